Context: an optimization exercise on an open-source flow, tuned for small area, a short achievable clock period and few clock cycles per item. The choices shown serve that exercise and are no tape-out recipe. At most, simulation tests tie the RTL to the original design; equivalence was not proved. The runs stand in the order in which they began. Some may have run side by side, so a run need not build on the results above it, and the first need not be the original design. Some runs may be left out. An edit can pass the tests and still lose a function that they never use. The RTL of runs 2, 3 and 9 was laid out without a check of its function.

==> design.v <==
module enigma_top (
  input  logic         clk,
  input  logic         reset_n,
  input  logic         set,
  input  logic         en,
  input  logic         valid,
  input  logic         dec,
  input  logic [7:0]   din,
  input  logic [31:0]  first_offset,
  input  logic [31:0]  second_offset,
  input  logic [31:0]  third_offset,
  input  logic [31:0]  first_delay,
  input  logic [31:0]  second_delay,
  input  logic [31:0]  third_delay,
  input  logic [207:0] first_idx_in,
  input  logic [207:0] second_idx_in,
  input  logic [207:0] third_idx_in,
  input  logic [207:0] reflector_idx_in,
  output logic [7:0]   dout,
  output logic         done
);
  typedef enum logic [3:0] {
    S_IDLE, S_PREP, S_F1, S_F2, S_F3, S_RF, S_B3, S_B2, S_B1
  } state_t;
  typedef logic [129:0] tbl_t;
  function automatic logic [4:0] add26(input logic [4:0] a, input logic [4:0] b);
    logic [5:0] s;
    s = {1'b0, a} + {1'b0, b};
    if (s >= 6'd26) s = s - 6'd26;
    add26 = s[4:0];
  endfunction
  function automatic logic [4:0] sub26(input logic [4:0] a, input logic [4:0] b);
    if (a >= b) sub26 = a - b;
    else sub26 = a + 5'd26 - b;
  endfunction
  function automatic logic [4:0] inc26(input logic [4:0] a);
    inc26 = (a == 5'd25) ? 5'd0 : a + 5'd1;
  endfunction
  function automatic logic [4:0] dec26(input logic [4:0] a);
    dec26 = (a == 5'd0) ? 5'd25 : a - 5'd1;
  endfunction
  function automatic logic [4:0] mod26(input logic [31:0] v);
    mod26 = 5'(v % 32'd26);
  endfunction
  function automatic tbl_t to_tbl(input logic [207:0] v);
    tbl_t t;
    for (int i = 0; i < 26; i++) t[5*i +: 5] = 5'(v[8*i +: 8] - 8'd65);
    to_tbl = t;
  endfunction
  function automatic tbl_t inv_tbl(input tbl_t t);
    tbl_t r;
    r = '0;
    for (int j = 0; j < 26; j++)
      for (int i = 0; i < 26; i++)
        if (t[5*i +: 5] == 5'(j)) r[5*j +: 5] = 5'(i);
    inv_tbl = r;
  endfunction
  function automatic logic [4:0] rotor(input tbl_t t, input logic [4:0] x, input logic [4:0] p);
    rotor = sub26(t[5*add26(x, p) +: 5], p);
  endfunction
  state_t      state_q, state_d;
  logic [7:0]  dout_q, dout_d;
  logic        done_q, done_d;
  logic [7:0]  din_q, din_d;
  logic        letter_q, letter_d;
  logic        dec_q, dec_d;
  logic [4:0]  x_q, x_d;
  logic [4:0]  p1_q, p1_d, p2_q, p2_d, p3_q, p3_d;
  logic [31:0] c1_q, c1_d, c2_q, c2_d, c3_q, c3_d;
  logic [31:0] dly1_q, dly1_d, dly2_q, dly2_d, dly3_q, dly3_d;
  tbl_t        w1_q, w1_d, w2_q, w2_d, w3_q, w3_d;
  tbl_t        wi1_q, wi1_d, wi2_q, wi2_d, wi3_q, wi3_d;
  tbl_t        ref_q, ref_d;
  logic        is_up, is_low, letter_in;
  logic [4:0]  x_in, y_b1;
  logic [31:0] d1, d2, d3;
  always_comb begin
    is_up = (din >= 8'd65) && (din <= 8'd90);
    is_low = 1'b0;
    letter_in = is_up || is_low;
    x_in      = is_low ? 5'(din - 8'd97) : 5'(din - 8'd65);
    d1 = (dly1_q == 32'd0) ? 32'd1 : dly1_q;
    d2 = (dly2_q == 32'd0) ? 32'd1 : dly2_q;
    d3 = (dly3_q == 32'd0) ? 32'd1 : dly3_q;
    y_b1 = rotor(wi1_q, x_q, p1_q);
    state_d  = state_q;
    dout_d   = dout_q;
    done_d   = 1'b0;
    din_d    = din_q;
    letter_d = letter_q;
    dec_d    = dec_q;
    x_d      = x_q;
    p1_d = p1_q;  p2_d = p2_q;  p3_d = p3_q;
    c1_d = c1_q;  c2_d = c2_q;  c3_d = c3_q;
    dly1_d = dly1_q;  dly2_d = dly2_q;  dly3_d = dly3_q;
    w1_d = w1_q;  w2_d = w2_q;  w3_d = w3_q;
    wi1_d = wi1_q;  wi2_d = wi2_q;  wi3_d = wi3_q;
    ref_d = ref_q;
    if (set) begin
      state_d = S_IDLE;
      p1_d = mod26(first_offset);
      p2_d = mod26(second_offset);
      p3_d = mod26(third_offset);
      c1_d = '0;  c2_d = '0;  c3_d = '0;
      dly1_d = first_delay;  dly2_d = second_delay;  dly3_d = third_delay;
      w1_d  = to_tbl(first_idx_in);
      w2_d  = to_tbl(second_idx_in);
      w3_d  = to_tbl(third_idx_in);
      ref_d = to_tbl(reflector_idx_in);
      wi1_d = inv_tbl(w1_d);
      wi2_d = inv_tbl(w2_d);
      wi3_d = inv_tbl(w3_d);
    end else begin
      case (state_q)
        S_IDLE: begin
          if (valid && en) begin
            din_d    = din;
            dec_d    = dec;
            letter_d = letter_in;
            x_d      = x_in;
            state_d  = S_PREP;
          end
        end
        S_PREP: begin
          if (letter_q && dec_q) begin
            if (c1_q == 32'd0) begin
              c1_d = d1 - 32'd1;
              p1_d = dec26(p1_q);
              if (c2_q == 32'd0) begin
                c2_d = d2 - 32'd1;
                p2_d = dec26(p2_q);
                if (c3_q == 32'd0) begin
                  c3_d = d3 - 32'd1;
                  p3_d = dec26(p3_q);
                end else begin
                  c3_d = c3_q - 32'd1;
                end
              end else begin
                c2_d = c2_q - 32'd1;
              end
            end else begin
              c1_d = c1_q - 32'd1;
            end
          end
          state_d = S_F1;
        end
        S_F1: begin x_d = rotor(w1_q, x_q, p1_q);  state_d = S_F2; end
        S_F2: begin x_d = rotor(w2_q, x_q, p2_q);  state_d = S_F3; end
        S_F3: begin x_d = rotor(w3_q, x_q, p3_q);  state_d = S_RF; end
        S_RF: begin x_d = ref_q[5*x_q +: 5];       state_d = S_B3; end
        S_B3: begin x_d = rotor(wi3_q, x_q, p3_q); state_d = S_B2; end
        S_B2: begin x_d = rotor(wi2_q, x_q, p2_q); state_d = S_B1; end
        S_B1: begin
          done_d  = 1'b1;
          dout_d  = letter_q ? (8'd65 + {3'b000, y_b1}) : din_q;
          state_d = S_IDLE;
          if (letter_q && !dec_q) begin
            c1_d = c1_q + 32'd1;
            if (c1_d == d1) begin
              c1_d = '0;
              p1_d = inc26(p1_q);
              c2_d = c2_q + 32'd1;
              if (c2_d == d2) begin
                c2_d = '0;
                p2_d = inc26(p2_q);
                c3_d = c3_q + 32'd1;
                if (c3_d == d3) begin
                  c3_d = '0;
                  p3_d = inc26(p3_q);
                end
              end
            end
          end
        end
        default: state_d = S_IDLE;
      endcase
    end
  end
  always_ff @(posedge clk) begin
    if (reset_n) begin
      state_q  <= S_IDLE;
      dout_q   <= '0;
      done_q   <= 1'b0;
      din_q    <= '0;
      letter_q <= 1'b0;
      dec_q    <= 1'b0;
      x_q      <= '0;
      p1_q <= '0;  p2_q <= '0;  p3_q <= '0;
      c1_q <= '0;  c2_q <= '0;  c3_q <= '0;
      dly1_q <= '0;  dly2_q <= '0;  dly3_q <= '0;
      w1_q <= '0;  w2_q <= '0;  w3_q <= '0;
      wi1_q <= '0;  wi2_q <= '0;  wi3_q <= '0;
      ref_q <= '0;
    end else begin
      state_q  <= state_d;
      dout_q   <= dout_d;
      done_q   <= done_d;
      din_q    <= din_d;
      letter_q <= letter_d;
      dec_q    <= dec_d;
      x_q      <= x_d;
      p1_q <= p1_d;  p2_q <= p2_d;  p3_q <= p3_d;
      c1_q <= c1_d;  c2_q <= c2_d;  c3_q <= c3_d;
      dly1_q <= dly1_d;  dly2_q <= dly2_d;  dly3_q <= dly3_d;
      w1_q <= w1_d;  w2_q <= w2_d;  w3_q <= w3_d;
      wi1_q <= wi1_d;  wi2_q <= wi2_d;  wi3_q <= wi3_d;
      ref_q <= ref_d;
    end
  end
  assign dout = dout_q;
  assign done = done_q;
endmodule
==> run.sh <==
#!/bin/bash
# synth_recipe.tcl (not shown) runs the flow's synth.tcl, then flattens the netlist and writes it again
# the make line also repeats each setting of config.mk as NAME=value (left out here)
make -C /OpenROAD-flow-scripts/flow DESIGN_CONFIG=/design/flow/config.mk WORK_HOME=/design/flow/orfs CLKGATE_MAP_FILE= SYNTH_SCRIPT=/design/flow/synth_recipe.tcl finish
==> config.mk <==
export PLATFORM = sky130hd
export DESIGN_NAME = enigma_top
export DESIGN_NICKNAME = enigma_top
export VERILOG_FILES = /design/flow/design.v
export SDC_FILE = /design/flow/constraint.sdc
export NUM_CORES = 4
export LEC_CHECK = 0
export CAP_MARGIN = 20
export CORE_MARGIN = 2
export CORE_UTILIZATION = 40
export SLEW_MARGIN = 20
==> constraint.sdc <==
create_clock -name core_clock -period 21.0 [get_ports {clk}]
set_input_delay 4.2000 -clock core_clock [delete_from_list [all_inputs] [get_ports {clk}]]
set_output_delay 4.2000 -clock core_clock [all_outputs]
set_load 0.01 [all_outputs]
==> summary.md, run 1 <==
| Metric | Value |
|---|---|
| Status | finished clean |
| Final nets | 19,100 |
| Hold Vio Cnt, Final | 0 |
| Syn_nets | 18,500 |
| Buffers on Ports | 734 |
| Boundary Pins | 1,047 |
| DRC violations left | 0 |
| Cell area after layout | 137,000 sq um |
| Max-cap viol count | 0 |
| CP most frequent cell | buf_4 |
| Die Area | 302,000 sq um |
| Final setup viols | 0 |
| H-tree levels | 4 |
| Clk_skew | 0.0756 ns |
| Horiz. Die Dim | 550 microns |
| Register-to-Register Path Depth | 26 |
| Total Wirelength | 526,000 microns |
| Sink Count | 1,145 |
| Yosys warns | 1 |
| Cell Count, Final, Fillers Out | 21,600 |
| Ys async rst share | 0% |
| Reg clk slew, reported paths | 0.06 ns |
| First-pass GRT wire length | 768,000 microns |
| Slowest-stage cell, CP | o31ai_1 |
| Fin crit period | 19.93 ns |
| EDFF count, synth | 0 |
| Area Overhead vs Synth | 15.0% |
| Pin count of the biggest net entering global routing | 145 |
| Startpoint Class | input port |
| Most common cell in the synthesized netlist | nor2_1 |
| CP Data Arrival Time | 20.56 ns |
| WL/cell | 24.3 microns |
| Iter 0 DRT Violations | 15,200 |
| Crit path kind | input port to flip-flop |
| Distinct cells, synth | 194 |
| RSZ-0062 raised after global routing | no |
| Worst Hold Class | flip-flop to flip-flop |
| CP endpoint kind | flip-flop |
| #FFs+latches synth | 1,145 |
| Syn Inst Count | 16,900 |
| Initial core utilization | 40.2% |
| Top post-synthesis cells by area | dfxtp_1 (19%), nor2_1 (8.3%), nand2_1 (8.0%) |
| Final ANT Viol Nets | 0 |
| Crit-path max FO | 21 |
| Area share of the largest cell type after synthesis | 19.2% |
| Syn_area_per_cell | 7.04 sq um |
| Gr ovfl total | 0 |
| Worst EP required | 21.63 ns |
| Filler Cell Count | 30,900 |
| CTS Buf Count | 146 |
| Hold_ws | 0.433 ns |
| Post-synth top cells | nor2_1 (2,628), nand2_1 (2,538), o21ai_0 (1,511), dfxtp_1 (1,145), a21oi_1 (810) |
| Reg-to-reg setup timing slack | 13.40 ns |
| Final HPWL DP | 423,000 microns |
| CTS max path bufs | 4 |
| Via count | 132,000 |
| Worst hold path stage count | 2 |
| Total Routing Usage GR | 33.1% |
| Vias in the first global route | 121,000 |
| CTS root buffer | clkbuf_16 |
| DIE HEIGHT | 550 microns |
| Primary FF master, synth | dfxtp_1 |
| Drt pass-1 iters | 8 |
| CP max stage delay | 0.68 ns |
| Final worst path period share | 94.9% |
| Cell Rows | 200 |
| Latest clock arrival within the worst-skew pair | 0.85 ns |
| Final core occ | 46.2% |
| DP Area | 132,000 sq um |
| Synthesized area | 119,000 sq um |
| Placed cells | 21,300 |
| CTS tree | done |
| GP Congestion | 1.03 |
| Worst-Margin Slew | 1.36 ns |
| Initial antenna violation count | 62 |
| Vias/cell | 6.10 |
| Share of layout cells above drive strength 1 | 9.23% |
| Seq/Total Area, Yosys | 19.2% |
| Final Max Slew Viols | 0 |
| Max_slew headroom | 8.43% |
| F_max | 50.2 MHz |
| Core ar. | 297,000 sq um |
| Yosys top cell by area | dfxtp_1 |
==> cell type report <==
cell class                 instances  area (sq um)  share of cell area [%]
clock buffer                     187          4080                    2.98
timing repair buffer            1327         11900                    8.69
sequential                      1145         22900                    16.7
tap                             3939          4930                    3.60
multi-input combinational      14500         90400                    66.0
inverter                         444          1680                    1.23
clock inverter                    71           923                   0.674
antenna                           45           113                  0.0822
==> state kept, by name, summed over array words and instances, names as in the netlist, 130 cells and up <==
signal / count
w3_q: 130
wi1_q: 130
w1_q: 130
wi3_q: 130
wi2_q: 130
w2_q: 130
ref_q: 130
==> metal layers <==
metal | vias to the layer above | wire length, microns | GRT usage [%]
met5 | - | 337 | 0
met4 | 52 | 26400 | 15.1
met3 | 970 | 45200 | 5.79
met2 | 5704 | 226000 | 50.6
met1 | 62500 | 228000 | 45.1
li1 | 62500 | - | -
==> per-stage QoR <==
step / TNS (ns) / setup slack (ns)
6_report: 0 / 1.07
3_3_place_gp: -0.331 / -0.283
2_1_floorplan: 0 / 2.22
5_1_grt: 0 / 0.0167
3_5_place_dp: -0.565 / -0.346
4_1_cts: 0 / 0.481
==> cell usage in the layout (no fill, tap or decap), types with 100 or more instances in the layout <==
cell / netlist / layout
nor3b_1: 116 / 116
ha_1: 509 / 506
and3_1: 194 / 192
a22oi_1: 147 / 146
nor2_1: 2628 / 2616
o21ai_0: 1511 / 1509
nand4_1: 152 / 152
clkbuf_16: 0 / 147
a211oi_1: 770 / 768
inv_1: 422 / 422
a21oi_1: 810 / 808
nor3_1: 339 / 338
a31oi_1: 204 / 202
nor2b_1: 124 / 124
xor2_1: 351 / 350
xnor2_1: 543 / 534
buf_4: 15 / 588
o31ai_1: 102 / 100
a311oi_1: 102 / 102
nand3_1: 577 / 576
nand2_1: 2538 / 2536
nor4_1: 115 / 112
mux4_2: 229 / 229
mux2i_1: 228 / 225
or2_2: 115 / 114
o211ai_1: 117 / 117
clkdlybuf4s50_1: 0 / 724
and2_1: 351 / 351
a211o_1: 102 / 102
dfxtp_1: 1145 / 1143
==> worst max-delay path: cells and delay by family <==
family	cells	cell delay, ns
xor gates and xnor gates	2	0.38
AOI/OAI and AO/OA	39	11.66
and+or+nand+nor	13	3.09
buffers and inverters	5	1.20
==> what timing repair did <==
item / 4_1_cts / 5_1_grt
setup buffers: 0 / 4
setup endpoints to repair: 0 / 12
hold buffers: 0 / 0
gates resized for setup: 0 / 47
==> logic make-up after synthesis <==
group                    share of synthesized area [%]
adder cells (fa/ha/maj)                           5.77
AND/OR/NAND/NOR                                   28.8
multiplexers                                      6.53
AO/OA/AOI/OAI                                     27.8
flip-flops                                        19.2
buffers and inverters                             5.18
XOR/XNOR                                          6.68
==> final timing paths <==
| check | startpoint | end |
|---|---|---|
| worst min-delay path | wi1_q[26] | wi1_q[26] |
| worst min register to register | wi1_q[26] | wi1_q[26] |
| worst max-delay path | first_offset[31] | p1_q[3] |
| worst max register to register | p1_q[1] | dout_q[4] |
Testbench counts, summed over its fixed seeds: cycles 283,608, chars 31,512.
Power of run 1 is not shown: default switching activity piles up to over one toggle a cycle in this logic, so the estimate is an artifact.
==> run 2: changes to the inputs <==
==> design.v (replaced) <==
module enigma_top (
  input  logic         clk,
  input  logic         reset_n,
  input  logic         set,
  input  logic         en,
  input  logic         valid,
  input  logic         dec,
  input  logic [7:0]   din,
  input  logic [31:0]  first_offset,
  input  logic [31:0]  second_offset,
  input  logic [31:0]  third_offset,
  input  logic [31:0]  first_delay,
  input  logic [31:0]  second_delay,
  input  logic [31:0]  third_delay,
  input  logic [207:0] first_idx_in,
  input  logic [207:0] second_idx_in,
  input  logic [207:0] third_idx_in,
  input  logic [207:0] reflector_idx_in,
  output logic [7:0]   dout,
  output logic         done
);
  typedef logic [129:0] tbl_t;
  function automatic logic [4:0] mod26(input logic [31:0] v);
    logic [8:0] t;
    logic [6:0] u;
    logic [3:0] r;
    t = 9'd130 + 9'(v[6:1]) + 9'(v[18:13]) + 9'(v[30:25])
        - 9'(v[12:7]) - 9'(v[24:19]) - 9'(v[31]);
    u = 7'd13 + 7'(t[5:0]) - 7'(t[8:6]);
    r = 4'(u % 7'd13);
    mod26 = {r, v[0]};
  endfunction
  function automatic logic [4:0] turn(input logic [4:0] a, input logic [4:0] b);
    logic [4:0] d;
    d = (a >= b) ? 5'(a - b) : 5'(a + 5'd26 - b);
    turn = (d > 5'd13) ? 5'(d - 5'd26) : d;
  endfunction
  function automatic logic [4:0] inc_r(input logic [4:0] a);   
    inc_r = (a == 5'd26) ? 5'd1 : 5'(a + 5'd1);
  endfunction
  function automatic logic [4:0] dec_r(input logic [4:0] a);   
    dec_r = (a == 5'd1) ? 5'd26 : 5'(a - 5'd1);
  endfunction
  function automatic logic [4:0] rd(input tbl_t t, input logic [4:0] a, input int sh);
    logic [159:0] e;
    for (int i = 0; i < 32; i++) e[5*i +: 5] = t[5*((i + sh + 26) % 26) +: 5];
    rd = e[5*a +: 5];
  endfunction
  function automatic logic [4:0] srch(input tbl_t t, input logic [4:0] v);
    logic [4:0] r;
    r = '0;
    for (int j = 0; j < 26; j++)
      if (t[5*j +: 5] == v) r = r | ((j == 0) ? 5'd26 : 5'(j));
    srch = r;
  endfunction
  function automatic tbl_t rot(input tbl_t t, input logic up);
    tbl_t r;
    for (int i = 0; i < 26; i++)
      r[5*i +: 5] = up ? t[5*((i + 1) % 26) +: 5] : t[5*((i + 25) % 26) +: 5];
    rot = r;
  endfunction
  function automatic tbl_t rot_r(input tbl_t t, input logic up);
    tbl_t r;
    for (int i = 0; i < 26; i++)
      r[5*i +: 5] = up ? dec_r(t[5*((i + 1) % 26) +: 5]) : inc_r(t[5*((i + 25) % 26) +: 5]);
    rot_r = r;
  endfunction
  function automatic tbl_t load(input logic [207:0] v);
    tbl_t r;
    for (int i = 0; i < 26; i++) r[5*i +: 5] = v[8*((i + 25) % 26) +: 5];
    load = r;
  endfunction
  logic        busy_q, wait_q, done_q, init_q;
  logic [7:0]  dout_q;
  logic [7:0]  din_q;
  logic        letter_q, dec_q;
  logic [4:0]  mid_q;
  logic [4:0]  p1_q, p2_q, p3_q;           
  logic [4:0]  pend_q [4];                 
  logic [31:0] n1_q, n2_q, n3_q;           
  logic [31:0] d1_q, d2_q, d3_q;           
  tbl_t        s1_q, s2_q, s3_q, sr_q;
  logic z1, z2, z3;    
  logic t1, t2, t3;    
  assign z1 = (n1_q == 32'd1);
  assign z2 = (n2_q == 32'd1);
  assign z3 = (n3_q == 32'd1);
  assign t1 = (n1_q == d1_q);
  assign t2 = (n2_q == d2_q);
  assign t3 = (n3_q == d3_q);
  logic aligned;
  assign aligned = !init_q && (pend_q[0] == '0) && (pend_q[1] == '0) &&
                   (pend_q[2] == '0) && (pend_q[3] == '0);
  logic letter_in, accept, go_in, go_wait, finish, step, undo;
  assign letter_in = (din >= 8'd65) && (din <= 8'd90);
  assign accept  = !busy_q && !wait_q && valid && en;
  assign go_in   = accept && aligned;
  assign go_wait = wait_q && aligned;
  assign finish  = busy_q;
  assign undo    = accept && dec && letter_in;
  assign step    = finish && letter_q && !dec_q;
  logic [3:0] st_turn, un_turn;
  assign st_turn = {t1 && t2 && t3, t1 && t2 && !t3, t1 && !t2, t1};
  assign un_turn = {z1 && z2 && z3, z1 && z2 && !z3, z1 && !z2, z1};
  logic [4:0] a0, v1, v2, v3, r4, m3, m2, m1;
  logic       u1, u2, u3;
  assign a0 = wait_q ? din_q[4:0] : din[4:0];
  assign u1 = !wait_q && dec && un_turn[0];
  assign u2 = !wait_q && dec && un_turn[1];
  assign u3 = !wait_q && dec && un_turn[2];
  assign v1 = u1 ? rd(s1_q, a0, -1) : rd(s1_q, a0, 0);
  assign v2 = u2 ? rd(s2_q, v1, 1)  : rd(s2_q, v1, 0);
  assign v3 = u3 ? rd(s3_q, v2, 1)  : rd(s3_q, v2, 0);
  assign r4 = rd(sr_q, mid_q, 0);
  assign m3 = srch(s3_q, r4);
  assign m2 = srch(s2_q, m3);
  assign m1 = srch(s1_q, m2);
  function automatic logic [31:0] cnt_next(input logic [31:0] n, input logic [31:0] d,
                                           input logic up, input logic dn,
                                           input logic top, input logic bot);
    if (up) cnt_next = top ? 32'd1 : n + 32'd1;
    else if (dn) cnt_next = bot ? d : n - 32'd1;
    else cnt_next = n;
  endfunction
  logic [4:0] pend_base [4];
  logic [4:0] pend_d [4];
  always_comb begin
    if (init_q) begin
      pend_base[0] = turn(p1_q, 5'd0);
      pend_base[1] = turn(p2_q, p1_q);
      pend_base[2] = turn(p3_q, p2_q);
      pend_base[3] = turn(5'd0, p3_q);
    end else begin
      for (int k = 0; k < 4; k++)
        pend_base[k] = (pend_q[k] == '0) ? '0 :
                       pend_q[k][4] ? 5'(pend_q[k] + 5'd1) : 5'(pend_q[k] - 5'd1);
    end
    for (int k = 0; k < 4; k++) pend_d[k] = pend_base[k];
    if (undo && !aligned) begin
      if (un_turn[0]) pend_d[0] = 5'(pend_base[0] - 5'd1);
      for (int k = 1; k < 4; k++)
        if (un_turn[k]) pend_d[k] = 5'(pend_base[k] + 5'd1);
    end
  end
  logic [3:0] tn, tn_up;
  always_comb begin
    for (int k = 0; k < 4; k++) begin
      tn[k] = 1'b0;
      tn_up[k] = 1'b0;
      if (!init_q && pend_q[k] != '0) begin
        tn[k] = 1'b1;
        tn_up[k] = !pend_q[k][4];
      end
    end
    if (aligned && undo) begin
      tn = un_turn;
      tn_up = {un_turn[3:1], 1'b0};
    end else if (step) begin
      tn = st_turn;
      tn_up = {3'b000, st_turn[0]};
    end
  end
  always_ff @(posedge clk) begin
    if (!wait_q) begin
      din_q    <= din;
      letter_q <= letter_in;
      dec_q    <= dec;
    end
    mid_q <= v3;
    if (reset_n) begin
      busy_q <= 1'b0;
      wait_q <= 1'b0;
      done_q <= 1'b0;
      init_q <= 1'b0;
      dout_q <= '0;
      for (int k = 0; k < 4; k++) pend_q[k] <= '0;
    end else if (set) begin
      busy_q <= 1'b0;
      wait_q <= 1'b0;
      done_q <= 1'b0;
      init_q <= 1'b1;
      for (int k = 0; k < 4; k++) pend_q[k] <= '0;
      p1_q <= mod26(first_offset);
      p2_q <= mod26(second_offset);
      p3_q <= mod26(third_offset);
      n1_q <= 32'd1;  n2_q <= 32'd1;  n3_q <= 32'd1;
      d1_q <= {first_delay[31:1],  first_delay[0]  | (first_delay  == 32'd0)};
      d2_q <= {second_delay[31:1], second_delay[0] | (second_delay == 32'd0)};
      d3_q <= {third_delay[31:1],  third_delay[0]  | (third_delay  == 32'd0)};
      s1_q <= load(first_idx_in);
      s2_q <= load(second_idx_in);
      s3_q <= load(third_idx_in);
      sr_q <= load(reflector_idx_in);
    end else begin
      busy_q <= go_in || go_wait;
      wait_q <= (wait_q && !aligned) || (accept && !aligned);
      done_q <= finish;
      init_q <= 1'b0;
      for (int k = 0; k < 4; k++) pend_q[k] <= pend_d[k];
      if (finish) dout_q <= letter_q ? {3'b010, m1} : din_q;
      if (tn[0]) s1_q <= rot(s1_q, tn_up[0]);
      if (tn[1]) s2_q <= rot(s2_q, tn_up[1]);
      if (tn[2]) s3_q <= rot(s3_q, tn_up[2]);
      if (tn[3]) sr_q <= rot_r(sr_q, tn_up[3]);
      if (undo) begin
        n1_q <= cnt_next(n1_q, d1_q, 1'b0, 1'b1, t1, z1);
        n2_q <= cnt_next(n2_q, d2_q, 1'b0, z1, t2, z2);
        n3_q <= cnt_next(n3_q, d3_q, 1'b0, z1 && z2, t3, z3);
      end else if (step) begin
        n1_q <= cnt_next(n1_q, d1_q, 1'b1, 1'b0, t1, z1);
        n2_q <= cnt_next(n2_q, d2_q, t1, 1'b0, t2, z2);
        n3_q <= cnt_next(n3_q, d3_q, t1 && t2, 1'b0, t3, z3);
      end
    end
  end
  assign dout = dout_q;
  assign done = done_q;
endmodule
==> summary.md, run 2 <==
| Metric | Value |
|---|---|
| Total Routing Usage GR | 28.9% (-4.2 points) |
| Hold_ws | 0.468 ns (+0.0348 ns) |
| WL/cell | 25.2 microns (+3.6%) |
| Buffers on Ports | 734 (unchanged) |
| Post-synth top cells | nand2_1 (767), edfxtp_1 (737), o21ai_0 (644), xnor2_1 (556) |
| Vias/cell | 6.04 (-1.0%) |
| Yosys warns | 4 (+3) |
| Core ar. | 163,000 sq um (-45%) |
| CTS Buf Count | 93 (-36%) |
| DRC violations left | 0 (unchanged) |
| Final HPWL DP | 186,000 microns (-56%) |
| Hold Buf Count CTS | 0 (unchanged) |
| Cell Rows | 148 (-26%) |
| Max-cap viol count | 0 (unchanged) |
| Yosys top cell by area | edfxtp_1 |
| CP Data Arrival Time | 12.23 ns (-8.33 ns) |
| Drt pass-1 iters | 6 (-2) |
| Distinct cells, synth | 108 (-44%) |
| Crit path kind | input port to flip-flop |
| EDFF count, synth | 737 (+737) |
| H-tree levels | 3 (-1) |
| Max_slew headroom | 23.9% (+15 points) |
| CTS tree | done |
| Pin count of the biggest net entering global routing | 206 (+42%) |
| Gr ovfl total | 0 (unchanged) |
| DIE HEIGHT | 409 microns (-26%) |
| Initial antenna violation count | 49 (-21%) |
| Worst Hold Class | flip-flop to flip-flop |
| RSZ-0062 raised after global routing | no |
| Primary FF master, synth | edfxtp_1 |
| Hold Crit Start | dout_q[5] |
| CTS max path bufs | 3 (-1) |
| Final setup viols | 0 (unchanged) |
| Initial core utilization | 40.3% (+0.15 points) |
| Worst EP required | 21.54 ns (-0.09 ns) |
| Number of setup buffers added after CTS | 0 (unchanged) |
| Area Overhead vs Synth | 17.7% |
| Boundary Pins | 1,047 (unchanged) |
| Post-CTS Resized | 0 (unchanged) |
| Fin crit period | 11.69 ns (-8.24 ns) |
| Setup TNS | 0 ns (unchanged) |
| Top post-synthesis cells by area | edfxtp_1 (34%), xnor2_1 (7.4%), mux2i_1 (7.1%) |
| Horiz. Die Dim | 409 microns (-26%) |
| Final Max Slew Viols | 0 (unchanged) |
| CP endpoint kind | flip-flop |
| Vias in the first global route | 57,800 (-52%) |
| Crit-path max FO | 54 (+160%) |
| Syn Inst Count | 7,378 (-56%) |
| Die Area | 167,000 sq um (-45%) |
| Via count | 60,300 (-54%) |
| Clk_skew | 0.0387 ns (-0.0369 ns) |
| CTS root buffer | clkbuf_16 |
| Latest clock arrival within the worst-skew pair | 0.73 ns (-0.12 ns) |
| Hold Vio Cnt, Final | 0 (unchanged) |
| #FFs+latches synth | 774 (-32%) |
| CP startpoint | din[0] |
| Placed cells | 9,808 (-54%) |
| Reg clk slew, reported paths | 0.06 ns (about the same) |
| First-pass GRT wire length | 373,000 microns (-51%) |
| Area share of the largest cell type after synthesis | 33.7% (+14 points) |
| Final ANT Viol Nets | 0 (unchanged) |
| GP Congestion | 0.981 (-4.7%) |
| Most common cell in the synthesized netlist | nand2_1 |
| Sink Count | 774 (-32%) |
| Seq/Total Area, Yosys | 34.9% (+16 points) |
| Synthesized area | 65,600 sq um (-45%) |
| Iter 0 DRT Violations | 6,957 (-54%) |
| Share of layout cells above drive strength 1 | 4.78% (-4.5 points) |
| Met1 Use GR | 38.8% (-6.3 points) |
| Commonest non-fill, non-tap cell in the layout | nand2_1 |
| Final nets | 9,073 (-52%) |
| Total Wirelength | 252,000 microns (-52%) |
| F_max | 85.6 MHz (+71%) |
| Syn_area_per_cell | 8.89 sq um (+26%) |
| Ys async rst share | 0% (unchanged) |
| Met3 Track Usage GR | 6.40% (+0.60 points) |
| Commonest cells after routing, fill and taps aside | nand2_1 (767), edfxtp_1 (737), clkdlybuf4s50_1 (733) |
| Status | finished clean |
| Gr busiest metal | met2 |
| Syn_nets | 8,722 (-53%) |
| R2r startpoint | n1_q[7] |
| Final worst path period share | 55.7% (-39 points) |
| Worst-Margin Slew | 1.14 ns (-0.218 ns) |
| Startpoint Class | input port |
| Met2 Usage GRT | 44.9% (-5.7 points) |
| Cell Count, Final, Fillers Out | 9,994 (-54%) |
-- run 2: metrics by stage --
| step | area (sq um) | util, % | worst slack (ns) |
|---|---|---|---|
| detailed placement | 74200 | 45.6 | 8.79 |
| global route | 77200 | 47.4 | 8.91 |
| CTS | 77100 | 47.4 | 9.52 |
| global placement | 74200 | 45.6 | 8.85 |
| finish | 77200 | 47.4 | 9.31 |
| floorplan | 65600 | - | 8.32 |
-- run 2: layout make-up --
| cell class | instances | area (sq um) |
|---|---|---|
| fillers | 15600 | 85600 |
| diodes | 15 | 37.5 |
| well taps | 2175 | 2720 |
| flip-flops and latches | 774 | 22900 |
| clock inverters | 57 | 498 |
| inverters | 369 | 1390 |
| repair buffers | 831 | 8120 |
| clock buffers | 113 | 2440 |
| multi-input cells | 5660 | 39100 |
-- run 2: cells by family after synthesis --
| logic type | share of synthesized area [%] |
|---|---|
| buf+inv | 5.90 |
| flops | 34.9 |
| simple gates | 15.3 |
| compound gates | 18.7 |
| mux | 8.20 |
| fa+ha+maj | 6.68 |
| xor+xnor | 10.4 |
-- run 2: final timing paths --
kind,depth (start not counted),end,slack (ns)
worst min register to register,2,dout_q[5],0.47
worst max register to register,23,mid_q[4],12.17
worst min-delay path,2,dout_q[5],0.47
worst max-delay path,20,mid_q[4],9.31
-- run 2: worst max-delay path: stages --
cell and delay (ns):
clkdlybuf4s50_1 0.65, mux2_2 0.76, nor2_1 0.27, nand3_1 0.50, o221ai_1 0.23, a21o_1 0.18
o311ai_0 0.82, o211ai_1 0.45, a21oi_1 0.61, nand3_1 0.15, o22a_1 0.22, a21oi_1 0.26
a21oi_4 0.10, nand3_2 0.10, buf_4 0.52, nand2_2 0.73, o21ai_0 0.52, o22ai_1 0.12
a2111oi_0 0.54, o311ai_1 0.26
-- run 2: metal layers --
layer / routed length [microns] / share of wire [%] / vias up
li1: - / - / 27600
met1: 105000 / 42 / 29200
met2: 112000 / 44 / 2927
met3: 23600 / 9.4 / 507
met4: 11200 / 4.4 / 58
met5: 376 / 0.15 / -
Power of run 2 is left out for the same reason.
==> run 3: changes to the inputs <==
--- a/design.v
+++ b/design.v
@@ -20,15 +20,20 @@
   output logic         done
 );
   typedef logic [129:0] tbl_t;
-  function automatic logic [4:0] mod26(input logic [31:0] v);
+  function automatic logic [9:0] fold26(input logic [31:0] v);
+    logic [7:0] pa, pb;
     logic [8:0] t;
+    pa = 8'(v[6:1]) + 8'(v[18:13]) + 8'(v[30:25]);
+    pb = 8'(v[12:7]) + 8'(v[24:19]) + 8'(v[31]);
+    t = 9'(pa) + 9'd130 - 9'(pb);
+    fold26 = {t, v[0]};
+  endfunction
+  function automatic logic [4:0] red26(input logic [9:0] f);
     logic [6:0] u;
     logic [3:0] r;
-    t = 9'd130 + 9'(v[6:1]) + 9'(v[18:13]) + 9'(v[30:25])
-        - 9'(v[12:7]) - 9'(v[24:19]) - 9'(v[31]);
-    u = 7'd13 + 7'(t[5:0]) - 7'(t[8:6]);
+    u = 7'd13 + 7'(f[6:1]) - 7'(f[9:7]);
     r = 4'(u % 7'd13);
-    mod26 = {r, v[0]};
+    red26 = {r, f[0]};
   endfunction
   function automatic logic [4:0] turn(input logic [4:0] a, input logic [4:0] b);
     logic [4:0] d;
@@ -41,10 +46,19 @@
   function automatic logic [4:0] dec_r(input logic [4:0] a);   
     dec_r = (a == 5'd1) ? 5'd26 : 5'(a - 5'd1);
   endfunction
-  function automatic logic [4:0] rd(input tbl_t t, input logic [4:0] a, input int sh);
-    logic [159:0] e;
-    for (int i = 0; i < 32; i++) e[5*i +: 5] = t[5*((i + sh + 26) % 26) +: 5];
-    rd = e[5*a +: 5];
+  function automatic logic [25:0] dcd(input logic [4:0] a);
+    logic [25:0] h;
+    for (int j = 0; j < 26; j++) h[j] = (a == 5'(j)) || (j == 0 && a == 5'd26);
+    dcd = h;
+  endfunction
+  function automatic logic [4:0] sel(input tbl_t t, input logic [25:0] h);
+    logic [4:0] r;
+    r = '0;
+    for (int j = 0; j < 26; j++) r = r | (t[5*j +: 5] & {5{h[j]}});
+    sel = r;
+  endfunction
+  function automatic logic [25:0] hrot(input logic [25:0] h, input logic up);
+    hrot = up ? {h[0], h[25:1]} : {h[24:0], h[25]};
   endfunction
   function automatic logic [4:0] srch(input tbl_t t, input logic [4:0] v);
     logic [4:0] r;
@@ -75,7 +89,7 @@
   logic [7:0]  din_q;
   logic        letter_q, dec_q;
   logic [4:0]  mid_q;
-  logic [4:0]  p1_q, p2_q, p3_q;           
+  logic [9:0]  f1_q, f2_q, f3_q;           
   logic [4:0]  pend_q [4];                 
   logic [31:0] n1_q, n2_q, n3_q;           
   logic [31:0] d1_q, d2_q, d3_q;           
@@ -108,28 +122,44 @@
   assign u1 = !wait_q && dec && un_turn[0];
   assign u2 = !wait_q && dec && un_turn[1];
   assign u3 = !wait_q && dec && un_turn[2];
-  assign v1 = u1 ? rd(s1_q, a0, -1) : rd(s1_q, a0, 0);
-  assign v2 = u2 ? rd(s2_q, v1, 1)  : rd(s2_q, v1, 0);
-  assign v3 = u3 ? rd(s3_q, v2, 1)  : rd(s3_q, v2, 0);
-  assign r4 = rd(sr_q, mid_q, 0);
+  logic [25:0] h1, h2, h3;
+  assign h1 = dcd(a0);
+  assign v1 = sel(s1_q, u1 ? hrot(h1, 1'b1) : h1);
+  assign h2 = dcd(v1);
+  assign v2 = sel(s2_q, u2 ? hrot(h2, 1'b0) : h2);
+  assign h3 = dcd(v2);
+  assign v3 = sel(s3_q, u3 ? hrot(h3, 1'b0) : h3);
+  assign r4 = sel(sr_q, dcd(mid_q));
   assign m3 = srch(s3_q, r4);
   assign m2 = srch(s2_q, m3);
   assign m1 = srch(s1_q, m2);
-  function automatic logic [31:0] cnt_next(input logic [31:0] n, input logic [31:0] d,
-                                           input logic up, input logic dn,
-                                           input logic top, input logic bot);
-    if (up) cnt_next = top ? 32'd1 : n + 32'd1;
-    else if (dn) cnt_next = bot ? d : n - 32'd1;
-    else cnt_next = n;
-  endfunction
+  logic [2:0] lvl;       
+  logic [31:0] cx, cy;
+  always_comb begin
+    if (busy_q) lvl = {t1 && t2 && !t3, t1 && !t2, !t1};
+    else        lvl = {z1 && z2 && !z3, z1 && !z2, !z1};
+    cx = lvl[0] ? n1_q : lvl[1] ? n2_q : n3_q;
+    begin
+      logic c;
+      c = 1'b1;
+      for (int i = 0; i < 32; i++) begin
+        cy[i] = cx[i] ^ c;
+        c = c & (cx[i] ^ !busy_q);
+      end
+    end
+  end
+  logic [4:0] p1, p2, p3;
+  assign p1 = red26(f1_q);
+  assign p2 = red26(f2_q);
+  assign p3 = red26(f3_q);
   logic [4:0] pend_base [4];
   logic [4:0] pend_d [4];
   always_comb begin
     if (init_q) begin
-      pend_base[0] = turn(p1_q, 5'd0);
-      pend_base[1] = turn(p2_q, p1_q);
-      pend_base[2] = turn(p3_q, p2_q);
-      pend_base[3] = turn(5'd0, p3_q);
+      pend_base[0] = turn(p1, 5'd0);
+      pend_base[1] = turn(p2, p1);
+      pend_base[2] = turn(p3, p2);
+      pend_base[3] = turn(5'd0, p3);
     end else begin
       for (int k = 0; k < 4; k++)
         pend_base[k] = (pend_q[k] == '0) ? '0 :
@@ -180,9 +210,9 @@
       done_q <= 1'b0;
       init_q <= 1'b1;
       for (int k = 0; k < 4; k++) pend_q[k] <= '0;
-      p1_q <= mod26(first_offset);
-      p2_q <= mod26(second_offset);
-      p3_q <= mod26(third_offset);
+      f1_q <= fold26(first_offset);
+      f2_q <= fold26(second_offset);
+      f3_q <= fold26(third_offset);
       n1_q <= 32'd1;  n2_q <= 32'd1;  n3_q <= 32'd1;
       d1_q <= {first_delay[31:1],  first_delay[0]  | (first_delay  == 32'd0)};
       d2_q <= {second_delay[31:1], second_delay[0] | (second_delay == 32'd0)};
@@ -202,14 +232,10 @@
       if (tn[1]) s2_q <= rot(s2_q, tn_up[1]);
       if (tn[2]) s3_q <= rot(s3_q, tn_up[2]);
       if (tn[3]) sr_q <= rot_r(sr_q, tn_up[3]);
-      if (undo) begin
-        n1_q <= cnt_next(n1_q, d1_q, 1'b0, 1'b1, t1, z1);
-        n2_q <= cnt_next(n2_q, d2_q, 1'b0, z1, t2, z2);
-        n3_q <= cnt_next(n3_q, d3_q, 1'b0, z1 && z2, t3, z3);
-      end else if (step) begin
-        n1_q <= cnt_next(n1_q, d1_q, 1'b1, 1'b0, t1, z1);
-        n2_q <= cnt_next(n2_q, d2_q, t1, 1'b0, t2, z2);
-        n3_q <= cnt_next(n3_q, d3_q, t1 && t2, 1'b0, t3, z3);
+      if (undo || step) begin
+        n1_q <= lvl[0] ? cy : (busy_q ? 32'd1 : d1_q);
+        if (!lvl[0]) n2_q <= lvl[1] ? cy : (busy_q ? 32'd1 : d2_q);
+        if (!lvl[0] && !lvl[1]) n3_q <= lvl[2] ? cy : (busy_q ? 32'd1 : d3_q);
       end
     end
   end
==> summary.md, run 3 <==
| Metric | Value |
|---|---|
| First-pass GRT wire length | 360,000 microns (-3.5%) |
| Total Routing Usage GR | 30.7% (+1.9 points) |
| Hold_ws | 0.473 ns (+0.00507 ns) |
| Horiz. Die Dim | 396 microns (-3.3%) |
| Largest family of logic cells by synthesized area | compound AO/OA/AOI/OAI gates |
| WL/cell | 27.4 microns (+8.7%) |
| M1 wire length | 109,000 microns (+4.0%) |
| GP Congestion | 1.02 (+3.7%) |
| Mux contribution to synthesized area | 9.04% (+0.85 points) |
| Setup TNS | 0 ns (unchanged) |
| Vias in the first global route | 52,300 (-9.5%) |
| Commonest non-fill, non-tap cell in the layout | o21ai_0 |
| Total Wirelength | 250,000 microns (-0.63%) |
| DR WL met3 | 21,700 microns (-8.0%) |
| Worst Hold Class | flip-flop to flip-flop |
| Number of setup buffers added after CTS | 0 (unchanged) |
| Top post-synthesis cells by area | edfxtp_1 (37%), mux2i_1 (7.9%), o21ai_0 (6.2%) |
| Crit path kind | input port to flip-flop |
| Buffers on Ports | 734 (unchanged) |
| Boundary Pins | 1,047 (unchanged) |
| Status | finished clean |
| Worst EP required | 21.59 ns (+0.05 ns) |
| Distinct cells, synth | 97 (-10%) |
| Yosys top cell by area | edfxtp_1 |
| Final Max Slew Viols | 0 (unchanged) |
| Drt pass-1 iters | 8 (+2) |
| Cell Rows | 143 (-3.4%) |
| H-tree levels | 3 (unchanged) |
| Ys async rst share | 0% (unchanged) |
| Post-synthesis xor/xnor area fraction | 9.44% (-0.95 points) |
| Reg clk slew, reported paths | 0.06 ns (about the same) |
| CP endpoint kind | flip-flop |
| Hold Vio Cnt, Final | 0 (unchanged) |
| Max-cap viol count | 0 (unchanged) |
| Core ar. | 152,000 sq um (-6.6%) |
| F_max | 78.8 MHz (-7.8%) |
| Via count | 55,200 (-8.5%) |
| CTS root buffer | clkbuf_16 |
| CP Data Arrival Time | 13.28 ns (+1.05 ns) |
| CTS Buf Count | 95 (+2.2%) |
| Pin count of the biggest net entering global routing | 218 (+5.8%) |
| Clk_skew | 0.0582 ns (+0.0194 ns) |
| Syn_area_per_cell | 9.40 sq um (+5.7%) |
| Latest clock arrival within the worst-skew pair | 0.76 ns (+0.03 ns) |
| Area share of the largest cell type after synthesis | 36.8% (+3.1 points) |
| Initial core utilization | 40.3% (about the same) |
| Vias/cell | 6.04 (about the same) |
| Cell area after layout | 73,600 sq um (-4.6%) |
| Iter 0 DRT Violations | 6,677 (-4.0%) |
| DRC violations left | 0 (unchanged) |
| Compound-gate portion of the synthesized area | 17.3% (-1.3 points) |
| Most common cell in the synthesized netlist | o21ai_0 |
| Share of layout cells above drive strength 1 | 5.04% (+0.26 points) |
| Sink Count | 789 (+1.9%) |
| CTS tree | done |
| Worst-Margin Slew | 1.13 ns (-0.00751 ns) |
| Commonest cells after routing, fill and taps aside | o21ai_0 (758), edfxtp_1 (752), clkdlybuf4s50_1 (733) |
| EDFF count, synth | 752 (+2.0%) |
| Syn Inst Count | 6,526 (-12%) |
| Final HPWL DP | 192,000 microns (+3.5%) |
| Final ANT Viol Nets | 0 (unchanged) |
| Final setup viols | 0 (unchanged) |
| Final worst path period share | 60.4% (+4.7 points) |
| Syn_nets | 7,864 (-9.8%) |
| Die Area | 156,000 sq um (-6.5%) |
| DP Area | 70,300 sq um (-5.3%) |
| Initial antenna violation count | 28 (-43%) |
| Highest routed layer | met5 |
| Synthesized area | 61,300 sq um (-6.5%) |
| Startpoint Class | input port |
| DIE HEIGHT | 396 microns (-3.3%) |
| Hold Buf Count CTS | 0 (unchanged) |
| Final nets | 8,361 (-7.8%) |
| Area share of and/or/nand/nor cells after synthesis | 14.0% (-1.3 points) |
| Gr ovfl total | 0 (unchanged) |
| Yosys warns | 4 (unchanged) |
| WL met2 | 112,000 microns (+0.15%) |
| #FFs+latches synth | 789 (+1.9%) |
| Post-CTS Resized | 0 (unchanged) |
| Adder-cell area share of the yosys netlist | 7.01% (+0.33 points) |
| Post-synth top cells | o21ai_0 (758), edfxtp_1 (752), nand2_1 (664), mux2i_1 (484), xnor2_1 (376) |
| RSZ-0062 raised after global routing | no |
| Area Overhead vs Synth | 20.0% |
| Fin crit period | 12.68 ns (+0.995 ns) |
| Primary FF master, synth | edfxtp_1 |
| CTS max path bufs | 3 (unchanged) |
| Crit-path max FO | 18 (-67%) |
| Max_slew headroom | 24.4% (+0.50 points) |
| Filler Cell Count | 14,300 (-7.9%) |
| Seq/Total Area, Yosys | 38.0% (+3.2 points) |
==> run 3: final timing paths <==
kind / slack, ns / endpoint / from / cells after the start
worst min-delay path: 0.47 / dout_q[2] / dout_q[2] / 2
worst max register to register: 11.26 / mid_q[3] / wait_q / 22
worst min register to register: 0.47 / dout_q[2] / dout_q[2] / 2
worst max-delay path: 8.32 / mid_q[3] / dec / 23
==> run 3: logic make-up after synthesis <==
kind of cell / count (synthesis)
buffers and inverters: 757
and+or+nand+nor: 1759
DFF: 789
AOI/OAI and AO/OA: 1710
muxes: 546
xor gates and xnor gates: 661
adders and majority gates: 304
==> run 3: stage by stage <==
stage          setup slack (ns)  utilization (%)  cells
3_3_place_gp               8.20             46.2   8955
2_1_floorplan              7.92                -   6526
6_report                   8.32             48.4   9140
5_1_grt                    8.19             48.4   9133
4_1_cts                    8.80             48.4   9132
3_5_place_dp               8.01             46.2   8955
==> run 3: critical path: stages <==
cell	delay, ns
clkdlybuf4s50_1	0.50
nor2b_2	0.75
buf_4	0.38
a31oi_1	0.20
o21ai_0	0.56
nand4_1	0.15
nor4_1	0.92
a21oi_1	0.43
mux2_1	0.63
buf_4	0.29
nand3_1	0.09
o21ai_0	0.27
nor4_1	0.73
nand4_1	0.86
nor2b_1	0.49
nor2b_1	0.18
buf_4	0.22
nand2_1	0.08
o21ai_0	0.29
a22oi_1	0.46
nand4_1	0.18
a221oi_1	0.25
nand3_1	0.13
==> run 3: layout make-up <==
cell class / instances / area (sq um) / share of cell area [%]
flip-flops and latches: 789 / 23300 / 31.7
multi-input cells: 4980 / 35100 / 47.7
clock inverters: 62 / 803 / 1.09
clock buffers: 115 / 2490 / 3.39
well taps: 2030 / 2540 / 3.45
repair buffers: 817 / 8030 / 10.9
inverters: 340 / 1280 / 1.73
diodes: 7 / 17.5 / 0.0238
==> run 3: per-layer routing <==
metal,GRT usage (%),up-vias
met5,0,-
met4,8.35,26
met3,5.45,337
met2,47.7,2660
met1,43.9,27200
li1,-,25000
Power of run 3 is left out for the same reason.
==> run 4: changes to the inputs <==
--- a/design.v
+++ b/design.v
@@ -84,7 +84,7 @@
     for (int i = 0; i < 26; i++) r[5*i +: 5] = v[8*((i + 25) % 26) +: 5];
     load = r;
   endfunction
-  logic        busy_q, wait_q, done_q, init_q;
+  logic        busy_q, wait_q, done_q, init1_q, init2_q;
   logic [7:0]  dout_q;
   logic [7:0]  din_q;
   logic        letter_q, dec_q;
@@ -103,7 +103,7 @@
   assign t2 = (n2_q == d2_q);
   assign t3 = (n3_q == d3_q);
   logic aligned;
-  assign aligned = !init_q && (pend_q[0] == '0) && (pend_q[1] == '0) &&
+  assign aligned = !init1_q && !init2_q && (pend_q[0] == '0) && (pend_q[1] == '0) &&
                    (pend_q[2] == '0) && (pend_q[3] == '0);
   logic letter_in, accept, go_in, go_wait, finish, step, undo;
   assign letter_in = (din >= 8'd65) && (din <= 8'd90);
@@ -116,15 +116,14 @@
   logic [3:0] st_turn, un_turn;
   assign st_turn = {t1 && t2 && t3, t1 && t2 && !t3, t1 && !t2, t1};
   assign un_turn = {z1 && z2 && z3, z1 && z2 && !z3, z1 && !z2, z1};
-  logic [4:0] a0, v1, v2, v3, r4, m3, m2, m1;
+  logic [4:0] v1, v2, v3, r4, m3, m2, m1;
   logic       u1, u2, u3;
-  assign a0 = wait_q ? din_q[4:0] : din[4:0];
   assign u1 = !wait_q && dec && un_turn[0];
   assign u2 = !wait_q && dec && un_turn[1];
   assign u3 = !wait_q && dec && un_turn[2];
   logic [25:0] h1, h2, h3;
-  assign h1 = dcd(a0);
-  assign v1 = sel(s1_q, u1 ? hrot(h1, 1'b1) : h1);
+  assign h1 = dcd(din[4:0]);
+  assign v1 = sel(s1_q, wait_q ? dcd(din_q[4:0]) : u1 ? hrot(h1, 1'b1) : h1);
   assign h2 = dcd(v1);
   assign v2 = sel(s2_q, u2 ? hrot(h2, 1'b0) : h2);
   assign h3 = dcd(v2);
@@ -149,17 +148,19 @@
     end
   end
   logic [4:0] p1, p2, p3;
-  assign p1 = red26(f1_q);
-  assign p2 = red26(f2_q);
-  assign p3 = red26(f3_q);
+  assign p1 = f1_q[4:0];
+  assign p2 = f2_q[4:0];
+  assign p3 = f3_q[4:0];
   logic [4:0] pend_base [4];
   logic [4:0] pend_d [4];
   always_comb begin
-    if (init_q) begin
-      pend_base[0] = turn(p1, 5'd0);
-      pend_base[1] = turn(p2, p1);
-      pend_base[2] = turn(p3, p2);
-      pend_base[3] = turn(5'd0, p3);
+    if (init1_q) begin
+      for (int k = 0; k < 4; k++) pend_base[k] = pend_q[k];
+    end else if (init2_q) begin
+      pend_base[0] = 5'(turn(p1, 5'd0) + pend_q[0]);
+      pend_base[1] = 5'(turn(p2, p1) + pend_q[1]);
+      pend_base[2] = 5'(turn(p3, p2) + pend_q[2]);
+      pend_base[3] = 5'(turn(5'd0, p3) + pend_q[3]);
     end else begin
       for (int k = 0; k < 4; k++)
         pend_base[k] = (pend_q[k] == '0) ? '0 :
@@ -177,7 +178,7 @@
     for (int k = 0; k < 4; k++) begin
       tn[k] = 1'b0;
       tn_up[k] = 1'b0;
-      if (!init_q && pend_q[k] != '0) begin
+      if (!init1_q && !init2_q && pend_q[k] != '0) begin
         tn[k] = 1'b1;
         tn_up[k] = !pend_q[k][4];
       end
@@ -201,14 +202,16 @@
       busy_q <= 1'b0;
       wait_q <= 1'b0;
       done_q <= 1'b0;
-      init_q <= 1'b0;
+      init1_q <= 1'b0;
+      init2_q <= 1'b0;
       dout_q <= '0;
       for (int k = 0; k < 4; k++) pend_q[k] <= '0;
     end else if (set) begin
       busy_q <= 1'b0;
       wait_q <= 1'b0;
       done_q <= 1'b0;
-      init_q <= 1'b1;
+      init1_q <= 1'b1;
+      init2_q <= 1'b0;
       for (int k = 0; k < 4; k++) pend_q[k] <= '0;
       f1_q <= fold26(first_offset);
       f2_q <= fold26(second_offset);
@@ -225,7 +228,13 @@
       busy_q <= go_in || go_wait;
       wait_q <= (wait_q && !aligned) || (accept && !aligned);
       done_q <= finish;
-      init_q <= 1'b0;
+      init1_q <= 1'b0;
+      init2_q <= init1_q;
+      if (init1_q) begin
+        f1_q[4:0] <= red26(f1_q);
+        f2_q[4:0] <= red26(f2_q);
+        f3_q[4:0] <= red26(f3_q);
+      end
       for (int k = 0; k < 4; k++) pend_q[k] <= pend_d[k];
       if (finish) dout_q <= letter_q ? {3'b010, m1} : din_q;
       if (tn[0]) s1_q <= rot(s1_q, tn_up[0]);
==> flow/run.sh (new file) <==
#!/bin/bash
# Standard layout, with plain buf_1 cells as the port buffers and a setup
# margin that makes repair_timing work on the paths that set the period.
set -euo pipefail
bash standard.sh \
  "BUFFER_PORTS_ARGS=-buffer_cell sky130_fd_sc_hd__buf_1" \
  SETUP_SLACK_MARGIN=14 \
  finish > standard_flow.log 2>&1
==> standard.sh (new file) <==
#!/bin/bash
# synth_recipe.tcl (not shown) runs the flow's synth.tcl, then flattens the netlist and writes it again
# the make line also repeats each setting of config.mk as NAME=value (left out here)
make -C /OpenROAD-flow-scripts/flow DESIGN_CONFIG=/design/flow/config.mk WORK_HOME=/design/flow/orfs CLKGATE_MAP_FILE= SYNTH_SCRIPT=/design/flow/synth_recipe.tcl "${@:-finish}"
removed: run.sh
==> summary.md, run 4 <==
| Metric | Value |
|---|---|
| Syn_area_per_cell | 9.24 sq um (-1.7%) |
| Final Max Slew Viols | 0 (unchanged) |
| Core ar. | 154,000 sq um (+1.5%) |
| Buffers on Ports | 734 (unchanged) |
| Cell Rows | 144 (+0.70%) |
| WL/cell | 26.0 microns (-4.9%) |
| CP startpoint | din[0] |
| Total Routing Usage GR | 29.8% (-0.97 points) |
| Final nets | 8,722 (+4.3%) |
| Crit-path max FO | 7 (-11) |
| Filler Cell Count | 14,700 (+2.9%) |
| Reg clk slew, reported paths | 0.06 ns (about the same) |
| Via count | 57,300 (+3.7%) |
| Crit path kind | input port to flip-flop |
| Vias/cell | 6.04 (-0.10%) |
| Latest clock arrival within the worst-skew pair | 0.72 ns (-0.04 ns) |
| Gr ovfl total | 0 (unchanged) |
| Startpoint Class | input port |
| Final HPWL DP | 186,000 microns (-3.3%) |
| Yosys warns | 4 (unchanged) |
| Seq/Total Area, Yosys | 37.4% (-0.59 points) |
| Max_slew headroom | 27.0% (+2.6 points) |
| Area share of the largest cell type after synthesis | 36.2% (-0.61 points) |
| Syn_nets | 8,108 (+3.1%) |
| Final setup viols | 0 (unchanged) |
| Crit path buffers/inverters | 7 (+3) |
| Distinct cells, synth | 102 (+5.2%) |
| Register-to-Register Path Depth | 21 (-4.5%) |
| Register Area | 23,300 sq um (about the same) |
| CTS root buffer | clkbuf_16 |
| Final ANT Viol Nets | 0 (unchanged) |
| Total Wirelength | 247,000 microns (-1.3%) |
| Pin count of the biggest net entering global routing | 189 (-13%) |
| Hold Buf Count CTS | 0 (unchanged) |
| RR Endpoint | mid_q[3] |
| Final worst path period share | 41.5% (-19 points) |
| Reg-to-reg setup timing slack | 13.96 ns (+2.70 ns) |
| Critical path depth | 25 (+8.7%) |
| F_max | 115 MHz (+45%) |
| CTS max path bufs | 3 (unchanged) |
| Commonest cells after routing, fill and taps aside | edfxtp_1 (752), o21ai_0 (738), buf_1 (726) |
| Initial core utilization | 40.4% (+0.058 points) |
| Vias in the first global route | 53,600 (+2.4%) |
| DRC violations left | 0 (unchanged) |
| Horiz. Die Dim | 399 microns (+0.83%) |
| Initial antenna violation count | 15 (-46%) |
| Setup TNS | 0 ns (unchanged) |
| Setup crit end | mid_q[1] |
| Commonest non-fill, non-tap cell in the layout | edfxtp_1 |
| CP Data Arrival Time | 9.29 ns (-3.99 ns) |
| Area of the multi-input gates | 37,600 sq um (+7.0%) |
| Slowest-stage cell, CP | a21oi_2 |
| Clk_skew | 0.0228 ns (-0.0353 ns) |
| Most common cell in the synthesized netlist | o21ai_0 |
| Worst EP required | 21.57 ns (-0.02 ns) |
| Boundary Pins | 1,047 (unchanged) |
| Die Area | 159,000 sq um (+1.7%) |
| Ys async rst share | 0% (unchanged) |
| Yosys top cell by area | edfxtp_1 |
| #FFs+latches synth | 790 (+0.13%) |
| H-tree levels | 3 (unchanged) |
| Primary FF master, synth | edfxtp_1 |
| Post-synth top cells | o21ai_0 (782), edfxtp_1 (752), nand2_1 (703), mux2i_1 (490), xnor2_1 (354) |
| GP Congestion | 1.03 (+1.6%) |
| CTS tree | done |
| Synthesized area | 62,400 sq um (+1.7%) |
| R2r startpoint | n1_q[11] |
| Cell family with most CP delay | compound AO/OA/AOI/OAI gates |
| Sink Count | 790 (+0.13%) |
| Syn Inst Count | 6,750 (+3.4%) |
| Share of layout cells above drive strength 1 | 9.54% (+4.5 points) |
| Status | finished clean |
| Area Overhead vs Synth | 17.2% |
| Drt pass-1 iters | 6 (-2) |
| CP endpoint kind | flip-flop |
| EDFF count, synth | 752 (unchanged) |
| Top post-synthesis cells by area | edfxtp_1 (36%), mux2i_1 (7.9%), o21ai_0 (6.3%) |
| Worst-Margin Slew | 1.10 ns (-0.0385 ns) |
| Fin crit period | 8.72 ns (-3.96 ns) |
| First-pass GRT wire length | 354,000 microns (-1.5%) |
| DIE HEIGHT | 399 microns (+0.83%) |
| Hold Vio Cnt, Final | 0 (unchanged) |
| Max-cap viol count | 0 (unchanged) |
| CTS Buf Count | 97 (+2.1%) |
| CP max stage delay | 0.36 ns (-0.56 ns) |
| RSZ-0062 raised after global routing | yes |
| Iter 0 DRT Violations | 6,708 (+0.46%) |
| Worst Hold Class | flip-flop to flip-flop |
run 4: routing by layer:
metal	up-vias	routed length, microns	track usage (%)
li1	25900	-	-
met1	28000	106000	42.1
met2	2843	108000	45.3
met3	463	21000	4.09
met4	4	12200	13.0
met5	-	23	0
run 4: area by class of cell:
cell class / count / area share, %
multi-input combinational: 5202 / 51.5
sequential: 790 / 32.0
timing repair buffer: 947 / 7.00
tap: 2044 / 3.50
clock buffer: 115 / 3.43
inverter: 326 / 1.69
clock inverter: 62 / 0.928
antenna: 4 / 0.0137
run 4: kinds of logic (layout without fill, tap and decap cells):
logic type,count (synthesis),after routing,share of synthesized area [%]
xor+xnor,656,656,9.21
mux,533,533,8.64
fa+ha+maj,323,323,7.32
other cells,0,4,0
buf+inv,761,1450,5.07
flops,790,790,37.4
compound gates,1740,1741,17.1
simple gates,1947,1949,15.3
run 4: timing repair:
action                                  in CTS  in global routing
endpoints found under the setup margin     636                537
resized for setup                          279                140
setup buffers                               88                 37
gates cloned                                 6                  2
pin swaps                                   81                 68
run 4: how the worst min path moves through the flow:
stage / from / to / cells after the start
final: dout_q[3] / dout_q[3] / 1
after global routing: dout_q[3] / dout_q[3] / 1
after CTS: dout_q[3] / dout_q[3] / 1
after detailed placement: dout_q[3] / dout_q[3] / 1
after global placement: dout_q[3] / dout_q[3] / 1
after floorplan: dout_q[0] / dout_q[0] / 2
run 4: stage by stage:
stage / hold slack, ns / cell area [sq um] / utilization [%] / worst slack (ns) / instances
6_report: 0.458 / 73100 / 47.3 / 12.28 / 9490
3_3_place_gp: 0.445 / 66800 / 43.3 / 8.72 / 9174
2_1_floorplan: 0.470 / 62700 / - / 12.47 / 6750
3_5_place_dp: 0.449 / 66800 / 43.3 / 8.87 / 9174
4_1_cts: 0.462 / 72100 / 46.7 / 12.36 / 9445
5_1_grt: 0.473 / 73100 / 47.3 / 12.20 / 9487
Testbench counts for the RTL of run 4, summed over its fixed seeds: cycles 73,003, chars 31,512.
Power of run 4 is not shown: the default activity estimate is doubtful for this run.
==> run 5: changes to the inputs <==
--- a/design.v
+++ b/design.v
@@ -88,7 +88,7 @@
   logic [7:0]  dout_q;
   logic [7:0]  din_q;
   logic        letter_q, dec_q;
-  logic [4:0]  mid_q;
+  logic [25:0] mid_q;                     
   logic [9:0]  f1_q, f2_q, f3_q;           
   logic [4:0]  pend_q [4];                 
   logic [31:0] n1_q, n2_q, n3_q;           
@@ -117,18 +117,17 @@
   assign st_turn = {t1 && t2 && t3, t1 && t2 && !t3, t1 && !t2, t1};
   assign un_turn = {z1 && z2 && z3, z1 && z2 && !z3, z1 && !z2, z1};
   logic [4:0] v1, v2, v3, r4, m3, m2, m1;
-  logic       u1, u2, u3;
+  logic       u1, u2;
   assign u1 = !wait_q && dec && un_turn[0];
   assign u2 = !wait_q && dec && un_turn[1];
-  assign u3 = !wait_q && dec && un_turn[2];
   logic [25:0] h1, h2, h3;
   assign h1 = dcd(din[4:0]);
   assign v1 = sel(s1_q, wait_q ? dcd(din_q[4:0]) : u1 ? hrot(h1, 1'b1) : h1);
   assign h2 = dcd(v1);
   assign v2 = sel(s2_q, u2 ? hrot(h2, 1'b0) : h2);
   assign h3 = dcd(v2);
-  assign v3 = sel(s3_q, u3 ? hrot(h3, 1'b0) : h3);
-  assign r4 = sel(sr_q, dcd(mid_q));
+  assign v3  = sel(s3_q, mid_q);
+  assign r4 = sel(sr_q, dcd(v3));
   assign m3 = srch(s3_q, r4);
   assign m2 = srch(s2_q, m3);
   assign m1 = srch(s1_q, m2);
@@ -151,21 +150,21 @@
   assign p1 = f1_q[4:0];
   assign p2 = f2_q[4:0];
   assign p3 = f3_q[4:0];
+  logic [4:0] pend_cur [4];
   logic [4:0] pend_base [4];
   logic [4:0] pend_d [4];
   always_comb begin
-    if (init1_q) begin
-      for (int k = 0; k < 4; k++) pend_base[k] = pend_q[k];
-    end else if (init2_q) begin
-      pend_base[0] = 5'(turn(p1, 5'd0) + pend_q[0]);
-      pend_base[1] = 5'(turn(p2, p1) + pend_q[1]);
-      pend_base[2] = 5'(turn(p3, p2) + pend_q[2]);
-      pend_base[3] = 5'(turn(5'd0, p3) + pend_q[3]);
+    if (init2_q) begin
+      pend_cur[0] = 5'(turn(p1, 5'd0) + pend_q[0]);
+      pend_cur[1] = 5'(turn(p2, p1) + pend_q[1]);
+      pend_cur[2] = 5'(turn(p3, p2) + pend_q[2]);
+      pend_cur[3] = 5'(turn(5'd0, p3) + pend_q[3]);
     end else begin
-      for (int k = 0; k < 4; k++)
-        pend_base[k] = (pend_q[k] == '0) ? '0 :
-                       pend_q[k][4] ? 5'(pend_q[k] + 5'd1) : 5'(pend_q[k] - 5'd1);
-    end
+      for (int k = 0; k < 4; k++) pend_cur[k] = pend_q[k];
+    end
+    for (int k = 0; k < 4; k++)
+      pend_base[k] = (init1_q || pend_cur[k] == '0) ? pend_cur[k] :
+                     pend_cur[k][4] ? 5'(pend_cur[k] + 5'd1) : 5'(pend_cur[k] - 5'd1);
     for (int k = 0; k < 4; k++) pend_d[k] = pend_base[k];
     if (undo && !aligned) begin
       if (un_turn[0]) pend_d[0] = 5'(pend_base[0] - 5'd1);
@@ -178,9 +177,9 @@
     for (int k = 0; k < 4; k++) begin
       tn[k] = 1'b0;
       tn_up[k] = 1'b0;
-      if (!init1_q && !init2_q && pend_q[k] != '0) begin
+      if (!init1_q && pend_cur[k] != '0) begin
         tn[k] = 1'b1;
-        tn_up[k] = !pend_q[k][4];
+        tn_up[k] = !pend_cur[k][4];
       end
     end
     if (aligned && undo) begin
@@ -197,7 +196,7 @@
       letter_q <= letter_in;
       dec_q    <= dec;
     end
-    mid_q <= v3;
+    mid_q <= h3;
     if (reset_n) begin
       busy_q <= 1'b0;
       wait_q <= 1'b0;
--- a/config.mk
+++ b/config.mk
@@ -8,4 +8,5 @@
 export CAP_MARGIN = 20
 export CORE_MARGIN = 2
 export CORE_UTILIZATION = 40
+export CTS_BUF_LIST = sky130_fd_sc_hd__clkbuf_4 sky130_fd_sc_hd__clkbuf_8
 export SLEW_MARGIN = 20
==> summary.md, run 5 <==
| Metric | Value |
|---|---|
| Setup crit end | mid_q[0] |
| Final ANT Viol Nets | 0 (unchanged) |
| Synthesized area | 61,300 sq um (-1.7%) |
| H-tree levels | 4 (+1) |
| Final setup viols | 0 (unchanged) |
| R2r startpoint | s3_q[54] |
| Crit path kind | input port to flip-flop |
| CTS tree | done |
| CP Data Arrival Time | 8.73 ns (-0.56 ns) |
| Horiz. Die Dim | 395 microns (-0.85%) |
| EDFF count, synth | 752 (unchanged) |
| Pre-CTS WS | 10.70 ns (+1.84 ns) |
| WL/cell | 27.0 microns (+3.9%) |
| Primary FF master, synth | edfxtp_1 |
| Sink Count | 811 (+2.7%) |
| Latest clock arrival within the worst-skew pair | 0.94 ns (+0.22 ns) |
| Final Max Slew Viols | 0 (unchanged) |
| #FFs+latches synth | 811 (+2.7%) |
| First-pass GRT wire length | 366,000 microns (+3.4%) |
| Gr ovfl total | 0 (unchanged) |
| Reg clk slew, reported paths | 0.06 ns (about the same) |
| Max-cap viol count | 0 (unchanged) |
| Most common cell in the synthesized netlist | edfxtp_1 |
| Iter 0 DRT Violations | 7,006 (+4.4%) |
| Final worst path period share | 37.7% (-3.8 points) |
| Status | finished clean |
| Crit-path max FO | 6 (-1) |
| Yosys top cell by area | edfxtp_1 |
| RR Endpoint | dout_q[1] |
| Final WS setup | 13.08 ns (+0.808 ns) |
| Seq/Total Area, Yosys | 38.8% (+1.3 points) |
| Initial core utilization | 40.3% (-0.081 points) |
| Clk_skew | 0.0895 ns (+0.0667 ns) |
| Hold Vio Cnt, Final | 0 (unchanged) |
| Buffers on Ports | 734 (unchanged) |
| CP endpoint kind | flip-flop |
| Commonest cells after routing, fill and taps aside | edfxtp_1 (752), buf_1 (726), nand2_1 (717) |
| DIE HEIGHT | 395 microns (-0.85%) |
| CP startpoint | dec |
| Register-to-Register Path Depth | 29 (+38%) |
| Syn_area_per_cell | 9.37 sq um (+1.5%) |
| Syn Inst Count | 6,538 (-3.1%) |
| Share of layout cells above drive strength 1 | 14.1% (+4.6 points) |
| Distinct cells, synth | 94 (-7.8%) |
| Total Routing Usage GR | 31.2% (+1.5 points) |
| Ys async rst share | 0% (unchanged) |
| Final nets | 8,778 (+0.64%) |
| Core ar. | 152,000 sq um (-1.5%) |
| Max_slew headroom | 28.8% (+1.9 points) |
| DRC violations left | 0 (unchanged) |
| Setup TNS | 0 ns (unchanged) |
| Worst EP required | 21.81 ns (+0.24 ns) |
| Area Overhead vs Synth | 22.3% |
| Commonest non-fill, non-tap cell in the layout | edfxtp_1 |
| Vias/cell | 6.05 (+0.22%) |
| Cell Rows | 143 (-0.69%) |
| Yosys warns | 5 (+1) |
| Final HPWL DP | 184,000 microns (-1.1%) |
| Total Wirelength | 259,000 microns (+4.8%) |
| Startpoint Class | input port |
| Post-synth top cells | edfxtp_1 (752), nand2_1 (731), o21ai_0 (723), mux2i_1 (460), xnor2_1 (419) |
| Fin crit period | 7.92 ns (-0.808 ns) |
| CTS max path bufs | 3 (unchanged) |
| Syn_nets | 7,896 (-2.6%) |
| Pin count of the biggest net entering global routing | 219 (+16%) |
| Area share of the largest cell type after synthesis | 36.8% (+0.63 points) |
| RSZ-0062 raised after global routing | yes |
| Boundary Pins | 1,047 (unchanged) |
| Worst Hold Class | flip-flop to flip-flop |
| CTS Buf Count | 154 (+59%) |
| Drt pass-1 iters | 7 (+1) |
| F_max | 126 MHz (+10%) |
| Initial antenna violation count | 8 (-7) |
| Worst-Margin Slew | 1.06 ns (-0.0307 ns) |
| CTS root buffer | clkbuf_8 |
| Reg-to-reg setup timing slack | 13.29 ns (-0.67 ns) |
| Vias in the first global route | 54,800 (+2.3%) |
| Top post-synthesis cells by area | edfxtp_1 (37%), mux2i_1 (7.5%), xnor2_1 (6.0%) |
| Die Area | 156,000 sq um (-1.7%) |
| Via count | 57,900 (+1.1%) |
| GP Congestion | 0.979 (-5.3%) |
## run 5: worst min path at each step
stage / startpoint / endpoint / slack [ns] / cells after the start
floorplan: dout_q[0] / dout_q[0] / 0.47 / 2
global placement: dout_q[5] / dout_q[5] / 0.45 / 2
detailed placement: dout_q[7] / dout_q[7] / 0.45 / 2
CTS: dout_q[7] / dout_q[7] / 0.46 / 2
global route: dout_q[7] / dout_q[7] / 0.48 / 2
finish: dout_q[7] / dout_q[7] / 0.46 / 2
## run 5: cell families (layout without fill, tap and decap cells)
| group | after synthesis | after routing | synth area share [%] |
|---|---|---|---|
| flops | 811 | 811 | 38.8 |
| xor+xnor | 641 | 641 | 9.20 |
| buf+inv | 724 | 1720 | 4.86 |
| other cells | 0 | 3 | 0 |
| mux | 499 | 499 | 8.23 |
| compound gates | 1743 | 1746 | 17.7 |
| fa+ha+maj | 323 | 323 | 7.45 |
| simple gates | 1797 | 1800 | 13.8 |
## run 5: what timing repair did
| item | CTS | global route |
|---|---|---|
| gates cloned | 19 | 16 |
| hold buffers | 0 | 0 |
| resized for setup | 431 | 178 |
| pin swaps | 128 | 92 |
| endpoints found under the setup margin | 861 | 793 |
| setup buffers | 160 | 109 |
## run 5: area by class of cell
cell class / count / area (sq um)
sequential: 811 / 23800
tap: 2030 / 2540
multi-input combinational: 5009 / 37500
antenna: 3 / 7.51
clock buffer: 194 / 2440
fill: 14400 / 77100
timing repair buffer: 1108 / 6790
inverter: 336 / 1260
clock inverter: 82 / 667
## run 5: worst max-delay path, cell delays in order
cell	delay, ns
buf_12	0.11
and2_4	0.15
o21ai_2	0.14
o21ai_1	0.08
o31a_1	0.19
buf_12	0.17
a222oi_1	0.41
nand3_1	0.18
a221oi_2	0.25
nand4_1	0.19
a211oi_4	0.28
buf_12	0.16
o31a_1	0.22
nand2b_4	0.21
nor2_4	0.07
buf_4	0.17
a22oi_1	0.23
nand2_1	0.14
a2111oi_4	0.33
nand3_2	0.11
buf_6	0.16
or3_4	0.38
a211oi_2	0.16
## run 5: layer usage
layer | GRT usage (%) | wire (microns) | vias to the layer above | part of all wire [%]
met1 | 42.6 | 107000 | 28100 | 41
met4 | 13.0 | 13200 | 8 | 5.1
met2 | 48.7 | 115000 | 3270 | 44
li1 | - | - | 25900 | -
met3 | 5.70 | 23800 | 661 | 9.2
met5 | 0 | 54 | - | 0.021
## run 5: stage by stage
| step | instances | utilization (%) | hold WS (ns) | cell area (sq um) |
|---|---|---|---|---|
| after floorplan | 6538 | - | 0.470 | 61600 |
| after global placement | 8990 | 43.3 | 0.446 | 65900 |
| after global routing | 9572 | 49.3 | 0.479 | 74900 |
| after detailed placement | 8990 | 43.3 | 0.447 | 65900 |
| final | 9573 | 49.3 | 0.456 | 74900 |
| after CTS | 9445 | 47.9 | 0.456 | 72900 |
Testbench counts for the RTL of run 5, summed over its fixed seeds: cycles 72,203, chars 31,512.
Power of run 5 is not shown: default switching activity piles up to over one toggle a cycle in this logic, so the estimate is an artifact.
==> run 6: changes to the inputs <==
--- a/config.mk
+++ b/config.mk
@@ -8,5 +8,4 @@
 export CAP_MARGIN = 20
 export CORE_MARGIN = 2
 export CORE_UTILIZATION = 40
-export CTS_BUF_LIST = sky130_fd_sc_hd__clkbuf_4 sky130_fd_sc_hd__clkbuf_8
 export SLEW_MARGIN = 20
==> summary.md, run 6 <==
| Metric | Value |
|---|---|
| Gr ovfl total | 0 (unchanged) |
| Filler Cell Count | 14,400 (-0.19%) |
| Cell area after layout | 74,500 sq um (-0.64%) |
| EDFF count, synth | 752 (unchanged) |
| Crit path buffers/inverters | 5 (unchanged) |
| Ys async rst share | 0% (unchanged) |
| Total Routing Usage GR | 31.3% (+0.045 points) |
| Final nets | 8,723 (-0.63%) |
| CP max stage delay | 0.45 ns (+0.04 ns) |
| Horiz. Die Dim | 395 microns (unchanged) |
| Vias/cell | 6.06 (+0.17%) |
| Startpoint Class | input port |
| Hold Buf Count CTS | 0 (unchanged) |
| First-pass GRT wire length | 366,000 microns (unchanged) |
| Worst Hold Class | flip-flop to flip-flop |
| Sink Count | 811 (unchanged) |
| Final setup viols | 0 (unchanged) |
| Syn_area_per_cell | 9.37 sq um (unchanged) |
| CP endpoint kind | flip-flop |
| Boundary Pins | 1,047 (unchanged) |
| Cell family with most CP delay | compound AO/OA/AOI/OAI gates |
| Yosys top cell by area | edfxtp_1 |
| CTS tree | done |
| #FFs+latches synth | 811 (unchanged) |
| Clk_skew | 0.0345 ns (-0.0550 ns) |
| Final Max Slew Viols | 0 (unchanged) |
| CP Data Arrival Time | 8.71 ns (-0.02 ns) |
| Crit path kind | input port to flip-flop |
| Cell Count, Final, Fillers Out | 9,476 (-1.0%) |
| Cell Rows | 143 (unchanged) |
| Max_slew headroom | 30.4% (+1.6 points) |
| WL/cell | 27.2 microns (+0.43%) |
| Distinct cells, synth | 94 (unchanged) |
| Final core occ | 49.0% (-0.32 points) |
| DIE HEIGHT | 395 microns (unchanged) |
| Via count | 57,400 (-0.84%) |
| Most common cell in the synthesized netlist | edfxtp_1 |
| Syn Inst Count | 6,538 (unchanged) |
| Latest clock arrival within the worst-skew pair | 0.73 ns (-0.21 ns) |
| CTS Buf Count | 94 (-39%) |
| Pin count of the biggest net entering global routing | 219 (unchanged) |
| Vias in the first global route | 54,400 (-0.87%) |
| Commonest cells after routing, fill and taps aside | edfxtp_1 (752), buf_1 (726), nand2_1 (719) |
| Status | finished clean |
| GP Congestion | 0.979 (unchanged) |
| Top post-synthesis cells by area | edfxtp_1 (37%), mux2i_1 (7.5%), xnor2_1 (6.0%) |
| Reg clk slew, reported paths | 0.06 ns (about the same) |
| Max-cap viol count | 0 (unchanged) |
| RSZ-0062 raised after global routing | yes |
| Hold Vio Cnt, Final | 0 (unchanged) |
| Final worst path period share | 38.5% (+0.81 points) |
| Area share of the largest cell type after synthesis | 36.8% (unchanged) |
| Seq/Total Area, Yosys | 38.8% (unchanged) |
| Drt pass-1 iters | 6 (-1) |
| Reg-to-reg setup timing slack | 13.24 ns (-0.05 ns) |
| Initial core utilization | 40.3% (unchanged) |
| CTS max path bufs | 3 (unchanged) |
| Area Overhead vs Synth | 21.5% |
| DRC violations left | 0 (unchanged) |
| Slowest-stage cell, CP | a222oi_1 |
| CTS root buffer | clkbuf_16 |
| Final ANT Viol Nets | 0 (unchanged) |
| Synthesized area | 61,300 sq um (unchanged) |
| Commonest non-fill, non-tap cell in the layout | edfxtp_1 |
| Syn_nets | 7,896 (unchanged) |
| CP most frequent cell | nand2b_4 |
| Placed cells | 8,990 (unchanged) |
| Final HPWL DP | 184,000 microns (unchanged) |
| F_max | 124 MHz (-2.1%) |
| Post-synth top cells | edfxtp_1 (752), nand2_1 (731), o21ai_0 (723), mux2i_1 (460), xnor2_1 (419) |
| Initial antenna violation count | 4 (-4) |
| Worst EP required | 21.62 ns (-0.19 ns) |
| H-tree levels | 3 (-1) |
| Fin crit period | 8.09 ns (+0.170 ns) |
| Yosys warns | 5 (unchanged) |
| Buffers on Ports | 734 (unchanged) |
| Core ar. | 152,000 sq um (unchanged) |
| Share of layout cells above drive strength 1 | 12.6% (-1.5 points) |
| Worst-Margin Slew | 1.04 ns (-0.0241 ns) |
| Primary FF master, synth | edfxtp_1 |
| DP Area | 65,900 sq um (unchanged) |
| Iter 0 DRT Violations | 7,120 (+1.6%) |
| Setup TNS | 0 ns (unchanged) |
| Die Area | 156,000 sq um (unchanged) |
| Total Wirelength | 257,000 microns (-0.59%) |
| Crit-path max FO | 5 (-1) |
==> run 6: cell counts after synthesis <==
Identical to the previous run, type by type.
==> run 6: cell families (layout without fill, tap and decap cells) <==
logic type | Yosys count | after routing | synth area share, %
DFF | 811 | 811 | 38.8
muxes | 499 | 499 | 8.23
other | 0 | 4 | 0
xor gates and xnor gates | 641 | 641 | 9.20
and+or+nand+nor | 1797 | 1800 | 13.8
adders and majority gates | 323 | 323 | 7.45
AOI/OAI and AO/OA | 1743 | 1746 | 17.7
buffers and inverters | 724 | 1622 | 4.86
==> run 6: layout make-up <==
| cell class | count | area, sq um | area share, % |
|---|---|---|---|
| clock inverters | 36 | 310 | 0.417 |
| well taps | 2030 | 2540 | 3.41 |
| flip-flops and latches | 811 | 23800 | 31.9 |
| multi-input cells | 5009 | 37200 | 49.9 |
| inverters | 336 | 1260 | 1.70 |
| diodes | 4 | 10.0 | 0.0134 |
| clock buffers | 137 | 2630 | 3.53 |
| repair buffers | 1113 | 6780 | 9.11 |
==> run 6: timing repair <==
action | CTS | global route
resized for setup | 438 | 138
pin swaps | 133 | 95
setup endpoints to repair | 902 | 921
cloned | 24 | 9
setup buffers | 177 | 99
==> run 6: final timing paths <==
kind	cells after the start	end	from
worst max-delay path	25	mid_q[20]	dec
worst min register to register	2	dout_q[7]	dout_q[7]
worst max register to register	29	dout_q[1]	s3_q[121]
worst min-delay path	2	dout_q[7]	dout_q[7]
==> run 6: per-layer routing <==
metal / routed length [microns] / GRT usage [%] / vias up
met1: 106000 / 42.7 / 27900
met3: 24300 / 5.43 / 591
met5: 32 / 0 / -
met2: 114000 / 48.7 / 3219
li1: - / - / 25700
met4: 12300 / 13.3 / 6
==> run 6: stage by stage <==
step	hold slack, ns	setup slack (ns)
6_report	0.463	12.91
5_1_grt	0.478	12.77
2_1_floorplan	0.470	12.99
4_1_cts	0.456	12.98
3_3_place_gp	0.446	10.61
3_5_place_dp	0.447	10.70
==> run 6: worst min-delay path, cell delays in order, from the launching register on <==
cell     delay, ns
dfxtp_1       0.31
nand2_1       0.05
a21oi_1       0.05
Power of run 6 is left out for the same reason.
==> run 7: changes to the inputs <==
--- a/design.v
+++ b/design.v
@@ -67,6 +67,17 @@
       if (t[5*j +: 5] == v) r = r | ((j == 0) ? 5'd26 : 5'(j));
     srch = r;
   endfunction
+  function automatic logic [25:0] mtch(input tbl_t t, input logic [4:0] v);
+    logic [25:0] m;
+    for (int j = 0; j < 26; j++) m[j] = (t[5*j +: 5] == v);
+    mtch = m;
+  endfunction
+  function automatic logic [4:0] enc(input logic [25:0] m);
+    logic [4:0] r;
+    r = '0;
+    for (int j = 0; j < 26; j++) r = r | ({5{m[j]}} & ((j == 0) ? 5'd26 : 5'(j)));
+    enc = r;
+  endfunction
   function automatic tbl_t rot(input tbl_t t, input logic up);
     tbl_t r;
     for (int i = 0; i < 26; i++)
@@ -85,10 +96,12 @@
     load = r;
   endfunction
   logic        busy_q, wait_q, done_q, init1_q, init2_q;
-  logic [7:0]  dout_q;
+  logic [25:0] res_q;                     
+  logic        nl_q;                      
+  logic [7:0]  dnl_q;
   logic [7:0]  din_q;
   logic        letter_q, dec_q;
-  logic [25:0] mid_q;                     
+  logic [4:0]  mid_q;                     
   logic [9:0]  f1_q, f2_q, f3_q;           
   logic [4:0]  pend_q [4];                 
   logic [31:0] n1_q, n2_q, n3_q;           
@@ -116,21 +129,21 @@
   logic [3:0] st_turn, un_turn;
   assign st_turn = {t1 && t2 && t3, t1 && t2 && !t3, t1 && !t2, t1};
   assign un_turn = {z1 && z2 && z3, z1 && z2 && !z3, z1 && !z2, z1};
-  logic [4:0] v1, v2, v3, r4, m3, m2, m1;
+  logic [4:0] v1, v2, v3, r4, m3, m2;
+  logic [25:0] mh1;
   logic       u1, u2;
   assign u1 = !wait_q && dec && un_turn[0];
   assign u2 = !wait_q && dec && un_turn[1];
-  logic [25:0] h1, h2, h3;
+  logic [25:0] h1, h2;
   assign h1 = dcd(din[4:0]);
   assign v1 = sel(s1_q, wait_q ? dcd(din_q[4:0]) : u1 ? hrot(h1, 1'b1) : h1);
   assign h2 = dcd(v1);
   assign v2 = sel(s2_q, u2 ? hrot(h2, 1'b0) : h2);
-  assign h3 = dcd(v2);
-  assign v3  = sel(s3_q, mid_q);
+  assign v3  = sel(s3_q, dcd(mid_q));
   assign r4 = sel(sr_q, dcd(v3));
   assign m3 = srch(s3_q, r4);
   assign m2 = srch(s2_q, m3);
-  assign m1 = srch(s1_q, m2);
+  assign mh1 = mtch(s1_q, m2);
   logic [2:0] lvl;       
   logic [31:0] cx, cy;
   always_comb begin
@@ -196,14 +209,16 @@
       letter_q <= letter_in;
       dec_q    <= dec;
     end
-    mid_q <= h3;
+    mid_q <= v2;
     if (reset_n) begin
       busy_q <= 1'b0;
       wait_q <= 1'b0;
       done_q <= 1'b0;
       init1_q <= 1'b0;
       init2_q <= 1'b0;
-      dout_q <= '0;
+      res_q <= '0;
+      nl_q <= 1'b1;
+      dnl_q <= '0;
       for (int k = 0; k < 4; k++) pend_q[k] <= '0;
     end else if (set) begin
       busy_q <= 1'b0;
@@ -235,7 +250,11 @@
         f3_q[4:0] <= red26(f3_q);
       end
       for (int k = 0; k < 4; k++) pend_q[k] <= pend_d[k];
-      if (finish) dout_q <= letter_q ? {3'b010, m1} : din_q;
+      if (finish) begin
+        res_q <= mh1;
+        nl_q  <= !letter_q;
+        dnl_q <= din_q;
+      end
       if (tn[0]) s1_q <= rot(s1_q, tn_up[0]);
       if (tn[1]) s2_q <= rot(s2_q, tn_up[1]);
       if (tn[2]) s3_q <= rot(s3_q, tn_up[2]);
@@ -247,6 +266,6 @@
       end
     end
   end
-  assign dout = dout_q;
+  assign dout = nl_q ? dnl_q : {3'b010, enc(res_q)};
   assign done = done_q;
 endmodule
==> summary.md, run 7 <==
| Metric | Value |
|---|---|
| Total Wirelength | 256,000 microns (-0.37%) |
| Core ar. | 156,000 sq um (+2.6%) |
| CTS max path bufs | 3 (unchanged) |
| Most common cell in the synthesized netlist | edfxtp_1 |
| Status | finished clean |
| CTS Buf Count | 97 (+3.2%) |
| Via count | 57,700 (+0.42%) |
| Setup TNS | 0 ns (unchanged) |
| Final worst path period share | 35.0% (-3.5 points) |
| #FFs+latches synth | 817 (+0.74%) |
| Latest clock arrival within the worst-skew pair | 0.74 ns (about the same) |
| Worst-Margin Slew | 1.04 ns (-0.00450 ns) |
| Boundary Pins | 1,047 (unchanged) |
| Area of the multi-input gates | 37,500 sq um (+0.83%) |
| Area Overhead vs Synth | 17.4% |
| EDFF count, synth | 752 (unchanged) |
| Area share of the largest cell type after synthesis | 36.0% (-0.83 points) |
| Iter 0 DRT Violations | 7,058 (-0.87%) |
| Syn_area_per_cell | 9.38 sq um (about the same) |
| Post-synth top cells | edfxtp_1 (752), nand2_1 (717), o21ai_0 (716), mux2i_1 (481), xnor2_1 (387) |
| CTS tree | done |
| Gr ovfl total | 0 (unchanged) |
| Drt pass-1 iters | 8 (+2) |
| CP Data Arrival Time | 7.94 ns (-0.77 ns) |
| Share of layout cells above drive strength 1 | 9.48% (-3.1 points) |
| Initial core utilization | 40.2% (-0.11 points) |
| Syn_nets | 8,044 (+1.9%) |
| Max_slew headroom | 30.9% (+0.46 points) |
| Synthesized area | 62,700 sq um (+2.3%) |
| Final nets | 8,666 (-0.65%) |
| Sink Count | 817 (+0.74%) |
| Fin crit period | 7.35 ns (-0.737 ns) |
| Filler Cell Count | 15,000 (+3.8%) |
| Max-cap viol count | 0 (unchanged) |
| Ys async rst share | 0% (unchanged) |
| Clk_skew | 0.0322 ns (-0.00233 ns) |
| F_max | 136 MHz (+10%) |
| Vias in the first global route | 54,400 (+0.052%) |
| Crit-path max FO | 6 (+1) |
| Final setup viols | 0 (unchanged) |
| WL/cell | 27.1 microns (-0.17%) |
| Reg clk slew, reported paths | 0.06 ns (about the same) |
| Pin count of the biggest net entering global routing | 224 (+2.3%) |
| H-tree levels | 3 (unchanged) |
| RSZ-0062 raised after global routing | yes |
| Register Area | 23,900 sq um (+0.50%) |
| Total Routing Usage GR | 30.7% (-0.62 points) |
| Final ANT Viol Nets | 0 (unchanged) |
| Buffers on Ports | 734 (unchanged) |
| Hold Vio Cnt, Final | 0 (unchanged) |
| Vias/cell | 6.10 (+0.63%) |
| Startpoint Class | input port |
| Final Max Slew Viols | 0 (unchanged) |
| Worst EP required | 21.59 ns (-0.03 ns) |
| Syn Inst Count | 6,686 (+2.3%) |
| Hold_ws | 0.451 ns (-0.0114 ns) |
| Commonest cells after routing, fill and taps aside | edfxtp_1 (752), buf_1 (726), nand2_1 (712) |
| Initial antenna violation count | 28 (+24) |
| First-pass GRT wire length | 365,000 microns (-0.44%) |
| CP endpoint kind | flip-flop |
| Seq/Total Area, Yosys | 38.1% (-0.68 points) |
| DIE HEIGHT | 400 microns (+1.1%) |
| Worst Hold Class | flip-flop to flip-flop |
| Die Area | 160,000 sq um (+2.3%) |
| Yosys top cell by area | edfxtp_1 |
| Hold Buf Count CTS | 0 (unchanged) |
| Cell Rows | 145 (+1.4%) |
| Primary FF master, synth | edfxtp_1 |
| Top post-synthesis cells by area | edfxtp_1 (36%), mux2i_1 (7.7%), o21ai_0 (5.7%) |
| Final core occ | 47.2% (-1.8 points) |
| Final HPWL DP | 187,000 microns (+1.9%) |
| CTS root buffer | clkbuf_16 |
| Yosys warns | 5 (unchanged) |
| Pre-CTS WS | 11.52 ns (+0.811 ns) |
| Final WS setup | 13.65 ns (+0.737 ns) |
| Horiz. Die Dim | 400 microns (+1.1%) |
| Crit path kind | input port to flip-flop |
| Commonest non-fill, non-tap cell in the layout | edfxtp_1 |
| GP Congestion | 1.01 (+2.8%) |
| Distinct cells, synth | 104 (+11%) |
| DRC violations left | 0 (unchanged) |
==> run 7: logic make-up after synthesis <==
family / count (synthesis) / synth area share (%)
AOI/OAI and AO/OA: 1644 / 16.5
xor gates and xnor gates: 644 / 9.01
adders and majority gates: 323 / 7.28
buffers and inverters: 747 / 5.09
DFF: 817 / 38.1
muxes: 514 / 8.30
and+or+nand+nor: 1997 / 15.8
==> run 7: routing by layer <==
metal	track usage (%)	share of wire, %
met5	0	0.036
met4	13.3	5.1
met3	4.85	8.8
met2	48.0	45
met1	41.9	41
==> run 7: area by class of cell <==
| class | instances | share of cell area [%] |
|---|---|---|
| Antenna cell | 14 | 0.0476 |
| Clock buffer | 125 | 3.58 |
| Clock inverter | 51 | 0.778 |
| Inverter | 315 | 1.61 |
| Multi-Input combinational cell | 5132 | 50.9 |
| Sequential cell | 817 | 32.4 |
| Tap cell | 2058 | 3.50 |
| Timing Repair Buffer | 945 | 7.15 |
==> run 7: path summary, 6_finish.rpt <==
kind / slack (ns) / endpoint / start / depth (start not counted)
worst max-delay path: 13.65 / mid_q[3] / dec / 20
worst min register to register: 0.45 / dnl_q[7] / dnl_q[7] / 2
worst max register to register: 13.69 / res_q[24] / mid_q[1] / 29
worst min-delay path: 0.45 / dnl_q[7] / dnl_q[7] / 2
==> run 7: worst max-delay path, cell delays in order <==
cell       delay, ns
buf_12          0.09
nand2_8         0.05
and3_1          0.19
a21oi_2         0.15
or2_4           0.23
o22ai_4         0.11
buf_4           0.19
a22oi_2         0.20
nand4_1         0.20
a2111oi_2       0.33
nand4_1         0.15
buf_6           0.17
and3b_1         0.20
a21oi_4         0.23
nor2_4          0.08
a22o_1          0.22
a221oi_2        0.17
nand4_1         0.28
and4b_1         0.37
nand3_2         0.10
==> run 7: timing repair <==
action                                   CTS  global route
endpoints found under the hold margin      0             0
cloned                                    16             9
pin swaps                                 81            50
setup buffers                             80            36
gates resized for setup                  315            97
endpoints found under the setup margin  1016           772
==> run 7: metrics by stage <==
stage,cell area [sq um],instances
finish,73600,9457
global placement,67000,9126
global route,73600,9443
detailed placement,67000,9126
floorplan,63000,6686
CTS,72700,9398
Testbench counts for the RTL of run 7, summed over its fixed seeds: cycles 72,203, chars 31,512.
Power of run 7 is left out for the same reason.
==> run 8: changes to the inputs <==
--- a/config.mk
+++ b/config.mk
@@ -8,4 +8,5 @@
 export CAP_MARGIN = 20
 export CORE_MARGIN = 2
 export CORE_UTILIZATION = 40
+export PLACE_DENSITY = 0.7
 export SLEW_MARGIN = 20
==> summary.md, run 8 <==
| Metric | Value |
|---|---|
| Status | finished clean |
| Drt pass-1 iters | 6 (-2) |
| Final nets | 8,667 (+0.012%) |
| Syn_nets | 8,044 (unchanged) |
| Startpoint Class | input port |
| Area of the multi-input gates | 37,700 sq um (+0.57%) |
| Worst Hold Class | flip-flop to flip-flop |
| CTS tree | done |
| H-tree levels | 3 (unchanged) |
| Top post-synthesis cells by area | edfxtp_1 (36%), mux2i_1 (7.7%), o21ai_0 (5.7%) |
| DRC violations left | 0 (unchanged) |
| Clk_skew | 0.0343 ns (+0.00212 ns) |
| Max_slew headroom | 24.0% (-6.9 points) |
| CTS root buffer | clkbuf_16 |
| Pin count of the biggest net entering global routing | 240 (+7.1%) |
| Crit path kind | input port to flip-flop |
| Gr busiest metal | met2 |
| Syn Inst Count | 6,686 (unchanged) |
| Reg-to-reg setup timing slack | 13.75 ns (+0.06 ns) |
| Met3 Track Usage GR | 3.95% (-0.91 points) |
| F_max | 135 MHz (-0.73%) |
| Total Wirelength | 259,000 microns (+0.96%) |
| EDFF count, synth | 752 (unchanged) |
| Hold Vio Cnt, Final | 0 (unchanged) |
| Area Overhead vs Synth | 17.6% |
| First-pass GRT wire length | 363,000 microns (-0.41%) |
| Worst hold path stage count | 2 (unchanged) |
| Primary FF master, synth | edfxtp_1 |
| Yosys top cell by area | edfxtp_1 |
| Total Routing Usage GR | 30.5% (-0.18 points) |
| Post-synth top cells | edfxtp_1 (752), nand2_1 (717), o21ai_0 (716), mux2i_1 (481), xnor2_1 (387) |
| CP endpoint kind | flip-flop |
| Most common cell in the synthesized netlist | edfxtp_1 |
| RSZ-0062 raised after global routing | yes |
| Gr ovfl total | 0 (unchanged) |
| Hold Crit Start | dnl_q[7] |
| Destination of the worst hold path | dnl_q[7] |
| Final core occ | 47.3% (+0.073 points) |
| R2r startpoint | mid_q[2] |
| Final ANT Viol Nets | 0 (unchanged) |
| Register-to-Register Path Depth | 28 (-3.4%) |
| Met1 Use GR | 42.0% (+0.15 points) |
| DP Area | 67,000 sq um (about the same) |
| Vias/cell | 6.22 (+2.0%) |
| Core ar. | 156,000 sq um (unchanged) |
| GP Congestion | 1.01 (about the same) |
| Initial antenna violation count | 19 (-32%) |
| Yosys warns | 5 (unchanged) |
| CP startpoint | din[2] |
| Ys async rst share | 0% (unchanged) |
| RR Endpoint | res_q[24] |
| Register Area | 23,900 sq um (about the same) |
| Worst-Margin Slew | 1.14 ns (+0.101 ns) |
| Horiz. Die Dim | 400 microns (unchanged) |
| Synthesized area | 62,700 sq um (unchanged) |
| Fin crit period | 7.40 ns (+0.0542 ns) |
| Commonest cells after routing, fill and taps aside | edfxtp_1 (752), buf_1 (726), nand2_1 (710) |
| Latest clock arrival within the worst-skew pair | 0.73 ns (about the same) |
| Buffers on Ports | 734 (unchanged) |
| Cell Rows | 145 (unchanged) |
| Final WS setup | 13.60 ns (-0.0542 ns) |
| Share of layout cells above drive strength 1 | 9.70% (+0.22 points) |
| Distinct cells, synth | 104 (unchanged) |
| #FFs+latches synth | 817 (unchanged) |
| Area share of the largest cell type after synthesis | 36.0% (unchanged) |
| Iter 0 DRT Violations | 7,965 (+13%) |
| Sink Count | 817 (unchanged) |
| Final HPWL DP | 189,000 microns (+1.2%) |
| Seq/Total Area, Yosys | 38.1% (unchanged) |
| DIE HEIGHT | 400 microns (unchanged) |
| WL/cell | 27.4 microns (+1.1%) |
| Setup TNS | 0 ns (unchanged) |
| Worst EP required | 21.57 ns (-0.02 ns) |
| Vias in the first global route | 54,600 (+0.35%) |
| Final Max Slew Viols | 0 (unchanged) |
| Cell area after layout | 73,700 sq um (+0.15%) |
| Commonest non-fill, non-tap cell in the layout | edfxtp_1 |
| CTS Buf Count | 96 (-1.0%) |
| Filler Cell Count | 14,600 (-2.2%) |
| Final worst path period share | 35.2% (+0.26 points) |
| CP Data Arrival Time | 7.97 ns (+0.03 ns) |
| Initial core utilization | 40.2% (unchanged) |
| Syn_area_per_cell | 9.38 sq um (unchanged) |
| Boundary Pins | 1,047 (unchanged) |
| Met2 Usage GRT | 47.7% (-0.27 points) |
| CTS max path bufs | 3 (unchanged) |
| Crit-path max FO | 11 (+5) |
| Via count | 58,800 (+1.9%) |
| Pre-CTS WS | 10.84 ns (-0.677 ns) |
| Final setup viols | 0 (unchanged) |
| Die Area | 160,000 sq um (unchanged) |
| Reg clk slew, reported paths | 0.06 ns (about the same) |
| Max-cap viol count | 0 (unchanged) |
## run 8: cell counts after synthesis
No cell type changed its count.
## run 8: kinds of logic after synthesis
kind of cell	share of synthesized area (%)
xor+xnor	9.01
simple gates	15.8
buf+inv	5.09
fa+ha+maj	7.28
flops	38.1
mux	8.30
compound gates	16.5
## run 8: worst max-delay path, cell delays in order
cell and delay, ns:
buf_4 0.21, nor2_1 0.10, and2_1 0.18, a22oi_1 0.20, o22ai_2 0.21, a22oi_2 0.28
nand4_1 0.23, a2111oi_4 0.33, nand4_1 0.15, buf_6 0.18, and3b_2 0.23, a21oi_4 0.21
nor2_4 0.08, a22o_1 0.20, a221oi_2 0.18, nand4_1 0.31, and4b_1 0.38, nand3_2 0.09
## run 8: layer usage
| layer | routed length, microns | vias up |
|---|---|---|
| li1 | - | 25900 |
| met1 | 105000 | 28700 |
| met2 | 116000 | 3588 |
| met3 | 24100 | 589 |
| met4 | 13500 | 4 |
| met5 | 34 | - |
## run 8: how the worst max path moves through the flow
stage                 to  slack, ns  cells after the start
5_1_grt         mid_q[3]      13.54                     18
6_report        mid_q[3]      13.60                     18
3_3_place_gp   res_q[24]      10.92                     25
3_5_place_dp   res_q[24]      10.84                     25
2_1_floorplan    sr_q[0]      12.46                      7
4_1_cts        res_q[24]      13.75                     26
## run 8: through the flow
stage               instances  hold WS, ns
global placement         9122        0.443
CTS                      9366        0.456
global route             9440        0.482
detailed placement       9122        0.448
floorplan                6686        0.431
finish                   9445        0.457
## run 8: cell type report
| cell class | count | area share, % |
|---|---|---|
| repair buffers | 948 | 7.23 |
| multi-input cells | 5131 | 51.1 |
| inverters | 315 | 1.61 |
| clock buffers | 115 | 3.49 |
| diodes | 5 | 0.0170 |
| well taps | 2058 | 3.49 |
| flip-flops and latches | 817 | 32.4 |
| clock inverters | 56 | 0.660 |
## run 8: what timing repair did
item / CTS / global route
gates cloned: 10 / 17
setup buffers: 63 / 57
hold buffers: 0 / 0
endpoints found under the setup margin: 901 / 856
gates resized for setup: 293 / 155
pin swaps: 76 / 82
Power of run 8 is left out for the same reason.
==> run 9: changes to the inputs <==
--- a/design.v
+++ b/design.v
@@ -124,8 +124,8 @@
   assign go_in   = accept && aligned;
   assign go_wait = wait_q && aligned;
   assign finish  = busy_q;
-  assign undo    = accept && dec && letter_in;
-  assign step    = finish && letter_q && !dec_q;
+  assign undo    = accept && dec;
+  assign step    = finish && (letter_q != dec_q);
   logic [3:0] st_turn, un_turn;
   assign st_turn = {t1 && t2 && t3, t1 && t2 && !t3, t1 && !t2, t1};
   assign un_turn = {z1 && z2 && z3, z1 && z2 && !z3, z1 && !z2, z1};
--- a/config.mk
+++ b/config.mk
@@ -8,5 +8,4 @@
 export CAP_MARGIN = 20
 export CORE_MARGIN = 2
 export CORE_UTILIZATION = 40
-export PLACE_DENSITY = 0.7
 export SLEW_MARGIN = 20
==> summary.md, run 9 <==
| Metric | Value |
|---|---|
| Synthesized area | 62,900 sq um (+0.36%) |
| DRC violations left | 0 (unchanged) |
| Ys async rst share | 0% (unchanged) |
| Latest clock arrival within the worst-skew pair | 0.77 ns (+0.04 ns) |
| Yosys top cell by area | edfxtp_1 |
| Final setup viols | 0 (unchanged) |
| Share of layout cells above drive strength 1 | 9.18% (-0.52 points) |
| Met1 Use GR | 41.3% (-0.70 points) |
| Initial core utilization | 40.3% (+0.097 points) |
| Drt pass-1 iters | 7 (+1) |
| GP Congestion | 1.00 (-0.41%) |
| Reg clk slew, reported paths | 0.06 ns (about the same) |
| Iter 0 DRT Violations | 6,693 (-16%) |
| Cell Count, Final, Fillers Out | 9,460 (+0.16%) |
| Total Routing Usage GR | 30.4% (-0.12 points) |
| Vias/cell | 6.15 (-1.2%) |
| Total Wirelength | 259,000 microns (about the same) |
| Fin crit period | 7.80 ns (+0.397 ns) |
| Worst Hold Class | flip-flop to flip-flop |
| F_max | 128 MHz (-5.1%) |
| Area share of the largest cell type after synthesis | 35.9% (-0.13 points) |
| CTS max path bufs | 3 (unchanged) |
| Post-synth top cells | nand2_1 (803), edfxtp_1 (752), o21ai_0 (676), mux2i_1 (480), xor2_1 (369) |
| Max_slew headroom | 14.5% (-9.5 points) |
| Final worst path period share | 37.1% (+1.9 points) |
| Met2 Usage GRT | 46.4% (-1.3 points) |
| H-tree levels | 3 (unchanged) |
| Syn Inst Count | 6,700 (+0.21%) |
| Hold Buf Count CTS | 0 (unchanged) |
| Clk_skew | 0.0708 ns (+0.0365 ns) |
| CTS root buffer | clkbuf_16 |
| Cell Rows | 145 (unchanged) |
| CTS tree | done |
| Die Area | 161,000 sq um (+0.35%) |
| Cell family with most CP delay | compound AO/OA/AOI/OAI gates |
| Worst-Margin Slew | 1.27 ns (+0.135 ns) |
| Final Max Slew Viols | 0 (unchanged) |
| CP endpoint kind | flip-flop |
| Final ANT Viol Nets | 0 (unchanged) |
| Top post-synthesis cells by area | edfxtp_1 (36%), mux2i_1 (7.6%), o21ai_0 (5.4%) |
| Initial antenna violation count | 38 (+19) |
| Crit path kind | input port to flip-flop |
| Vias in the first global route | 54,800 (+0.38%) |
| Most common cell in the synthesized netlist | nand2_1 |
| Gr ovfl total | 0 (unchanged) |
| Core ar. | 156,000 sq um (+0.12%) |
| Critical-path cell list | buf_12 > inv_2 > or3_4 > a21oi_4 > or2_4 > o22ai_4 > a222oi_1 > nand4_1 > a2111oi_4 > nand3_2 > a211oi_4 > buf_12 > nor2_1 > and2_2 > a222oi_1 > nand4_1 > a2111oi_4 > nand3_2 |
| Area Overhead vs Synth | 17.2% |
| First-pass GRT wire length | 367,000 microns (+1.0%) |
| Buffers on Ports | 734 (unchanged) |
| Pin count of the biggest net entering global routing | 244 (+1.7%) |
| Seq/Total Area, Yosys | 38.0% (-0.14 points) |
| Placed cells | 9,153 (+0.34%) |
| Sink Count | 817 (unchanged) |
| Gr busiest metal | met2 |
| Horiz. Die Dim | 401 microns (+0.18%) |
| Hold Vio Cnt, Final | 0 (unchanged) |
| Via count | 58,200 (-1.0%) |
| Crit path buffers/inverters | 3 (+1) |
| Startpoint Class | input port |
| Commonest non-fill, non-tap cell in the layout | nand2_1 |
| CTS Buf Count | 99 (+3.1%) |
| CP max stage delay | 0.50 ns (+0.12 ns) |
| Commonest cells after routing, fill and taps aside | nand2_1 (796), edfxtp_1 (752), buf_1 (725) |
| RSZ-0062 raised after global routing | yes |
| Slowest-stage cell, CP | a222oi_1 |
| Yosys warns | 5 (unchanged) |
| WL/cell | 27.4 microns (-0.17%) |
| Syn_area_per_cell | 9.39 sq um (+0.15%) |
| Worst EP required | 21.59 ns (+0.02 ns) |
| Met3 Track Usage GR | 5.24% (+1.3 points) |
| Final nets | 8,658 (-0.10%) |
| Final HPWL DP | 190,000 microns (+0.60%) |
| Crit-path max FO | 5 (-6) |
| Status | finished clean |
| Max-cap viol count | 0 (unchanged) |
| Setup TNS | 0 ns (unchanged) |
| Boundary Pins | 1,047 (unchanged) |
| DIE HEIGHT | 401 microns (+0.18%) |
| CP Data Arrival Time | 8.39 ns (+0.42 ns) |
| #FFs+latches synth | 817 (unchanged) |
| Distinct cells, synth | 108 (+3.8%) |
| Primary FF master, synth | edfxtp_1 |
| Syn_nets | 8,058 (+0.17%) |
| EDFF count, synth | 752 (unchanged) |
run 9: per-stage QoR:
step	hold WS (ns)	setup slack [ns]	utilization [%]	cell area [sq um]
finish	0.453	13.20	47.2	73800
global route	0.468	13.14	47.2	73800
CTS	0.453	13.20	46.3	72200
detailed placement	0.445	11.34	43.2	67400
global placement	0.440	11.29	43.2	67400
floorplan	0.426	13.36	-	63300
run 9: path summary, 6_finish.rpt:
check,from,end,slack [ns],cells after the start
min,dnl_q[7],dnl_q[7],0.45,2
max,dec,mid_q[1],13.20,18
min reg2reg,dnl_q[7],dnl_q[7],0.45,2
max reg2reg,mid_q[2],res_q[13],13.95,30
run 9: cells by family after synthesis:
family / count (synthesis) / share of synthesized area (%)
compound gates: 1716 / 17.4
xor+xnor: 651 / 9.06
fa+ha+maj: 323 / 7.26
buf+inv: 732 / 5.02
flops: 817 / 38.0
mux: 517 / 8.30
simple gates: 1944 / 15.0
run 9: final cells by class:
| type | instances | area, sq um |
|---|---|---|
| Clock inverter | 64 | 846 |
| Inverter | 310 | 1170 |
| Multi-Input combinational cell | 5153 | 37500 |
| Tap cell | 2058 | 2570 |
| Fill cell | 14800 | 82400 |
| Sequential cell | 817 | 23900 |
| Timing Repair Buffer | 919 | 5160 |
| Clock buffer | 121 | 2580 |
| Antenna cell | 18 | 45.0 |
run 9: metal layers:
| metal | share of wire [%] | up-vias |
|---|---|---|
| met5 | 0.049 | - |
| li1 | - | 25900 |
| met4 | 5.6 | 20 |
| met3 | 9.4 | 643 |
| met2 | 44 | 3323 |
| met1 | 41 | 28200 |
run 9: repair_timing:
item / 4_1_cts / 5_1_grt
gates cloned: 7 / 16
setup buffers: 38 / 43
setup endpoints to repair: 610 / 656
resized for setup: 170 / 167
pin swaps: 38 / 54
run 9: tightest hold or removal path, cell delays in order, from the launching register on:
cell and delay (ns):
dfxtp_1 0.31, nand2_1 0.05, a21oi_1 0.05
Power of run 9 is left out for the same reason.
==> run 10: changes to the inputs <==
--- a/design.v
+++ b/design.v
@@ -136,7 +136,7 @@
   assign u2 = !wait_q && dec && un_turn[1];
   logic [25:0] h1, h2;
   assign h1 = dcd(din[4:0]);
-  assign v1 = sel(s1_q, wait_q ? dcd(din_q[4:0]) : u1 ? hrot(h1, 1'b1) : h1);
+  assign v1 = u1 ? sel(s1_q, hrot(h1, 1'b1)) : sel(s1_q, wait_q ? dcd(din_q[4:0]) : h1);
   assign h2 = dcd(v1);
   assign v2 = sel(s2_q, u2 ? hrot(h2, 1'b0) : h2);
   assign v3  = sel(s3_q, dcd(mid_q));
==> summary.md, run 10 <==
| Metric | Value |
|---|---|
| Status | finished clean |
| Die Area | 161,000 sq um (about the same) |
| Worst-Margin Slew | 1.26 ns (-0.0151 ns) |
| Worst Hold Class | flip-flop to flip-flop |
| Boundary Pins | 1,047 (unchanged) |
| Crit path buffers/inverters | 12 (+9) |
| RR Endpoint | res_q[14] |
| Hold Buf Count CTS | 0 (unchanged) |
| Vias/cell | 6.14 (-0.18%) |
| RSZ-0062 raised after global routing | yes |
| Final worst path period share | 35.4% (-1.8 points) |
| Initial antenna violation count | 18 (-53%) |
| Pin count of the biggest net entering global routing | 131 (-46%) |
| Startpoint Class | flip-flop |
| Drt pass-1 iters | 8 (+1) |
| Reg clk slew, reported paths | 0.07 ns (about the same) |
| Hold Crit Start | dnl_q[6] |
| Yosys top cell by area | edfxtp_1 |
| Final HPWL DP | 197,000 microns (+3.4%) |
| CTS root buffer | clkbuf_16 |
| F_max | 135 MHz (+5.1%) |
| Commonest cells after routing, fill and taps aside | edfxtp_1 (752), nand2_1 (750), buf_1 (727) |
| Final nets | 8,856 (+2.3%) |
| Iter 0 DRT Violations | 7,548 (+13%) |
| DRC violations left | 0 (unchanged) |
| Hold Vio Cnt, Final | 0 (unchanged) |
| Area Overhead vs Synth | 21.9% |
| Top post-synthesis cells by area | edfxtp_1 (36%), mux2i_1 (7.4%), o21ai_0 (5.2%) |
| Register Area | 23,900 sq um (about the same) |
| Reg-to-reg setup timing slack | 13.58 ns (-0.37 ns) |
| Area share of the largest cell type after synthesis | 35.9% (about the same) |
| CP endpoint kind | flip-flop |
| Destination of the worst hold path | dnl_q[6] |
| Initial core utilization | 40.3% (about the same) |
| Core ar. | 156,000 sq um (unchanged) |
| Syn_nets | 8,047 (-0.14%) |
| Syn Inst Count | 6,689 (-0.16%) |
| Register-to-Register Path Depth | 33 (+10%) |
| Sink Count | 817 (unchanged) |
| Syn_area_per_cell | 9.41 sq um (+0.22%) |
| Crit path kind | flip-flop to flip-flop |
| Latest clock arrival within the worst-skew pair | 0.76 ns (about the same) |
| Post-synth top cells | nand2_1 (763), edfxtp_1 (752), o21ai_0 (660), mux2i_1 (468), xnor2_1 (374) |
| Hold_ws | 0.451 ns (-0.00194 ns) |
| Final setup viols | 0 (unchanged) |
| Gr ovfl total | 0 (unchanged) |
| CP max stage delay | 0.62 ns (+0.12 ns) |
| Via count | 59,200 (+1.8%) |
| WL/cell | 28.2 microns (+3.2%) |
| Filler Cell Count | 14,600 (-1.6%) |
| Total Wirelength | 272,000 microns (+5.2%) |
| Clk_skew | 0.0847 ns (+0.0139 ns) |
| CTS tree | done |
| Crit-path max FO | 6 (+1) |
| Max-cap viol count | 0 (unchanged) |
| Total Routing Usage GR | 32.0% (+1.7 points) |
| Slowest-stage cell, CP | or4_4 |
| #FFs+latches synth | 817 (unchanged) |
| Max_slew headroom | 16.2% (+1.7 points) |
| R2r startpoint | s3_q[5] |
| Vias in the first global route | 55,500 (+1.3%) |
| CTS max path bufs | 3 (unchanged) |
| Worst EP required | 21.65 ns (+0.06 ns) |
| Cell Rows | 145 (unchanged) |
| Area of the multi-input gates | 38,500 sq um (+2.6%) |
| CTS Buf Count | 97 (-2.0%) |
| Distinct cells, synth | 100 (-7.4%) |
| Primary FF master, synth | edfxtp_1 |
| Synthesized area | 63,000 sq um (about the same) |
| Cell family with most CP delay | simple AND/OR/NAND/NOR gates |
| GP Congestion | 0.995 (-0.70%) |
| Final ANT Viol Nets | 0 (unchanged) |
| Placed cells | 9,173 (+0.22%) |
| Fin crit period | 7.42 ns (-0.375 ns) |
| Commonest non-fill, non-tap cell in the layout | edfxtp_1 |
| Most common cell in the synthesized netlist | nand2_1 |
| Setup TNS | 0 ns (unchanged) |
| DIE HEIGHT | 401 microns (about the same) |
| EDFF count, synth | 752 (unchanged) |
| Yosys warns | 5 (unchanged) |
| Seq/Total Area, Yosys | 37.9% (about the same) |
| Horiz. Die Dim | 401 microns (about the same) |
| H-tree levels | 3 (unchanged) |
| Ys async rst share | 0% (unchanged) |
| Final Max Slew Viols | 0 (unchanged) |
| CP Data Arrival Time | 8.08 ns (-0.31 ns) |
| Share of layout cells above drive strength 1 | 13.0% (+3.8 points) |
| First-pass GRT wire length | 384,000 microns (+4.6%) |
| Worst hold path stage count | 2 (unchanged) |
| Buffers on Ports | 734 (unchanged) |
| Cell Count, Final, Fillers Out | 9,643 (+1.9%) |
run 10: repair_timing:
action                                  in CTS  in global routing
setup buffers                              147                 89
cloned                                      35                 13
endpoints found under the setup margin     661                866
gates resized for setup                    405                185
pin swaps                                  152                122
run 10: final cells by class:
cell class | count | share of cell area (%)
tap | 2058 | 3.35
clock inverter | 58 | 0.975
clock buffer | 121 | 3.29
timing repair buffer | 1108 | 9.60
inverter | 303 | 1.49
multi-input combinational | 5171 | 50.1
antenna | 7 | 0.0228
sequential | 817 | 31.1
run 10: worst max path at each step:
stage / start / to / slack, ns / depth (start not counted)
global placement: mid_q[3] / res_q[25] / 11.54 / 25
global route: mid_q[1] / res_q[18] / 13.44 / 34
CTS: mid_q[1] / res_q[22] / 13.83 / 32
floorplan: en / s2_q[0] / 13.41 / 7
detailed placement: din[4] / mid_q[0] / 11.62 / 16
finish: s3_q[5] / res_q[14] / 13.58 / 33
run 10: stage by stage:
stage	setup WS [ns]	utilization, %	cell area [sq um]
3_3_place_gp	11.54	43.3	67600
4_1_cts	13.83	47.9	74900
2_1_floorplan	13.41	-	63300
5_1_grt	13.44	49.1	76800
6_report	13.58	49.1	76800
3_5_place_dp	11.62	43.3	67600
run 10: cell families (layout without fill, tap and decap cells):
| family | Yosys count | in the layout | share of synthesized area (%) |
|---|---|---|---|
| simple gates | 1928 | 1935 | 14.7 |
| compound gates | 1704 | 1704 | 17.3 |
| flops | 817 | 817 | 37.9 |
| buf+inv | 708 | 1590 | 4.79 |
| xor+xnor | 666 | 666 | 9.28 |
| mux | 543 | 543 | 8.82 |
| fa+ha+maj | 323 | 323 | 7.25 |
| other cells | 0 | 7 | 0 |
run 10: routing by layer:
layer / vias up / track usage, % / routed length, microns
met5: - / 0 / 54
met4: 10 / 14.3 / 13300
met3: 591 / 6.45 / 27100
met2: 3338 / 47.4 / 117000
met1: 28900 / 45.0 / 115000
li1: 26300 / - / -
run 10: worst min-delay path: stages (launching register included):
cell     delay (ns)
dfxtp_1        0.31
nand2_1        0.05
a21oi_1        0.05
Testbench counts for the RTL of run 10, summed over its fixed seeds: cycles 72,202, chars 31,512.
Power of run 10 is left out for the same reason.
==> run 11: changes to the inputs <==
--- a/design.v
+++ b/design.v
@@ -124,8 +124,8 @@
   assign go_in   = accept && aligned;
   assign go_wait = wait_q && aligned;
   assign finish  = busy_q;
-  assign undo    = accept && dec;
-  assign step    = finish && (letter_q != dec_q);
+  assign undo    = accept && dec && letter_in;
+  assign step    = finish && letter_q && !dec_q;
   logic [3:0] st_turn, un_turn;
   assign st_turn = {t1 && t2 && t3, t1 && t2 && !t3, t1 && !t2, t1};
   assign un_turn = {z1 && z2 && z3, z1 && z2 && !z3, z1 && !z2, z1};
@@ -136,7 +136,7 @@
   assign u2 = !wait_q && dec && un_turn[1];
   logic [25:0] h1, h2;
   assign h1 = dcd(din[4:0]);
-  assign v1 = u1 ? sel(s1_q, hrot(h1, 1'b1)) : sel(s1_q, wait_q ? dcd(din_q[4:0]) : h1);
+  assign v1 = sel(s1_q, wait_q ? dcd(din_q[4:0]) : u1 ? hrot(h1, 1'b1) : h1);
   assign h2 = dcd(v1);
   assign v2 = sel(s2_q, u2 ? hrot(h2, 1'b0) : h2);
   assign v3  = sel(s3_q, dcd(mid_q));
--- a/flow/run.sh
+++ b/flow/run.sh
@@ -4,5 +4,5 @@
 set -euo pipefail
 bash standard.sh \
   "BUFFER_PORTS_ARGS=-buffer_cell sky130_fd_sc_hd__buf_1" \
-  SETUP_SLACK_MARGIN=14 \
+  SETUP_SLACK_MARGIN=13.5 \
   finish > standard_flow.log 2>&1
==> summary.md, run 11 <==
| Metric | Value |
|---|---|
| Adder-cell area share of the yosys netlist | 7.28% (+0.030 points) |
| Seq/Total Area, Yosys | 38.1% (+0.16 points) |
| Syn Inst Count | 6,686 (-0.045%) |
| Pin count of the biggest net entering global routing | 238 (+82%) |
| Latest clock arrival within the worst-skew pair | 0.74 ns (-0.02 ns) |
| Hold Crit Start | dnl_q[5] |
| Area Overhead vs Synth | 15.6% |
| Horiz. Die Dim | 400 microns (-0.20%) |
| Hold Vio Cnt, Final | 0 (unchanged) |
| R2r startpoint | mid_q[0] |
| H-tree levels | 3 (unchanged) |
| Critical-path cell list | clkbuf_4 > inv_1 > and3_1 > a21oi_1 > or2_4 > o22ai_2 > a222oi_1 > nand4_1 > nor4_4 > buf_4 > buf_4 > nand2b_1 > or2_2 > nor2_1 > a221oi_1 > nand4_1 > and4b_1 > nand3_1 |
| Initial antenna violation count | 21 (+3) |
| CP Data Arrival Time | 8.27 ns (+0.19 ns) |
| Via count | 57,400 (-2.9%) |
| Worst Hold Class | flip-flop to flip-flop |
| Final Max Slew Viols | 0 (unchanged) |
| Total Routing Usage GR | 30.1% (-1.9 points) |
| Ys async rst share | 0% (unchanged) |
| Cell Count, Final, Fillers Out | 9,394 (-2.6%) |
| Status | finished clean |
| Most common cell in the synthesized netlist | edfxtp_1 |
| Worst EP required | 21.65 ns (about the same) |
| Max-cap viol count | 0 (unchanged) |
| CP startpoint | din[1] |
| Area share of and/or/nand/nor cells after synthesis | 15.8% (+1.1 points) |
| Final nets | 8,604 (-2.8%) |
| Final core occ | 46.5% (-2.7 points) |
| Yosys top cell by area | edfxtp_1 |
| Area share of the largest cell type after synthesis | 36.0% (+0.15 points) |
| Filler Cell Count | 15,000 (+2.7%) |
| Synthesized area | 62,700 sq um (-0.41%) |
| Yosys warns | 5 (unchanged) |
| Initial core utilization | 40.2% (-0.12 points) |
| Syn_area_per_cell | 9.38 sq um (-0.36%) |
| Slowest-stage cell, CP | a222oi_1 |
| Drt pass-1 iters | 9 (+1) |
| Startpoint Class | input port |
| Final HPWL DP | 188,000 microns (-4.4%) |
| RSZ-0062 raised after global routing | yes |
| Placed cells | 9,131 (-0.46%) |
| Iter 0 DRT Violations | 7,035 (-6.8%) |
| Crit path buffers/inverters | 4 (-8) |
| Setup TNS | 0 ns (unchanged) |
| Fin crit period | 7.62 ns (+0.196 ns) |
| Commonest non-fill, non-tap cell in the layout | edfxtp_1 |
| CTS Buf Count | 99 (+2.1%) |
| Core ar. | 156,000 sq um (-0.12%) |
| CP endpoint kind | flip-flop |
| Worst-Margin Slew | 1.06 ns (-0.196 ns) |
| Largest family of logic cells by synthesized area | compound AO/OA/AOI/OAI gates |
| CTS root buffer | clkbuf_16 |
| Primary FF master, synth | edfxtp_1 |
| Gr ovfl total | 0 (unchanged) |
| Sink Count | 817 (unchanged) |
| Cell family with most CP delay | simple AND/OR/NAND/NOR gates |
| DP Area | 66,900 sq um (-0.96%) |
| Total Wirelength | 252,000 microns (-7.3%) |
| Cell Rows | 145 (unchanged) |
| Distinct cells, synth | 104 (+4.0%) |
| Compound-gate portion of the synthesized area | 16.5% (-0.81 points) |
| Post-synth top cells | edfxtp_1 (752), nand2_1 (717), o21ai_0 (716), mux2i_1 (481), xnor2_1 (387) |
| Max_slew headroom | 29.3% (+13 points) |
| WL/cell | 26.9 microns (-4.8%) |
| EDFF count, synth | 752 (unchanged) |
| First-pass GRT wire length | 359,000 microns (-6.5%) |
| CTS max path bufs | 3 (unchanged) |
| #FFs+latches synth | 817 (unchanged) |
| Crit path kind | input port to flip-flop |
| GP Congestion | 1.03 (+3.2%) |
| Commonest cells after routing, fill and taps aside | edfxtp_1 (752), buf_1 (726), o21ai_0 (715) |
| Final setup viols | 0 (unchanged) |
| Final worst path period share | 36.3% (+0.94 points) |
| Vias/cell | 6.11 (-0.37%) |
| Reg clk slew, reported paths | 0.06 ns (about the same) |
| Buffers on Ports | 734 (unchanged) |
| CP max stage delay | 0.43 ns (-0.19 ns) |
| Post-synthesis xor/xnor area fraction | 9.01% (-0.27 points) |
| CTS tree | done |
| Syn_nets | 8,044 (-0.037%) |
| Cell area after layout | 72,500 sq um (-5.6%) |
| Top post-synthesis cells by area | edfxtp_1 (36%), mux2i_1 (7.7%), o21ai_0 (5.7%) |
| DRC violations left | 0 (unchanged) |
| Boundary Pins | 1,047 (unchanged) |
| F_max | 131 MHz (-2.6%) |
| Final ANT Viol Nets | 0 (unchanged) |
| Clk_skew | 0.0461 ns (-0.0386 ns) |
| Share of layout cells above drive strength 1 | 8.15% (-4.8 points) |
| DIE HEIGHT | 400 microns (-0.20%) |
| Die Area | 160,000 sq um (-0.40%) |
| Vias in the first global route | 53,500 (-3.7%) |
| Mux contribution to synthesized area | 8.30% (-0.52 points) |
| Crit-path max FO | 9 (+3) |
==> run 11: cell count changes in the layout (fill, tap and decap cells not counted), moves of 40 or more <==
| cell | delta |
|---|---|
| nand4_1 | +52 |
| nor3_1 | +52 |
| mux2_2 | -40 |
| o22ai_1 | -43 |
| nand2_1 | -40 |
| a21oi_1 | -41 |
| o21ai_0 | +72 |
| buf_4 | -128 |
==> run 11: worst paths after layout <==
path / cells past startpoint / end / slack, ns
setup / recovery: 18 / mid_q[3] / 13.38
hold / removal: 2 / dnl_q[5] / 0.45
setup reg to reg: 29 / res_q[24] / 13.51
hold reg to reg: 2 / dnl_q[5] / 0.45
==> run 11: stage by stage <==
step / hold WS [ns] / setup WS (ns)
floorplan: 0.431 / 12.46
global placement: 0.441 / 10.89
detailed placement: 0.447 / 10.88
CTS: 0.455 / 13.36
global route: 0.473 / 13.33
finish: 0.452 / 13.38
==> run 11: final cells by class <==
class | instances | area, sq um | area share (%)
Multi-Input combinational cell | 5129 | 37100 | 51.2
Sequential cell | 817 | 23900 | 32.9
Timing Repair Buffer | 884 | 4370 | 6.03
Clock buffer | 115 | 2600 | 3.58
Tap cell | 2058 | 2570 | 3.55
Inverter | 315 | 1190 | 1.64
Clock inverter | 69 | 732 | 1.01
Antenna cell | 7 | 17.5 | 0.0242
==> run 11: worst register-to-register path: cells and delay by family, from the launching register on <==
kind	cells	cell delay, ns
AND/OR/NAND/NOR	13	2.90
flip-flops	1	0.35
AO/OA/AOI/OAI	5	1.61
XOR/XNOR	3	0.71
buffers and inverters	8	1.81
==> run 11: logic make-up (layout without fill, tap and decap cells) <==
kind of cell / after synthesis / in the layout
other: 0 / 7
buffers and inverters: 747 / 1383
AND/OR/NAND/NOR: 1997 / 2003
XOR/XNOR: 644 / 644
multiplexers: 514 / 514
AO/OA/AOI/OAI: 1644 / 1645
adder cells (fa/ha/maj): 323 / 323
flip-flops: 817 / 817
==> run 11: timing repair <==
| item | CTS | global route |
|---|---|---|
| endpoints found under the setup margin | 687 | 622 |
| gates cloned | 6 | 4 |
| hold buffers | 0 | 0 |
| resized for setup | 155 | 164 |
| endpoints found under the hold margin | 0 | 0 |
| setup buffers | 29 | 33 |
| pin swaps | 27 | 50 |
==> run 11: metal layers <==
metal,wire [microns],global-route usage (%),vias to the layer above,share of wire (%)
li1,-,-,25800,-
met4,11100,11.2,24,4.4
met5,151,0,-,0.060
met1,108000,42.4,28100,43
met3,21400,4.75,540,8.5
met2,111000,46.6,2995,44
Testbench counts for the RTL of run 11, summed over its fixed seeds: cycles 72,203, chars 31,512.
Power of run 11 is left out for the same reason.
==> run 12: changes to the inputs <==
--- a/design.v
+++ b/design.v
@@ -86,8 +86,20 @@
   endfunction
   function automatic tbl_t rot_r(input tbl_t t, input logic up);
     tbl_t r;
-    for (int i = 0; i < 26; i++)
-      r[5*i +: 5] = up ? dec_r(t[5*((i + 1) % 26) +: 5]) : inc_r(t[5*((i + 25) % 26) +: 5]);
+    for (int i = 0; i < 26; i++) begin
+      logic [4:0] x, y, tg;
+      logic c;
+      x = up ? t[5*((i + 1) % 26) +: 5] : t[5*((i + 25) % 26) +: 5];
+      c = 1'b1;
+      for (int b = 0; b < 5; b++) begin
+        tg[b] = c;
+        c = c & (x[b] ^ up);
+      end
+      y = x ^ tg;
+      if (up && x == 5'd1) y = 5'd26;
+      if (!up && x == 5'd26) y = 5'd1;
+      r[5*i +: 5] = y;
+    end
     rot_r = r;
   endfunction
   function automatic tbl_t load(input logic [207:0] v);
--- a/flow/run.sh
+++ b/flow/run.sh
@@ -4,5 +4,5 @@
 set -euo pipefail
 bash standard.sh \
   "BUFFER_PORTS_ARGS=-buffer_cell sky130_fd_sc_hd__buf_1" \
-  SETUP_SLACK_MARGIN=13.5 \
+  SETUP_SLACK_MARGIN=14 \
   finish > standard_flow.log 2>&1
==> summary.md, run 12 <==
| Metric | Value |
|---|---|
| Distinct cells, synth | 117 (+13%) |
| Horiz. Die Dim | 396 microns (-1.1%) |
| Startpoint Class | input port |
| Syn_area_per_cell | 9.49 sq um (+1.1%) |
| M1 wire length | 110,000 microns (+1.3%) |
| CTS max path bufs | 3 (unchanged) |
| Primary FF master, synth | edfxtp_1 |
| Worst EP required | 21.58 ns (-0.07 ns) |
| Final nets | 8,568 (-0.42%) |
| Syn Inst Count | 6,467 (-3.3%) |
| Vias in the first global route | 54,000 (+0.94%) |
| F_max | 133 MHz (+1.7%) |
| CTS Buf Count | 98 (-1.0%) |
| Final Max Slew Viols | 0 (unchanged) |
| Final setup viols | 0 (unchanged) |
| Ys async rst share | 0% (unchanged) |
| Vias/cell | 6.11 (-0.15%) |
| Max_slew headroom | 11.2% (-18 points) |
| Worst Hold Class | flip-flop to flip-flop |
| Drt pass-1 iters | 9 (unchanged) |
| Via count | 57,500 (+0.19%) |
| Initial core utilization | 40.3% (+0.15 points) |
| Seq/Total Area, Yosys | 38.9% (+0.85 points) |
| Latest clock arrival within the worst-skew pair | 0.73 ns (about the same) |
| Syn_nets | 7,721 (-4.0%) |
| Yosys warns | 5 (unchanged) |
| WL met2 | 116,000 microns (+4.1%) |
| Iter 0 DRT Violations | 7,007 (-0.40%) |
| Commonest cells after routing, fill and taps aside | nand2_1 (799), edfxtp_1 (752), buf_1 (726) |
| WL/cell | 28.3 microns (+5.2%) |
| Highest routed layer | met5 |
| Crit-path max FO | 6 (-3) |
| Gr ovfl total | 0 (unchanged) |
| Post-synth top cells | nand2_1 (809), edfxtp_1 (752), o21ai_0 (578), mux2i_1 (511), nor2_1 (391) |
| Clk_skew | 0.0333 ns (-0.0128 ns) |
| DIE HEIGHT | 396 microns (-1.1%) |
| Sink Count | 817 (unchanged) |
| Share of layout cells above drive strength 1 | 14.6% (+6.4 points) |
| Buffers on Ports | 734 (unchanged) |
| Most common cell in the synthesized netlist | nand2_1 |
| Area share of the largest cell type after synthesis | 36.8% (+0.80 points) |
| Die Area | 156,000 sq um (-2.2%) |
| Total Routing Usage GR | 31.4% (+1.3 points) |
| CP Data Arrival Time | 8.07 ns (-0.20 ns) |
| CP endpoint kind | flip-flop |
| Setup TNS | 0 ns (unchanged) |
| First-pass GRT wire length | 368,000 microns (+2.5%) |
| CTS tree | done |
| Crit path kind | input port to flip-flop |
| Synthesized area | 61,300 sq um (-2.2%) |
| #FFs+latches synth | 817 (unchanged) |
| Final HPWL DP | 186,000 microns (-1.4%) |
| DRC violations left | 0 (unchanged) |
| DR WL met3 | 28,400 microns (+33%) |
| Core ar. | 152,000 sq um (-2.5%) |
| CTS root buffer | clkbuf_16 |
| Commonest non-fill, non-tap cell in the layout | nand2_1 |
| Cell Rows | 143 (-1.4%) |
| Boundary Pins | 1,047 (unchanged) |
| Total Wirelength | 266,000 microns (+5.5%) |
| Final worst path period share | 35.7% (-0.60 points) |
| Hold Vio Cnt, Final | 0 (unchanged) |
| Top post-synthesis cells by area | edfxtp_1 (37%), mux2i_1 (8.3%), xor2_1 (5.4%) |
| Status | finished clean |
| EDFF count, synth | 752 (unchanged) |
| RSZ-0062 raised after global routing | yes |
| Reg clk slew, reported paths | 0.06 ns (about the same) |
| Filler Cell Count | 14,200 (-5.0%) |
| Area Overhead vs Synth | 24.3% |
| Fin crit period | 7.49 ns (-0.126 ns) |
| H-tree levels | 3 (unchanged) |
| Worst-Margin Slew | 1.33 ns (+0.271 ns) |
| Yosys top cell by area | edfxtp_1 |
| Max-cap viol count | 0 (unchanged) |
| Pin count of the biggest net entering global routing | 232 (-2.5%) |
| GP Congestion | 0.970 (-5.5%) |
| Final ANT Viol Nets | 0 (unchanged) |
| Initial antenna violation count | 14 (-33%) |
| Hold Buf Count CTS | 0 (unchanged) |
run 12: changes by cell type after synthesis, sizes merged, moves of 61 or more:
cell,before,now
nand4,156,85
nor4,112,186
nor2,267,394
inv,315,206
nand3,231,138
xor2,256,377
nor3,151,90
o21ai,725,585
a22o,72,145
ha,249,145
nand2,719,810
run 12: cell families (layout without fill, tap and decap cells):
| family | Yosys count | in the layout | synth area share, % |
|---|---|---|---|
| compound gates | 1477 | 1478 | 15.7 |
| xor+xnor | 725 | 725 | 10.4 |
| fa+ha+maj | 219 | 219 | 5.32 |
| buf+inv | 648 | 1573 | 4.55 |
| flops | 817 | 817 | 38.9 |
| mux | 541 | 541 | 8.91 |
| other cells | 0 | 2 | 0 |
| simple gates | 2040 | 2041 | 16.2 |
run 12: cell type report:
cell class                      instances  area, sq um  share of cell area [%]
Clock buffer                          132         2670                    3.51
Clock inverter                         48          409                   0.536
Inverter                              206          778                    1.02
Timing Repair Buffer                 1187         8200                    10.8
Tap cell                             2030         2540                    3.33
Multi-Input combinational cell       5004        37800                    49.5
Antenna cell                            2         5.00                 0.00656
Sequential cell                       817        23900                    31.3
run 12: path summary, 6_finish.rpt:
check	startpoint	to	slack, ns	cells past startpoint
worst min register to register	dnl_q[7]	dnl_q[7]	0.46	2
worst max register to register	mid_q[1]	res_q[21]	13.71	33
worst max-delay path	dec	mid_q[1]	13.51	19
worst min-delay path	dnl_q[7]	dnl_q[7]	0.46	2
run 12: worst max-delay path: stages:
cell      delay, ns
buf_6          0.09
and2_4         0.17
xnor2_4        0.16
nand3_4        0.19
o22ai_4        0.15
a222oi_1       0.31
nand2_1        0.10
a221oi_2       0.25
nand4_1        0.22
or3_4          0.47
buf_12         0.17
or2_2          0.32
nand3_4        0.12
nor2_1         0.07
buf_6          0.15
a221oi_4       0.31
nand3_2        0.16
a221oi_4       0.29
nand3_1        0.13
run 12: what timing repair did:
action / in CTS / in global routing
endpoints found under the setup margin: 920 / 837
setup buffers: 144 / 177
gates cloned: 19 / 32
pin swaps: 115 / 79
gates resized for setup: 407 / 265
run 12: metal layers:
metal | vias to the layer above | global-route usage [%]
met4 | 16 | 10.7
met3 | 669 | 6.70
li1 | 25500 | -
met5 | - | 0
met1 | 28000 | 43.7
met2 | 3343 | 48.2
run 12: stage by stage:
stage	util (%)	instance area [sq um]	setup WS [ns]	hold slack, ns	instances
4_1_cts	47.8	72700	13.62	0.456	9215
2_1_floorplan	-	61800	13.11	0.431	6467
5_1_grt	50.1	76300	13.42	0.468	9425
3_3_place_gp	43.3	65800	11.24	0.441	8872
6_report	50.1	76300	13.51	0.456	9426
3_5_place_dp	43.3	65800	11.29	0.447	8872
Testbench counts for the RTL of run 12, summed over its fixed seeds: cycles 72,203, chars 31,512.
Power of run 12 is left out for the same reason.
==> run 13: changes to the inputs <==
--- a/design.v
+++ b/design.v
@@ -136,8 +136,8 @@
   assign go_in   = accept && aligned;
   assign go_wait = wait_q && aligned;
   assign finish  = busy_q;
-  assign undo    = accept && dec && letter_in;
-  assign step    = finish && letter_q && !dec_q;
+  assign undo    = accept && dec;
+  assign step    = finish && (letter_q != dec_q);
   logic [3:0] st_turn, un_turn;
   assign st_turn = {t1 && t2 && t3, t1 && t2 && !t3, t1 && !t2, t1};
   assign un_turn = {z1 && z2 && z3, z1 && z2 && !z3, z1 && !z2, z1};
==> summary.md, run 13 <==
| Metric | Value |
|---|---|
| Status | finished clean |
| Iter 0 DRT Violations | 7,422 (+5.9%) |
| Syn Inst Count | 6,499 (+0.49%) |
| Yosys top cell by area | edfxtp_1 |
| Initial core utilization | 40.2% (-0.092 points) |
| Latest clock arrival within the worst-skew pair | 0.77 ns (+0.04 ns) |
| Area Overhead vs Synth | 20.4% |
| RSZ-0062 raised after global routing | yes |
| Core ar. | 152,000 sq um (-0.23%) |
| Fin crit period | 7.48 ns (-0.0188 ns) |
| Drt pass-1 iters | 7 (-2) |
| Filler Cell Count | 14,500 (+1.7%) |
| Horiz. Die Dim | 395 microns (-0.23%) |
| DR WL met3 | 30,500 microns (+7.6%) |
| Cell family with most CP delay | simple AND/OR/NAND/NOR gates |
| Pin count of the biggest net entering global routing | 262 (+13%) |
| CP max stage delay | 0.47 ns (about the same) |
| Ys async rst share | 0% (unchanged) |
| Crit path kind | input port to flip-flop |
| Area share of the largest cell type after synthesis | 37.0% (+0.17 points) |
| Final setup viols | 0 (unchanged) |
| WL met2 | 109,000 microns (-6.4%) |
| Top post-synthesis cells by area | edfxtp_1 (37%), mux2i_1 (8.0%), xnor2_1 (5.3%) |
| Primary FF master, synth | edfxtp_1 |
| Final HPWL DP | 184,000 microns (-0.88%) |
| Final ANT Viol Nets | 0 (unchanged) |
| WL/cell | 27.8 microns (-1.6%) |
| Pre-CTS WS | 10.43 ns (-0.858 ns) |
| CTS tree | done |
| Cell area after layout | 73,500 sq um (-3.6%) |
| Worst EP required | 21.51 ns (-0.07 ns) |
| Distinct cells, synth | 103 (-12%) |
| Reg clk slew, reported paths | 0.07 ns (about the same) |
| Worst-Margin Slew | 1.15 ns (-0.181 ns) |
| Highest routed layer | met5 |
| Hold Vio Cnt, Final | 0 (unchanged) |
| Critical-path cell list | buf_12 > and2_4 > buf_6 > a22oi_2 > buf_4 > o22ai_2 > a222oi_1 > nand4_1 > nor3_4 > and2_4 > nor2_1 > nand2_2 > nor2_2 > a222oi_1 > nand4_1 > a21oi_1 > nand4_1 |
| Total Wirelength | 259,000 microns (-2.9%) |
| Slowest-stage cell, CP | a222oi_1 |
| CP most frequent cell | nand4_1 |
| Syn_nets | 7,753 (+0.41%) |
| Final Max Slew Viols | 0 (unchanged) |
| Synthesized area | 61,100 sq um (-0.46%) |
| Vias in the first global route | 53,500 (-0.89%) |
| #FFs+latches synth | 817 (unchanged) |
| CP Data Arrival Time | 7.98 ns (-0.09 ns) |
| Setup TNS | 0 ns (unchanged) |
| Max-cap viol count | 0 (unchanged) |
| DIE HEIGHT | 395 microns (-0.23%) |
| Final core occ | 48.4% (-1.7 points) |
| Final worst path period share | 35.6% (-0.090 points) |
| GP Congestion | 1.00 (+3.4%) |
| Gr ovfl total | 0 (unchanged) |
| Commonest cells after routing, fill and taps aside | nand2_1 (807), edfxtp_1 (752), buf_1 (726) |
| Boundary Pins | 1,047 (unchanged) |
| CP endpoint kind | flip-flop |
| Die Area | 156,000 sq um (-0.46%) |
| Max_slew headroom | 23.0% (+12 points) |
| Post-synth top cells | nand2_1 (819), edfxtp_1 (752), o21ai_0 (605), mux2i_1 (487), xnor2_1 (370) |
| EDFF count, synth | 752 (unchanged) |
| Final WS setup | 13.52 ns (+0.0188 ns) |
| First-pass GRT wire length | 365,000 microns (-0.96%) |
| Syn_area_per_cell | 9.39 sq um (-0.95%) |
| Most common cell in the synthesized netlist | nand2_1 |
| H-tree levels | 3 (unchanged) |
| Clk_skew | 0.0796 ns (+0.0463 ns) |
| Startpoint Class | input port |
| CTS root buffer | clkbuf_16 |
| Total Routing Usage GR | 31.3% (-0.057 points) |
| Vias/cell | 6.14 (+0.54%) |
| Via count | 57,100 (-0.78%) |
| Crit-path max FO | 6 (unchanged) |
| Commonest non-fill, non-tap cell in the layout | nand2_1 |
| Yosys warns | 5 (unchanged) |
| Sink Count | 817 (unchanged) |
| Crit path buffers/inverters | 3 (unchanged) |
| Worst Hold Class | flip-flop to flip-flop |
| Initial antenna violation count | 54 (+40) |
| CTS Buf Count | 99 (+1.0%) |
| Cell Rows | 143 (unchanged) |
| F_max | 134 MHz (+0.25%) |
| DP Area | 65,500 sq um (-0.38%) |
| CTS max path bufs | 3 (unchanged) |
| Final nets | 8,413 (-1.8%) |
| M1 wire length | 108,000 microns (-1.1%) |
| Share of layout cells above drive strength 1 | 10.8% (-3.8 points) |
| DRC violations left | 0 (unchanged) |
| Buffers on Ports | 734 (unchanged) |
| Seq/Total Area, Yosys | 39.1% (+0.18 points) |
## run 13: changes by cell type in the layout (fill, tap and decap cells not counted), moves of 28 or more
cell / previous run / this run
nor4_2: 48 / 15
nor2_1: 361 / 311
diode_2: 2 / 33
nor3_1: 70 / 102
clkbuf_16: 133 / 105
nand3_1: 126 / 203
buf_4: 286 / 167
xnor2_1: 326 / 360
o21ai_0: 561 / 593
## run 13: cell families (layout without fill, tap and decap cells)
logic type                 Yosys count  in the layout  synth area share, %
other                                0             33                    0
muxes                              511            511                 8.45
buffers and inverters              666           1401                 4.65
adders and majority gates          219            219                 5.35
DFF                                817            817                 39.1
xor gates and xnor gates           717            717                 10.3
AOI/OAI and AO/OA                 1508           1509                 15.9
and+or+nand+nor                   2061           2066                 16.2
## run 13: metal layers
metal	GRT usage (%)	vias up
met1	44.6	27700
met5	0	-
met4	12.0	18
li1	-	25300
met2	45.4	3524
met3	7.84	564
## run 13: final cells by class
cell class / count / area [sq um] / share of cell area, %
antenna: 33 / 82.6 / 0.112
clock buffer: 120 / 2610 / 3.55
clock inverter: 62 / 764 / 1.04
inverter: 207 / 781 / 1.06
multi-input combinational: 5022 / 36500 / 49.6
sequential: 817 / 23900 / 32.5
tap: 2030 / 2540 / 3.46
timing repair buffer: 1012 / 6360 / 8.66
## run 13: worst paths after layout
kind / slack, ns / end / cells past startpoint / startpoint
max: 13.52 / mid_q[0] / 17 / dec
max reg2reg: 13.78 / res_q[24] / 29 / mid_q[2]
min: 0.45 / dnl_q[6] / 2 / dnl_q[6]
min reg2reg: 0.45 / dnl_q[6] / 2 / dnl_q[6]
## run 13: metrics by stage
stage | hold WS (ns) | cells
after floorplan | 0.431 | 6499
after global placement | 0.446 | 8889
after detailed placement | 0.445 | 8889
after CTS | 0.453 | 9218
after global routing | 0.486 | 9285
final | 0.453 | 9303
## run 13: repair_timing
| item | 4_1_cts | 5_1_grt |
|---|---|---|
| hold buffers | 0 | 0 |
| gates resized for setup | 343 | 100 |
| setup buffers | 113 | 43 |
| gates cloned | 34 | 9 |
| pin swaps | 81 | 58 |
| setup endpoints to repair | 641 | 646 |
## run 13: tightest hold or removal path, stage by stage, from the launching register on
cell and delay (ns):
dfxtp_1 0.30, nand2_1 0.05, a21oi_1 0.05
Testbench counts for the RTL of run 13, summed over its fixed seeds: cycles 72,202, chars 31,512.
Power of run 13 is left out for the same reason.

## static timing again, ports no longer ideal
The results above use ideal ports. As a check the final layouts listed here were re-extracted and re-timed, cells and wires unchanged. Step 1: set_driving_cell puts a clkbuf_16 on clk and a buf_2 on each other input, an assumption about the parent block. Step 2 also shifts input and output timing later by t, the mid clock arrival at the registers, as if the neighbouring blocks saw the same clock. a / b / c = no drivers / after step 1 / after step 2; a / b = the first two.
run | shift t [ns] | setup slack, ns | worst slew at a driven data input, ns
run 1 | 0.924 | 1.069 / 1.148 / 0.224 | 0.23
run 2 | 0.793 | 9.313 / 9.346 / 8.552 | 0.21
run 3 | 0.821 | 8.317 / 8.249 / 7.429 | 0.23
run 4 | 0.778 | 12.276 / 12.162 / 11.384 | 0.20
run 5 | 0.979 | 13.085 / 13.062 / 12.083 | 0.15
run 6 | 0.789 | 12.915 / 12.860 / 12.071 | 0.14
run 7 | 0.816 | 13.652 / 13.603 / 12.788 | 0.25
run 8 | 0.786 | 13.598 / 13.542 / 12.756 | 0.21
run 9 | 0.820 | 13.201 / 13.142 / 12.322 | 0.25
run 10 | 0.795 | 13.576 / 13.576 / 12.996 | 0.21
run 11 | 0.812 | 13.379 / 13.363 / 12.550 | 0.21
run 12 | 0.788 | 13.506 / 13.498 / 12.711 | 0.17
run 13 | 0.810 | 13.524 / 13.391 / 12.581 | 0.25
After both steps every run listed still meets setup and hold. The setup slack of run 5, which loses most, moves by -0.023 ns with the drivers and by -1.002 ns with both steps.
